Background: an optimization exercise with open tools, aiming at a short achievable clock period and few clock cycles. Do not read the settings as production practice.
At most, simulation tests tie the RTL to the original design; equivalence was not proved.
Order is by start time. A run may have started before the one above it ended, and the first run may already hold edits.
Some runs may be left out. An edit can pass the tests and still lose a function that they never use.
Only the layout flow was run in run 2; the RTL was not checked for function there.
No activity file was given, so power comes from the tool's default toggle rates.

$ cat flow/run.sh
#!/bin/bash
# synth_recipe.tcl (not shown) runs the flow's synth.tcl, then flattens the netlist and writes it again
# the make line also repeats each setting of config.mk as NAME=value (left out here)
make -C /OpenROAD-flow-scripts/flow DESIGN_CONFIG=/design/flow/config.mk WORK_HOME=/design/flow/orfs CLKGATE_MAP_FILE= SYNTH_SCRIPT=/design/flow/synth_recipe.tcl finish
$ cat flow/config.mk
export PLATFORM = sky130hd
export DESIGN_NAME = l1dTop
export DESIGN_NICKNAME = l1dTop
export VERILOG_FILES = /design/flow/design.v
export SDC_FILE = /design/flow/constraint.sdc
export NUM_CORES = 4
export LEC_CHECK = 0
export CAP_MARGIN = 20
export CORE_MARGIN = 2
export CORE_UTILIZATION = 40
export SLEW_MARGIN = 20
$ cat flow/constraint.sdc
create_clock -name core_clock -period 4.5 [get_ports {clk}]
set_input_delay 0.9000 -clock core_clock [delete_from_list [all_inputs] [get_ports {clk}]]
set_output_delay 0.9000 -clock core_clock [all_outputs]
set_load 0.01 [all_outputs]
$ cat flow/design.v
`default_nettype none
package l1dPkg;
    localparam int wordBits = 32;                        
    localparam logic [2:0] opPut           = 3'd0;       
    localparam logic [2:0] opGet           = 3'd4;       
    localparam logic [2:0] opAccessAck     = 3'd0;       
    localparam logic [2:0] opAccessAckData = 3'd1;       
    localparam logic [3:0] sizeWord = 4'd2;              
    typedef enum logic [1:0] {
        stIdle       = 2'b00,                            
        stWriteBus   = 2'b01,                            
        stReadBus    = 2'b10,                            
        stWriteCache = 2'b11                             
    } ctrlState;
endpackage
`default_nettype wire
`default_nettype none
module l1dCacheArray #(
    parameter int indexBits = 4
) (
    input  wire                                      clk,
    input  wire                                      rst_n,
    input  wire  [indexBits-1:0]                     rdIndex,
    input  wire                                      wrEn,
    input  wire  [indexBits-1:0]                     wrIndex,
    input  wire  [l1dPkg::wordBits-indexBits-3:0]    wrTag,
    input  wire  [l1dPkg::wordBits-1:0]              wrData,
    input  wire                                      wrDirty,
    output logic [l1dPkg::wordBits-indexBits-3:0]    rdTag,
    output logic                                     rdValid,
    output logic                                     rdDirty,
    output logic [l1dPkg::wordBits-1:0]              rdData
);
    localparam int lines   = 1 << indexBits;
    localparam int tagBits = l1dPkg::wordBits - indexBits - 2;    
    logic [lines-1:0]                  validQ;           
    logic [lines-1:0]                  dirtyQ;           
    logic [tagBits-1:0]                tagMem  [lines];
    logic [l1dPkg::wordBits-1:0]       dataMem [lines];
    always_ff @(posedge clk or negedge rst_n)
    begin
        if (!rst_n)
        begin
            validQ <= '0;
            dirtyQ <= '0;
            rdValid <= 1'b0;
            rdDirty <= 1'b0;
        end
        else
        begin
            rdValid <= validQ[rdIndex];                  
            rdDirty <= dirtyQ[rdIndex];
            if (wrEn)
            begin
                validQ[wrIndex] <= 1'b1;                 
                dirtyQ[wrIndex] <= wrDirty;
            end
        end
    end
    always_ff @(posedge clk)
    begin
        rdTag  <= tagMem[rdIndex];
        rdData <= dataMem[rdIndex];
        if (wrEn)
        begin
            tagMem[wrIndex]  <= wrTag;
            dataMem[wrIndex] <= wrData;
        end
    end
endmodule
`default_nettype wire
`default_nettype none
module l1dControl #(
    parameter int indexBits = 4
) (
    input  wire                                      clk,
    input  wire                                      rst_n,
    input  wire                                      reqValid,
    input  wire                                      reqWrite,
    input  wire  [l1dPkg::wordBits-1:0]              reqAddr,
    input  wire  [l1dPkg::wordBits-1:0]              reqWdata,
    output logic                                     respValid,
    output logic [l1dPkg::wordBits-1:0]              respRdata,
    output logic                                     respError,
    output logic                                     busy,
    output logic [indexBits-1:0]                     rdIndex,
    output logic                                     wrEn,
    output logic [indexBits-1:0]                     wrIndex,
    output logic [l1dPkg::wordBits-indexBits-3:0]    wrTag,
    output logic [l1dPkg::wordBits-1:0]              wrData,
    output logic                                     wrDirty,
    input  wire  [l1dPkg::wordBits-indexBits-3:0]    rdTag,
    input  wire                                      rdValid,
    input  wire                                      rdDirty,
    input  wire  [l1dPkg::wordBits-1:0]              rdData,
    output l1dPkg::ctrlState                         state,
    output logic [l1dPkg::wordBits-1:0]              evictAddr,
    output logic [l1dPkg::wordBits-1:0]              evictData,
    input  wire                                      putDone,
    input  wire                                      getDone,
    input  wire                                      busFault,
    input  wire  [l1dPkg::wordBits-1:0]              fillData
);
    localparam int tagBits = l1dPkg::wordBits - indexBits - 2;
    logic                              lookupQ;          
    logic                              reqWriteQ;
    logic [l1dPkg::wordBits-1:0]       reqAddrQ;
    logic [l1dPkg::wordBits-1:0]       reqWdataQ;
    logic [indexBits-1:0]              reqIndex;
    logic [tagBits-1:0]                reqTag;
    logic                              accept;
    logic                              hit;
    assign reqIndex = reqAddrQ[indexBits+1:2];
    assign reqTag   = reqAddrQ[l1dPkg::wordBits-1:indexBits+2];
    assign busy   = lookupQ || (state != l1dPkg::stIdle) || respValid;
    assign accept = reqValid && !busy;
    assign hit    = rdValid && (rdTag == reqTag);
    assign rdIndex = busy ? reqIndex : reqAddr[indexBits+1:2];    
    assign evictAddr = (state == l1dPkg::stWriteBus) ? {rdTag, reqIndex, 2'b00}
                                                     : {reqAddrQ[l1dPkg::wordBits-1:2], 2'b00};
    assign evictData = rdData;                           
    always_comb
    begin
        wrEn    = 1'b0;
        wrIndex = reqIndex;
        wrTag   = reqTag;
        wrData  = reqWdataQ;
        wrDirty = 1'b1;
        if (lookupQ && hit && reqWriteQ)
        begin
            wrEn = 1'b1;                                 
        end
        else if (state == l1dPkg::stWriteCache)
        begin
            wrEn    = 1'b1;
            wrData  = reqWriteQ ? reqWdataQ : fillData;  
            wrDirty = reqWriteQ;
        end
    end
    always_ff @(posedge clk or negedge rst_n)
    begin
        if (!rst_n)
        begin
            state     <= l1dPkg::stIdle;
            lookupQ   <= 1'b0;
            respValid <= 1'b0;
            respError <= 1'b0;
        end
        else
        begin
            lookupQ   <= accept;
            respValid <= 1'b0;                           
            case (state)
                l1dPkg::stIdle:
                begin
                    if (lookupQ && hit)
                    begin
                        respValid <= 1'b1;
                        respError <= 1'b0;
                    end
                    else if (lookupQ && rdValid && rdDirty)
                        state <= l1dPkg::stWriteBus;     
                    else if (lookupQ)
                        state <= l1dPkg::stReadBus;      
                end
                l1dPkg::stWriteBus:
                begin
                    if (putDone && busFault)
                    begin
                        respValid <= 1'b1;
                        respError <= 1'b1;
                        state     <= l1dPkg::stIdle;
                    end
                    else if (putDone)
                        state <= l1dPkg::stReadBus;
                end
                l1dPkg::stReadBus:
                begin
                    if (getDone && busFault)
                    begin
                        respValid <= 1'b1;               
                        respError <= 1'b1;
                        state     <= l1dPkg::stIdle;
                    end
                    else if (getDone)
                        state <= l1dPkg::stWriteCache;
                end
                default:
                begin
                    respValid <= 1'b1;                   
                    respError <= 1'b0;
                    state     <= l1dPkg::stIdle;
                end
            endcase
        end
    end
    always_ff @(posedge clk)
    begin
        if (accept)
        begin
            reqWriteQ <= reqWrite;
            reqAddrQ  <= reqAddr;
            reqWdataQ <= reqWdata;
        end
        if (lookupQ && hit)
            respRdata <= reqWriteQ ? reqWdataQ : rdData;
        else if (state == l1dPkg::stWriteCache)
            respRdata <= wrData;
    end
endmodule
`default_nettype wire
`default_nettype none
module l1dBusPort #(
    parameter logic [4:0] sourceId = 5'd1
) (
    input  wire                                  clk,
    input  wire                                  rst_n,
    input  var   l1dPkg::ctrlState               state,
    input  wire  [l1dPkg::wordBits-1:0]          evictAddr,
    input  wire  [l1dPkg::wordBits-1:0]          evictData,
    output logic                                 aValid,
    input  wire                                  aReady,
    output logic [l1dPkg::wordBits-1:0]          aAddress,
    output logic [2:0]                           aOpcode,
    output logic [3:0]                           aSize,
    output logic [3:0]                           aMask,
    output logic [l1dPkg::wordBits-1:0]          aData,
    output logic [2:0]                           aParam,
    output logic [4:0]                           aSource,
    output logic                                 aCorrupt,
    input  wire                                  dValid,
    output logic                                 dReady,
    input  wire  [2:0]                           dOpcode,
    input  wire  [l1dPkg::wordBits-1:0]          dData,
    input  wire  [1:0]                           dParam,     
    input  wire  [1:0]                           dSink,      
    input  wire  [4:0]                           dSource,
    input  wire                                  dDenied,
    input  wire                                  dCorrupt,
    input  wire  [3:0]                           dSize,
    output logic                                 putDone,
    output logic                                 getDone,
    output logic                                 busFault,
    output logic [l1dPkg::wordBits-1:0]          fillData
);
    logic sent;                                          
    logic inBus;                                         
    logic beat;                                          
    logic idOk;                                          
    assign inBus = (state == l1dPkg::stWriteBus) || (state == l1dPkg::stReadBus);
    assign aValid   = inBus && !sent;
    assign aAddress = evictAddr;
    assign aOpcode  = (state == l1dPkg::stWriteBus) ? l1dPkg::opPut : l1dPkg::opGet;
    assign aSize    = l1dPkg::sizeWord;
    assign aMask    = 4'hf;                              
    assign aData    = evictData;
    assign aParam   = 3'd0;
    assign aSource  = sourceId;
    assign aCorrupt = 1'b0;                              
    assign dReady   = inBus && sent;
    assign beat     = dValid && dReady;
    assign idOk     = (dSource == sourceId) && (dSize == l1dPkg::sizeWord);
    assign putDone  = beat && idOk && (state == l1dPkg::stWriteBus)
                      && (dOpcode == l1dPkg::opAccessAck);
    assign getDone  = beat && idOk && (state == l1dPkg::stReadBus)
                      && (dOpcode == l1dPkg::opAccessAckData);
    assign busFault = (putDone || getDone) && (dDenied || dCorrupt);
    always_ff @(posedge clk or negedge rst_n)
    begin
        if (!rst_n)
            sent <= 1'b0;
        else if (!inBus || putDone || getDone)
            sent <= 1'b0;                                
        else if (aValid && aReady)
            sent <= 1'b1;
    end
    always_ff @(posedge clk)
    begin
        if (getDone)
            fillData <= dData;
    end
endmodule
`default_nettype wire
`default_nettype none
module l1dTop #(
    parameter int         indexBits = 4,
    parameter logic [4:0] sourceId  = 5'd1
) (
    input  wire                                  clk,
    input  wire                                  rst_n,
    input  wire                                  reqValid,
    input  wire                                  reqWrite,
    input  wire  [l1dPkg::wordBits-1:0]          reqAddr,
    input  wire  [l1dPkg::wordBits-1:0]          reqWdata,
    output logic                                 respValid,
    output logic [l1dPkg::wordBits-1:0]          respRdata,
    output logic                                 respError,
    output logic                                 busy,
    output logic                                 aValid,
    input  wire                                  aReady,
    output logic [l1dPkg::wordBits-1:0]          aAddress,
    output logic [2:0]                           aOpcode,
    output logic [3:0]                           aSize,
    output logic [3:0]                           aMask,
    output logic [l1dPkg::wordBits-1:0]          aData,
    output logic [2:0]                           aParam,
    output logic [4:0]                           aSource,
    output logic                                 aCorrupt,
    input  wire                                  dValid,
    output logic                                 dReady,
    input  wire  [2:0]                           dOpcode,
    input  wire  [l1dPkg::wordBits-1:0]          dData,
    input  wire  [1:0]                           dParam,
    input  wire  [4:0]                           dSource,
    input  wire  [1:0]                           dSink,
    input  wire                                  dDenied,
    input  wire                                  dCorrupt,
    input  wire  [3:0]                           dSize
);
    logic [indexBits-1:0]                        rdIndex;
    logic                                        wrEn;
    logic [indexBits-1:0]                        wrIndex;
    logic [l1dPkg::wordBits-indexBits-3:0]       wrTag;
    logic [l1dPkg::wordBits-1:0]                 wrData;
    logic                                        wrDirty;
    logic [l1dPkg::wordBits-indexBits-3:0]       rdTag;
    logic                                        rdValid;
    logic                                        rdDirty;
    logic [l1dPkg::wordBits-1:0]                 rdData;
    l1dPkg::ctrlState                            state;
    logic [l1dPkg::wordBits-1:0]                 evictAddr;
    logic [l1dPkg::wordBits-1:0]                 evictData;
    logic                                        putDone;
    logic                                        getDone;
    logic                                        busFault;
    logic [l1dPkg::wordBits-1:0]                 fillData;
    l1dCacheArray #(.indexBits(indexBits)) cacheArray (.*);
    l1dControl #(.indexBits(indexBits)) control (.*);
    l1dBusPort #(.sourceId(sourceId)) busPort (.*);
endmodule
`default_nettype wire
==> summary.md, run 1 <==
| Metric | Value |
|---|---|
| Hold_buf cts | `0` |
| Num CTS Buffers | `116` |
| CTS tree | `built` |
| Post-route ant nets | `0` |
| Max frequency | `251.4 MHz` |
| Initial DRC count | `2050` |
| Final period util | `0.8839` |
| Synth area leader | `edfxtp_1` |
| Hold_ws | `0.06300 ns` |
| CTS sink count | `1153` |
| Remaining DRCs | `0` |
| Post-Syn Instances | `2451` |
| FF-to-FF Start | `control.reqAddrQ[8]` |
| Post-route minimum period | `3.978 ns` |
| Vias | `23.51k` |
| Gr usage total | `0.1959` |
| Largest net degree at the start of global routing | `66` |
| Top post-synthesis cells by area | `edfxtp_1 72%, mux2i_1 12%, o22ai_1 3.4%` |
| Initial antenna violation count | `2` |
| Final setup vio count | `0` |
| Clock skew | `0.03341 ns` |
| First-pass GRT wire length | `160.5 mm` |
| RR Endpoint | `cacheArray.tagMem[7][15]` |
| FF+latch count, synth | `1153` |
| Htree depth | `3` |
| Unrepaired setup endpoints after global routing | `false` |
| Most frequent cell after synthesis | `edfxtp_1` |
| Startpoint types | `flop` |
| Synthesized area | `44040 um2` |
| P_leak | `18.74 nW` |
| Number of max-cap violations | `0` |
| Outcome | `complete, no violations` |
| Post-CTS Setup Bufs | `0` |
| WP data arrival | `4.33 ns` |
| First-pass DRT Iterations | `8` |
| Pwr Total | `32.36 mW` |
| CP Launch Point | `control.reqAddrQ[8]` |
| Worst-path clk slew | `0.07 ns` |
| Crit path to | `cacheArray.tagMem[7][15]` |
| IO Pins | `241` |
| Worst r2r path cells | `7` |
| Most frequent cells after synthesis | `1055 x edfxtp_1, 516 x mux2i_1, 240 x o22ai_1` |
| Clk root buf | `clkbuf_16` |
| Placer Congestion | `0.7938` |
| Vias/cell | `5.512` |
| Die X | `335.8 um` |
| Worst Tran Pin Value | `0.8956 ns` |
| Worst Path Required | `4.85 ns` |
| Congestion Overflow GR | `0` |
| Initial Utilization | `0.4040` |
| DP Area | `48690 um2` |
| Share of cells above drive strength 1 | `0.1285` |
| Mapped Avg Cell Area | `17.97 um2` |
| Post-CTS resize count | `0` |
| I/O Buffers | `213` |
| WL/cell | `25.99 um` |
| CTS max path bufs | `3` |
| Internal reg-to-reg setup slack | `0.52 ns` |
| Yosys top cell area share | `0.7193` |
| Fin. Hold Viols | `0` |
| FFs w/ async S/R, synth | `0.03469` |
| Max_slew headroom | `0.3859` |
| Sequential element share of the synthesized area | `0.7684` |
| Setup TNS | `0 ns` |
| Die Y | `335.8 um` |
| HPWL after DPL | `62.88 mm` |
| Core Area | `109000 um2` |
| FP Rows | `121` |
| Worst hold path type | `primary input to asynchronous set/reset pin` |
| Distinct cells, synth | `52` |
| Area Growth Syn to Fin | `19.57%` |
| Worst-Skew Late Latency | `0.71 ns` |
| Layout Nets | `2874` |
| Main synth FF type | `edfxtp_1` |
| Vias in the first global route | `23.78k` |
| Total die area | `112800 um2` |
| Worst Path Max Fanout | `32` |
| Warnings from Yosys | `3` |
| DRT Wirelength | `110.8 mm` |
| Max-slew violations | `0` |
| Critical path endpoint category | `flop` |
| Design Area, Final | `52660 um2` |
| Kind of critical path | `flop to flop` |
| Power per standard cell area | `614.6 nW/um2` |
| Worst IR Drop VDD | `0.3646 mV` |
| Post-synth EDFFs | `1055` |
==> critical path: stages (launching register included) <==
cell	delay (ns)
edfxtp_1	0.65
xor2_1	0.26
nor4_1	0.55
nand4_1	0.45
o41ai_4	0.56
nand2_1	0.36
nor2_4	0.41
buf_12	0.31
==> area by class of cell <==
class | count | area (um2)
inverter | 14 | 52.55
clock inverter | 64 | 740.7
multi-input combinational | 1158 | 9688
sequential | 1153 | 33840
fill | 9010 | 56350
clock buffer | 158 | 3204
antenna | 1 | 2.502
timing repair buffer | 302 | 3358
tap | 1414 | 1769
==> per-layer routing <==
layer / vias up / part of all wire / GRT usage
met5: - / 0.00011 / 0
met4: 2 / 0.024 / 0.05706
met3: 181 / 0.064 / 0.03466
met2: 801 / 0.49 / 0.3262
met1: 12130 / 0.43 / 0.2638
li1: 10400 / - / -
==> placed cells by master, fill, tap and decap left out, drive strengths merged, types with 8 or more instances in the layout <==
master,count
mux2i,516
nand3,13
edfxtp,1055
clkinv,38
o2bb2ai,12
nand2,20
nand2b,15
inv,18
clkdlybuf4s50,212
nor2,60
nor4,9
dfxtp,58
o22ai,240
nor3,8
bufinv,15
a21oi,36
or4,60
buf,90
conb,21
xor2,23
clkbuf,158
ha,9
mux2,62
dfrtp,40
==> cell families after synthesis <==
logic type,after synthesis,synth area share
muxes,578,0.1332
adders and majority gates,9,0.002557
buffers and inverters,159,0.01801
DFF,1153,0.7684
xor gates and xnor gates,27,0.005369
other,2,0.0001705
and+or+nand+nor,212,0.02744
AOI/OAI and AO/OA,311,0.04480
==> how the worst min path moves through the flow <==
stage / slack [ns] / start / cells after the start / to
floorplan: 0.43 / cacheArray.validQ[0] / 1 / cacheArray.validQ[0]
global placement: 0.44 / cacheArray.validQ[0] / 1 / cacheArray.validQ[0]
detailed placement: 0.45 / cacheArray.validQ[14] / 1 / cacheArray.validQ[14]
CTS: 0.34 / rst_n / 1 / cacheArray.validQ[5]
global route: 0.06 / rst_n / 1 / cacheArray.validQ[5]
finish: 0.06 / rst_n / 1 / cacheArray.dirtyQ[12]
==> flip-flops by register name, summed over array words and instances, names as in the netlist <==
register	flops
cacheArray.dataMem	512
cacheArray.tagMem	416
busPort.fillData	32
cacheArray.rdData	32
control.reqWdataQ	32
control.respRdata	32
control.reqAddrQ	30
cacheArray.rdTag	26
cacheArray.dirtyQ	16
cacheArray.validQ	16
control.state	2
busPort.sent	1
cacheArray.rdDirty	1
cacheArray.rdValid	1
control.lookupQ	1
control.reqWriteQ	1
control.respError	1
control.respValid	1
==> through the flow <==
step	cells	setup WS (ns)	utilization
6_report	4264	0.5223	0.4831
5_1_grt	4263	0.3264	0.4831
4_1_cts	4262	0.5405	0.4829
3_5_place_dp	4040	0.5863	0.4467
3_3_place_gp	4040	0.6206	0.4467
2_1_floorplan	2470	-0.4733	-
==> power by group <==
group / total [mW] / switching [mW] / internal, mW
logic: 8.70 / 4.96 / 3.74
registers: 13.8 / 0.641 / 13.2
clock network: 9.86 / 4.01 / 5.85
total: 32.4 / 9.61 / 22.8
Testbench counts, summed over its fixed seeds: cycles 23,977.
==> inputs of run 2 (changes only) <==
==> flow/design.v (replaced) <==
`default_nettype none
package l1dPkg;
    localparam int wordBits = 32;                        
    localparam logic [2:0] opPut           = 3'd0;       
    localparam logic [2:0] opGet           = 3'd4;       
    localparam logic [2:0] opAccessAck     = 3'd0;       
    localparam logic [2:0] opAccessAckData = 3'd1;       
    localparam logic [3:0] sizeWord = 4'd2;              
    typedef enum logic [1:0] {
        stIdle       = 2'b00,                            
        stWriteBus   = 2'b01,                            
        stReadBus    = 2'b10,                            
        stWriteCache = 2'b11                             
    } ctrlState;
endpackage
`default_nettype wire
`default_nettype none
module l1dTop #(
    parameter int         indexBits = 4,
    parameter logic [4:0] sourceId  = 5'd1
) (
    input  wire                                  clk,
    input  wire                                  rst_n,
    input  wire                                  reqValid,
    input  wire                                  reqWrite,
    input  wire  [l1dPkg::wordBits-1:0]          reqAddr,
    input  wire  [l1dPkg::wordBits-1:0]          reqWdata,
    output logic                                 respValid,
    output logic [l1dPkg::wordBits-1:0]          respRdata,
    output logic                                 respError,
    output logic                                 busy,
    output logic                                 aValid,
    input  wire                                  aReady,
    output logic [l1dPkg::wordBits-1:0]          aAddress,
    output logic [2:0]                           aOpcode,
    output logic [3:0]                           aSize,
    output logic [3:0]                           aMask,
    output logic [l1dPkg::wordBits-1:0]          aData,
    output logic [2:0]                           aParam,
    output logic [4:0]                           aSource,
    output logic                                 aCorrupt,
    input  wire                                  dValid,
    output logic                                 dReady,
    input  wire  [2:0]                           dOpcode,
    input  wire  [l1dPkg::wordBits-1:0]          dData,
    input  wire  [1:0]                           dParam,
    input  wire  [4:0]                           dSource,
    input  wire  [1:0]                           dSink,
    input  wire                                  dDenied,
    input  wire                                  dCorrupt,
    input  wire  [3:0]                           dSize
);
    localparam int lines   = 1 << indexBits;
    localparam int wb      = l1dPkg::wordBits;
    localparam int tagBits = wb - indexBits - 2;
    localparam int qBits   = 3;                          
    localparam int qLen    = 1 << qBits;
    typedef logic [qBits-1:0] qPtr;
    logic [lines-1:0]   validQ;
    logic [lines-1:0]   dirtyQ;
    logic [lines-1:0]   pendQ;                           
    logic [tagBits-1:0] tagQ  [lines];
    logic [wb-1:0]      dataQ [lines];
    qPtr                rHead, rTail;
    logic [qBits:0]     rCount;
    logic [qLen-1:0]    rReady;                          
    logic [qLen-1:0]    rErr;
    logic [wb-1:0]      rData [qLen];
    qPtr                  jHead, jTail;
    logic [qBits:0]       jCount;
    logic                 jPut    [qLen];                
    logic                 jOldVal [qLen];                
    logic                 jOldDty [qLen];
    logic [tagBits-1:0]   jOldTag [qLen];
    logic [wb-1:0]        jOldDat [qLen];
    logic [indexBits-1:0] jIdx    [qLen];
    logic [tagBits-1:0]   jTag    [qLen];
    logic                 jWrite  [qLen];
    logic [wb-1:0]        jWdata  [qLen];
    qPtr                  jRob    [qLen];
    logic                 bValid;
    logic                 bConf;                         
    logic                 bWrite;
    logic [indexBits-1:0] bIdx;
    logic [tagBits-1:0]   bTag;
    logic [wb-1:0]        bWdata;
    qPtr                  bRob;
    logic [lines-1:0]     bMatch;                        
    logic [lines-1:0]     bSel;                          
    logic                 accept;
    logic                 stay;                          
    logic                 go;
    logic                 hit;
    logic                 lHit;
    logic                 lMiss;
    logic [indexBits-1:0] cIdx;
    logic [tagBits-1:0]   cTag;
    logic [lines-1:0]     cMatch;
    assign accept = reqValid && !busy;
    assign go     = bValid && !bConf;
    assign stay   = bValid && bConf;
    assign hit    = |(bMatch & bSel);
    assign lHit   = go && hit;
    assign lMiss  = go && !hit;
    assign cIdx = stay ? bIdx : reqAddr[indexBits+1:2];
    assign cTag = stay ? bTag : reqAddr[wb-1:indexBits+2];
    always_comb
        for (int i = 0; i < lines; i++)
            cMatch[i] = validQ[i] && (tagQ[i] == cTag);
    logic active;
    logic isGetQ;
    logic done;
    logic fault;
    logic putOk;
    logic jobEnd;
    qPtr  jNext;
    assign active = (jCount != 0);
    assign done   = active && dValid && (dSource == sourceId) && (dSize == l1dPkg::sizeWord)
                    && (dOpcode == (isGetQ ? l1dPkg::opAccessAckData : l1dPkg::opAccessAck));
    assign fault  = dDenied || dCorrupt;
    assign putOk  = done && !isGetQ && !fault;
    assign jobEnd = done && (isGetQ || fault);
    assign jNext  = jHead + qPtr'(1);
    logic                 fValid;
    logic [indexBits-1:0] fIdx;
    logic                 fFault;
    logic                 fOldVal;
    logic                 fOldDty;
    logic [tagBits-1:0]   fOldTag;
    logic [wb-1:0]        fData;
    always_ff @(posedge clk or negedge rst_n)
    begin
        if (!rst_n)
            fValid <= 1'b0;
        else
            fValid <= jobEnd;
    end
    always_ff @(posedge clk)
    begin
        fIdx    <= jIdx[jHead];
        fFault  <= fault;
        fOldVal <= jOldVal[jHead];
        fOldDty <= jOldDty[jHead];
        fOldTag <= jOldTag[jHead];
        if (fault)
            fData <= jOldDat[jHead];
        else
            fData <= jWrite[jHead] ? jWdata[jHead] : dData;
    end
    always_ff @(posedge clk or negedge rst_n)
    begin
        if (!rst_n)
        begin
            bValid <= 1'b0;
            bConf  <= 1'b0;
        end
        else if (stay)
        begin
            bConf  <= pendQ[bIdx];
        end
        else
        begin
            bValid <= accept;
            bConf  <= pendQ[cIdx] || (lMiss && bIdx == cIdx);
        end
    end
    always_ff @(posedge clk)
    begin
        bMatch <= cMatch;
        if (!stay)
        begin
            bWrite <= reqWrite;
            bIdx   <= cIdx;
            bTag   <= cTag;
            bWdata <= reqWdata;
            bRob   <= rTail;
            for (int i = 0; i < lines; i++)
                bSel[i] <= (cIdx == i);
        end
    end
    always_ff @(posedge clk or negedge rst_n)
    begin
        if (!rst_n)
        begin
            validQ <= '0;
            dirtyQ <= '0;
            pendQ  <= '0;
        end
        else
            for (int i = 0; i < lines; i++)
            begin
                if (go && bSel[i])
                begin
                    if (bMatch[i])
                        dirtyQ[i] <= dirtyQ[i] || bWrite;
                    else
                    begin
                        validQ[i] <= 1'b1;
                        dirtyQ[i] <= bWrite;
                        pendQ[i]  <= 1'b1;
                    end
                end
                else if (fValid && fIdx == i)
                begin
                    pendQ[i] <= 1'b0;
                    if (fFault)
                    begin
                        validQ[i] <= fOldVal;
                        dirtyQ[i] <= fOldDty;
                    end
                end
            end
    end
    always_ff @(posedge clk)
        for (int i = 0; i < lines; i++)
        begin
            if (go && bSel[i])
            begin
                if (!bMatch[i])
                    tagQ[i] <= bTag;
                if (bWrite)
                    dataQ[i] <= bWdata;
            end
            else if (fValid && fIdx == i)
            begin
                if (fFault)
                    tagQ[i] <= fOldTag;
                dataQ[i] <= fData;
            end
        end
    logic                 vDirty;
    logic [tagBits-1:0]   vTag;
    logic [wb-1:0]        vData;
    assign vDirty = validQ[bIdx] && dirtyQ[bIdx];
    assign vTag   = tagQ[bIdx];
    assign vData  = dataQ[bIdx];
    always_ff @(posedge clk)
        if (lMiss)
        begin
            jPut[jTail]    <= vDirty;
            jOldVal[jTail] <= validQ[bIdx];
            jOldDty[jTail] <= dirtyQ[bIdx];
            jOldTag[jTail] <= vTag;
            jOldDat[jTail] <= vData;
            jIdx[jTail]    <= bIdx;
            jTag[jTail]    <= bTag;
            jWrite[jTail]  <= bWrite;
            jWdata[jTail]  <= bWdata;
            jRob[jTail]    <= bRob;
        end
    always_ff @(posedge clk or negedge rst_n)
    begin
        if (!rst_n)
        begin
            jHead  <= '0;
            jTail  <= '0;
            jCount <= '0;
        end
        else
        begin
            if (lMiss)
                jTail <= jTail + qPtr'(1);
            if (jobEnd)
                jHead <= jNext;
            jCount <= jCount + (lMiss ? 1 : 0) - (jobEnd ? 1 : 0);
        end
    end
    logic [wb-1:2] aAddrQ;
    always_ff @(posedge clk or negedge rst_n)
    begin
        if (!rst_n)
            aValid <= 1'b0;
        else if ((lMiss && (jCount == 0 || (jCount == 1 && jobEnd)))
                 || (jobEnd && jCount > 1) || putOk)
            aValid <= 1'b1;
        else if (aReady)
            aValid <= 1'b0;
    end
    always_ff @(posedge clk)
    begin
        if (putOk)
        begin
            isGetQ <= 1'b1;
            aAddrQ <= {jTag[jHead], jIdx[jHead]};
        end
        else if (jobEnd && jCount > 1)
        begin
            isGetQ <= !jPut[jNext];
            aAddrQ <= jPut[jNext] ? {jOldTag[jNext], jIdx[jNext]} : {jTag[jNext], jIdx[jNext]};
            aData  <= jOldDat[jNext];
        end
        else if (jCount == 0 || jobEnd)
        begin
            isGetQ <= !vDirty;
            aAddrQ <= vDirty ? {vTag, bIdx} : {bTag, bIdx};
            aData  <= vData;
        end
    end
    logic          headReady;
    logic          cmplHead;                             
    logic          lookHead;                             
    logic          pop;
    logic [wb-1:0] cmplData;
    logic [wb-1:0] hitData;
    logic          accNext;
    assign headReady = (rCount != 0) && rReady[rHead];
    assign cmplData  = jWrite[jHead] ? jWdata[jHead] : dData;
    assign hitData   = bWrite ? bWdata : dataQ[bIdx];
    assign cmplHead  = jobEnd && (jRob[jHead] == rHead);
    assign lookHead  = lHit && (bRob == rHead);
    assign pop       = headReady || cmplHead || lookHead;
    always_ff @(posedge clk or negedge rst_n)
    begin
        if (!rst_n)
        begin
            rHead     <= '0;
            rTail     <= '0;
            rCount    <= '0;
            rReady    <= '0;
            respValid <= 1'b0;
            respError <= 1'b0;
            busy      <= 1'b0;
        end
        else
        begin
            if (accept)
                rTail <= rTail + qPtr'(1);
            if (pop)
                rHead <= rHead + qPtr'(1);
            rCount <= rCount + (accept ? 1 : 0) - (pop ? 1 : 0);
            busy   <= (stay ? pendQ[bIdx]
                            : accept && (pendQ[cIdx] || (lMiss && bIdx == cIdx)))
                      || (rCount + (accept ? 1 : 0) - (pop ? 1 : 0) == qLen);
            for (int e = 0; e < qLen; e++)
            begin
                if (pop && rHead == e)
                    rReady[e] <= 1'b0;
                else if ((lHit && bRob == e) || (jobEnd && jRob[jHead] == e))
                    rReady[e] <= 1'b1;
            end
            respValid <= pop;
            if (headReady)
                respError <= rErr[rHead];
            else if (active && jRob[jHead] == rHead)
                respError <= fault;
            else
                respError <= 1'b0;
        end
    end
    always_ff @(posedge clk)
    begin
        for (int e = 0; e < qLen; e++)
        begin
            if (lHit && bRob == e)
            begin
                rData[e] <= hitData;
                rErr[e]  <= 1'b0;
            end
            else if (jobEnd && jRob[jHead] == e)
            begin
                rData[e] <= cmplData;
                rErr[e]  <= fault;
            end
        end
        if (headReady)
            respRdata <= rData[rHead];
        else if (active && jRob[jHead] == rHead)
            respRdata <= cmplData;
        else
            respRdata <= hitData;
    end
    assign aAddress = {aAddrQ, 2'b00};
    assign aOpcode  = isGetQ ? l1dPkg::opGet : l1dPkg::opPut;
    assign aSize    = l1dPkg::sizeWord;
    assign aMask    = 4'hf;
    assign aParam   = 3'd0;
    assign aSource  = sourceId;
    assign aCorrupt = 1'b0;
    assign dReady   = 1'b1;
endmodule
`default_nettype wire
--- a/flow/config.mk
+++ b/flow/config.mk
@@ -9,3 +9,5 @@
 export CORE_MARGIN = 2
 export CORE_UTILIZATION = 40
+export SETUP_SLACK_MARGIN = 1.5
 export SLEW_MARGIN = 20
+export TNS_END_PERCENT = 5
==> summary.md, run 2 <==
| Metric | Value |
|---|---|
| Outcome | `complete, no violations` |
| DRT Wirelength | `527.6 mm` |
| WP data arrival | `4.22 ns` |
| Max_slew headroom | `0.1575` |
| CTS sink count | `2549` |
| Placer Congestion | `1.079` |
| Commonest non-fill, non-tap cell in the layout | `edfxtp_1` |
| IO Pins | `241` |
| FFs w/ async S/R, synth | `0.03256` |
| Total die area | `314800 um2` |
| Synth area leader | `edfxtp_1` |
| Remaining DRCs | `0` |
| Commonest cells after routing, fill and taps aside | `2344 x edfxtp_1, 1167 x nand2_1, 744 x mux2_2` |
| Max-slew violations | `0` |
| Pwr Total | `102.6 mW` |
| Layout Nets | `9754` |
| Internal reg-to-reg setup slack | `0.94 ns` |
| Final setup vio count | `0` |
| FF-to-FF Start | `bIdx[2]` |
| Post-route ant nets | `0` |
| HPWL after DPL | `330.5 mm` |
| Most flop-heavy register | `dataQ` |
| Largest net degree at the start of global routing | `81` |
| Clk root buf | `clkbuf_16` |
| Distinct cells, synth | `91` |
| Number of max-cap violations | `0` |
| Worst Path Required | `5.17 ns` |
| FP Rows | `204` |
| Hold_ws | `0.06583 ns` |
| Final period util | `0.7904` |
| Vias in the first global route | `85.52k` |
| Core Area | `308800 um2` |
| Initial DRC count | `15.10k` |
| Initial Utilization | `0.4019` |
| Worst-Skew Late Latency | `0.96 ns` |
| Critical path endpoint category | `flop` |
| Num CTS Buffers | `291` |
| Unrepaired setup endpoints after global routing | `true` |
| Main synth FF type | `edfxtp_1` |
| First-pass GRT wire length | `713.1 mm` |
| Worst Slack Setup Final | `0.9433 ns` |
| Post-route minimum period | `3.557 ns` |
| Worst Path Max Fanout | `17` |
| Number of flip-flops in the largest register | `512` |
| Top post-synthesis cells by area | `edfxtp_1 57%, mux4_2 8.2%, mux2_2 6.8%` |
| Congestion Overflow GR | `0` |
| Vias | `90.52k` |
| Worst IR Drop VDD | `0.4388 mV` |
| Kind of critical path | `flop to flop` |
| Warnings from Yosys | `4` |
| Max frequency | `281.2 MHz` |
| CTS max path bufs | `4` |
| Clock skew | `0.1001 ns` |
| CP Launch Point | `bIdx[2]` |
| Post-Syn Instances | `8996` |
| Initial antenna violation count | `50` |
| Startpoint types | `flop` |
| Htree depth | `5` |
| CTS tree | `built` |
| Most frequent cells after synthesis | `2344 x edfxtp_1, 1191 x nand2_1, 745 x mux2_2` |
| Largest registers | `dataQ (512), tagQ (416)` |
| Area Growth Syn to Fin | `20.35%` |
| WL/cell | `37.73 um` |
| Synthesized area | `124100 um2` |
| Mapped Avg Cell Area | `13.80 um2` |
| Design Area, Final | `149400 um2` |
| P_leak | `50.99 nW` |
| Die X | `561.1 um` |
| Vias/cell | `6.474` |
| I/O Buffers | `212` |
| FF+latch count, synth | `2549` |
| Sequential element share of the synthesized area | `0.6035` |
| Power per standard cell area | `686.9 nW/um2` |
| DP Area | `134900 um2` |
| Gr usage total | `0.3248` |
| Worst-path clk slew | `0.06 ns` |
| Pre-CTS WS | `0.1108 ns` |
| Yosys top cell area share | `0.5671` |
| Fin. Hold Viols | `0` |
| Post-synth EDFFs | `2344` |
| Most frequent cell after synthesis | `edfxtp_1` |
| Worst Tran Pin Value | `1.262 ns` |
| Share of cells above drive strength 1 | `0.2926` |
| First-pass DRT Iterations | `8` |
| Die Y | `561.1 um` |
| Worst hold path type | `primary input to asynchronous set/reset pin` |
run 2: cell count changes after synthesis, sizes merged, moves of 96 or more:
cell	previous run	this run
mux2	62	745
xor2	23	416
o21ai	5	172
o22ai	240	58
edfxtp	1055	2344
nand2	20	1191
buf	105	278
nand3	13	109
mux2i	516	330
clkbuf	40	521
nor2	60	421
nand4	6	105
mux4	0	453
a21oi	36	404
run 2: stage by stage:
stage,setup TNS [ns],utilization,cells
after CTS,0,0.4811,13930
after floorplan,-984.69,-,9016
after global routing,0,0.4835,13970
after detailed placement,0,0.4367,13180
after global placement,-0.03305,0.4366,13180
final,0,0.4837,13980
run 2: path summary, 6_finish.rpt:
| path | endpoint | cells after the start |
|---|---|---|
| max in group asynchronous | dirtyQ[11] | 2 |
| max | aAddrQ[10] | 9 |
| max reg2reg | aAddrQ[10] | 9 |
| min in group core_clock | rTail[2] | 1 |
| min reg2reg | rTail[2] | 1 |
| min | aValid | 1 |
run 2: what timing repair did:
action	4_1_cts	5_1_grt
cloned	26	7
hold buffers	0	0
setup buffers	195	26
pin swaps	45	24
gates resized for setup	257	89
setup endpoints to repair	2114	2173
run 2: per-layer routing:
layer	vias to the layer above	GRT usage	share of wire
li1	35610	-	-
met1	46340	0.4351	0.37
met2	7018	0.4809	0.43
met3	1511	0.09354	0.13
met4	48	0.1640	0.064
met5	-	0	0.00083
run 2: power by group:
part	leakage, nW	internal (mW)	switching (mW)
clock	4.73	14.2	10.3
combinational	23.0	14.4	29.0
sequential	23.2	32.3	2.38
run 2: critical path, cell delays in order (launching register included):
cell and delay (ns):
edfxtp_1 0.36, buf_4 0.20, buf_16 0.19, nand2_1 0.86
a21oi_1 0.14, a2111oi_0 0.95, buf_4 0.24, a21oi_1 0.12
mux2i_1 0.16, a21oi_1 0.08
run 2: layout make-up:
cell class	count	area (um2)
Sequential cell	2549	74930
Clock buffer	377	7921
Antenna cell	16	40.04
Clock inverter	152	1789
Tap cell	4120	5155
Fill cell	26470	159500
Timing Repair Buffer	1097	11790
Inverter	84	349.1
Multi-Input combinational cell	5586	47390
Timing Repair inverter	1	16.27
run 2: cells by family (layout without fill, tap and decap cells):
group,count (synthesis),count (layout),share of synthesized area
AO/OA/AOI/OAI,1285,1286,0.06907
buffers and inverters,883,1711,0.03024
flip-flops,2549,2549,0.6035
AND/OR/NAND/NOR,2284,2285,0.08452
adder cells (fa/ha/maj),24,24,0.002540
XOR/XNOR,441,441,0.03112
multiplexers,1528,1528,0.1789
other,2,38,0.00006051
==> inputs of run 3 (changes only) <==
==> flow/design.v (replaced) <==
`default_nettype none
package l1dPkg;
    localparam int wordBits = 32;                        
    localparam logic [2:0] opPut           = 3'd0;       
    localparam logic [2:0] opGet           = 3'd4;       
    localparam logic [2:0] opAccessAck     = 3'd0;       
    localparam logic [2:0] opAccessAckData = 3'd1;       
    localparam logic [3:0] sizeWord = 4'd2;              
    typedef enum logic [1:0] {
        stIdle       = 2'b00,                            
        stWriteBus   = 2'b01,                            
        stReadBus    = 2'b10,                            
        stWriteCache = 2'b11                             
    } ctrlState;
endpackage
`default_nettype wire
`default_nettype none
module l1dTop #(
    parameter int         indexBits = 4,
    parameter logic [4:0] sourceId  = 5'd1
) (
    input  wire                                  clk,
    input  wire                                  rst_n,
    input  wire                                  reqValid,
    input  wire                                  reqWrite,
    input  wire  [l1dPkg::wordBits-1:0]          reqAddr,
    input  wire  [l1dPkg::wordBits-1:0]          reqWdata,
    output logic                                 respValid,
    output logic [l1dPkg::wordBits-1:0]          respRdata,
    output logic                                 respError,
    output logic                                 busy,
    output logic                                 aValid,
    input  wire                                  aReady,
    output logic [l1dPkg::wordBits-1:0]          aAddress,
    output logic [2:0]                           aOpcode,
    output logic [3:0]                           aSize,
    output logic [3:0]                           aMask,
    output logic [l1dPkg::wordBits-1:0]          aData,
    output logic [2:0]                           aParam,
    output logic [4:0]                           aSource,
    output logic                                 aCorrupt,
    input  wire                                  dValid,
    output logic                                 dReady,
    input  wire  [2:0]                           dOpcode,
    input  wire  [l1dPkg::wordBits-1:0]          dData,
    input  wire  [1:0]                           dParam,
    input  wire  [4:0]                           dSource,
    input  wire  [1:0]                           dSink,
    input  wire                                  dDenied,
    input  wire                                  dCorrupt,
    input  wire  [3:0]                           dSize
);
    localparam int lines   = 1 << indexBits;
    localparam int wb      = l1dPkg::wordBits;
    localparam int tagBits = wb - indexBits - 2;
    localparam int qBits   = 3;                          
    localparam int qLen    = 1 << qBits;
    typedef logic [qBits-1:0] qPtr;
    localparam int jRob    = 0;
    localparam int jWrite  = jRob + qLen;
    localparam int jTag    = jWrite + 1;
    localparam int jIdx    = jTag + tagBits;
    localparam int jOldDat = jIdx + indexBits;
    localparam int jOldTag = jOldDat + wb;
    localparam int jOldDty = jOldTag + tagBits;
    localparam int jOldVal = jOldDty + 1;
    localparam int jPut    = jOldVal + 1;
    localparam int jobBits = jPut + 1;
    typedef logic [jobBits-1:0] job_t;
    logic [lines-1:0]   validQ;
    logic [lines-1:0]   dirtyQ;
    logic [lines-1:0]   pendQ;                           
    logic [tagBits-1:0] tagQ  [lines];
    logic [wb-1:0]      dataQ [lines];
    qPtr                rHead, rTail;
    logic [qLen-1:0]    rUsed;                           
    logic [qLen-1:0]    rReady;                          
    logic [qLen-1:0]    rErr;
    logic [wb-1:0]      rData [qLen];
    logic               cActive;
    job_t               cJob;
    logic [lines-1:0]   cSel;                            
    job_t               wJob [qLen];
    qPtr                wHead, wTail;
    logic [qLen-1:0]    wUsed;                           
    logic                 bValid;
    logic                 bConf;                         
    logic                 bRedoRead;                     
    logic                 bRedoCmp;                      
    logic                 bWrite;
    logic [indexBits-1:0] bIdx;
    logic [tagBits-1:0]   bTag;
    logic [wb-1:0]        bWdata;
    logic [qLen-1:0]      bRob;                          
    logic [lines-1:0]     bSel;                          
    logic                 bHit;                          
    logic                 bVVal;                         
    logic                 bVDty;                         
    logic [tagBits-1:0]   bVTag;
    logic [wb-1:0]        bData;
    logic                 accept;
    logic                 stay;                          
    logic                 go;
    logic                 lHit;
    logic                 lMiss;
    logic [indexBits-1:0] rIdx;
    logic [tagBits-1:0]   rTag;
    logic [lines-1:0]     inMatch;
    assign accept = reqValid && !busy;
    assign go     = bValid && !bConf;
    assign stay   = bValid && bConf;
    assign lHit   = go && bHit;
    assign lMiss  = go && !bHit;
    assign rIdx = reqAddr[indexBits+1:2];
    assign rTag = reqAddr[wb-1:indexBits+2];
    always_comb
        for (int i = 0; i < lines; i++)
            inMatch[i] = validQ[i] && (tagQ[i] == rTag);
    logic isGetQ;
    logic done;
    logic fault;
    logic putOk;
    logic jobEnd;
    logic endOk;                                         
    assign done   = cActive && dValid && (dSource == sourceId) && (dSize == l1dPkg::sizeWord)
                    && (dOpcode == (isGetQ ? l1dPkg::opAccessAckData : l1dPkg::opAccessAck));
    assign fault  = dDenied || dCorrupt;
    assign putOk  = done && !isGetQ && !fault;
    assign jobEnd = done && (isGetQ || fault);
    assign endOk  = done && isGetQ && !fault;
    logic                 fValid;
    logic [lines-1:0]     fSel;
    logic                 fFault;
    logic                 fOldVal;
    logic                 fOldDty;
    logic [tagBits-1:0]   fOldTag;
    logic [wb-1:0]        fData;
    logic                 fWrData;
    always_ff @(posedge clk or negedge rst_n)
    begin
        if (!rst_n)
            fValid <= 1'b0;
        else
            fValid <= jobEnd;
    end
    always_ff @(posedge clk)
    begin
        fSel    <= cSel;
        fFault  <= fault;
        fOldVal <= cJob[jOldVal];
        fOldDty <= cJob[jOldDty];
        fOldTag <= cJob[jOldTag +: tagBits];
        fWrData <= fault || !cJob[jWrite];                 
        fData   <= fault ? cJob[jOldDat +: wb] : dData;
    end
    logic [lines-1:0] settle;
    assign settle = endOk ? cSel : '0;
    logic          pSame;
    logic          inHit;
    logic          inVVal;
    logic          inVDty;
    logic [tagBits-1:0] inVTag;
    logic [wb-1:0] inData;
    logic          confIn;
    logic          confB;
    logic          bValidNext;
    logic          bConfNext;
    assign pSame = go && (bIdx == rIdx);
    always_comb
    begin
        inHit  = inMatch[rIdx];
        inVVal = validQ[rIdx];
        inVDty = dirtyQ[rIdx];
        inVTag = tagQ[rIdx];
        inData = dataQ[rIdx];
        if (fValid && fWrData && fSel[rIdx])
            inData = fData;
        if (pSame)
        begin
            if (bWrite)
            begin
                inData = bWdata;
                inVDty = 1'b1;
            end
            if (!bHit)
            begin
                inHit  = (rTag == bTag);
                inVVal = 1'b1;
                inVTag = bTag;
                inVDty = bWrite;
            end
        end
    end
    assign confIn = (pendQ[rIdx] && !settle[rIdx] && !(fValid && !fFault && fSel[rIdx]))
                    || (lMiss && bIdx == rIdx);
    assign confB  = pendQ[bIdx] && !settle[bIdx];
    always_comb
    begin
        if (stay)
        begin
            bValidNext = 1'b1;
            bConfNext  = bRedoRead || (!bRedoCmp && confB);
        end
        else
        begin
            bValidNext = accept;
            bConfNext  = confIn;
        end
    end
    always_ff @(posedge clk or negedge rst_n)
    begin
        if (!rst_n)
        begin
            bValid    <= 1'b0;
            bConf     <= 1'b0;
            bRedoRead <= 1'b0;
            bRedoCmp  <= 1'b0;
        end
        else
        begin
            bValid    <= bValidNext;
            bConf     <= bConfNext;
            if (stay)
            begin
                bRedoRead <= !bRedoRead && !bRedoCmp && fValid && fFault && |(fSel & bSel);
                bRedoCmp  <= bRedoRead;
            end
            else
            begin
                bRedoRead <= fValid && fFault && fSel[rIdx];
                bRedoCmp  <= 1'b0;
            end
        end
    end
    always_ff @(posedge clk)
    begin
        if (!stay)
        begin
            bWrite <= reqWrite;
            bIdx   <= rIdx;
            bTag   <= rTag;
            bWdata <= reqWdata;
            for (int e = 0; e < qLen; e++)
                bRob[e] <= (rTail == e);
            for (int i = 0; i < lines; i++)
                bSel[i] <= (rIdx == i);
            bHit   <= inHit;
            bVVal  <= inVVal;
            bVDty  <= inVDty;
            bVTag  <= inVTag;
            bData  <= inData;
        end
        else if (bRedoRead)
        begin
            bVVal  <= validQ[bIdx];
            bVDty  <= dirtyQ[bIdx];
            bVTag  <= tagQ[bIdx];
            bData  <= dataQ[bIdx];
        end
        else if (bRedoCmp)
            bHit   <= bVVal && (bVTag == bTag);
    end
    logic          fwd;
    logic [wb-1:0] lineData;
    assign fwd      = fValid && fWrData && |(fSel & bSel);
    assign lineData = fwd ? fData : bData;
    always_ff @(posedge clk or negedge rst_n)
    begin
        if (!rst_n)
        begin
            validQ <= '0;
            dirtyQ <= '0;
            pendQ  <= '0;
        end
        else
            for (int i = 0; i < lines; i++)
            begin
                if (go && bSel[i])
                begin
                    if (bHit)
                        dirtyQ[i] <= dirtyQ[i] || bWrite;
                    else
                    begin
                        validQ[i] <= 1'b1;
                        dirtyQ[i] <= bWrite;
                    end
                end
                else if (fValid && fFault && fSel[i])
                begin
                    validQ[i] <= fOldVal;
                    dirtyQ[i] <= fOldDty;
                end
                if (go && bSel[i] && !bHit)
                    pendQ[i] <= 1'b1;
                else if (fValid && fSel[i])
                    pendQ[i] <= 1'b0;
            end
    end
    always_ff @(posedge clk)
        for (int i = 0; i < lines; i++)
        begin
            if (go && bSel[i] && !bHit)
                tagQ[i] <= bTag;
            else if (fValid && fFault && fSel[i])
                tagQ[i] <= fOldTag;
            if (go && bSel[i] && bWrite)
                dataQ[i] <= bWdata;
            else if (fValid && fWrData && fSel[i])
                dataQ[i] <= fData;
        end
    job_t bJob;                                          
    assign bJob = {bVVal && bVDty, bVVal, bVDty, bVTag, lineData, bIdx, bTag, bWrite, bRob};
    logic fromWait;                                      
    logic fromLook;                                      
    logic busFree;                                       
    logic push;
    logic pop;
    assign busFree  = !cActive || jobEnd;
    assign fromWait = jobEnd && wUsed[0];
    assign fromLook = lMiss && busFree && !wUsed[0];
    assign push     = lMiss && !fromLook;
    assign pop      = fromWait;
    always_ff @(posedge clk)
        wJob[wTail] <= bJob;
    always_ff @(posedge clk or negedge rst_n)
    begin
        if (!rst_n)
        begin
            wHead   <= '0;
            wTail   <= '0;
            wUsed   <= '0;
            cActive <= 1'b0;
        end
        else
        begin
            if (push)
                wTail <= wTail + qPtr'(1);
            if (pop)
                wHead <= wHead + qPtr'(1);
            if (push && !pop)
                wUsed <= {wUsed[qLen-2:0], 1'b1};
            else if (pop && !push)
                wUsed <= {1'b0, wUsed[qLen-1:1]};
            if (fromWait || fromLook)
                cActive <= 1'b1;
            else if (jobEnd)
                cActive <= 1'b0;
        end
    end
    logic [wb-1:2] aAddrQ;
    job_t          nJob;
    assign nJob = wUsed[0] ? wJob[wHead] : bJob;
    always_ff @(posedge clk or negedge rst_n)
    begin
        if (!rst_n)
            aValid <= 1'b0;
        else if (fromWait || fromLook || putOk)
            aValid <= 1'b1;
        else if (aReady)
            aValid <= 1'b0;
    end
    always_ff @(posedge clk)
    begin
        if (putOk)
        begin
            isGetQ <= 1'b1;
            aAddrQ <= {cJob[jTag +: tagBits], cJob[jIdx +: indexBits]};
        end
        else if (busFree)
        begin
            cJob   <= nJob;
            for (int i = 0; i < lines; i++)
                cSel[i] <= (nJob[jIdx +: indexBits] == i);
            isGetQ <= !nJob[jPut];
            aAddrQ <= nJob[jPut] ? {nJob[jOldTag +: tagBits], nJob[jIdx +: indexBits]} : {nJob[jTag +: tagBits], nJob[jIdx +: indexBits]};
            aData  <= nJob[jOldDat +: wb];
        end
    end
    logic respNow;
    assign respNow = rUsed[0] && rReady[rHead];
    always_ff @(posedge clk or negedge rst_n)
    begin
        if (!rst_n)
        begin
            rHead     <= '0;
            rTail     <= '0;
            rUsed     <= '0;
            rReady    <= '0;
            respValid <= 1'b0;
            busy      <= 1'b0;
        end
        else
        begin
            if (accept)
                rTail <= rTail + qPtr'(1);
            if (respNow)
                rHead <= rHead + qPtr'(1);
            if (accept && !respNow)
                rUsed <= {rUsed[qLen-2:0], 1'b1};
            else if (respNow && !accept)
                rUsed <= {1'b0, rUsed[qLen-1:1]};
            busy   <= (bValidNext && bConfNext) || rUsed[qLen-1] || (rUsed[qLen-2] && accept);
            for (int e = 0; e < qLen; e++)
            begin
                if (respNow && rHead == e)
                    rReady[e] <= 1'b0;
                else if ((lHit && bRob[e]) || (jobEnd && cJob[jRob + e]))
                    rReady[e] <= 1'b1;
            end
            respValid <= respNow;
        end
    end
    always_ff @(posedge clk)
    begin
        for (int e = 0; e < qLen; e++)
        begin
            if (bValid && bRob[e])
            begin
                rData[e] <= bWrite ? bWdata : lineData;
                rErr[e]  <= 1'b0;
            end
            else if (jobEnd && cJob[jRob + e])
            begin
                if (!cJob[jWrite])
                    rData[e] <= dData;
                rErr[e]  <= fault;
            end
        end
        respRdata <= rData[rHead];
        respError <= rErr[rHead];
    end
    assign aAddress = {aAddrQ, 2'b00};
    assign aOpcode  = isGetQ ? l1dPkg::opGet : l1dPkg::opPut;
    assign aSize    = l1dPkg::sizeWord;
    assign aMask    = 4'hf;
    assign aParam   = 3'd0;
    assign aSource  = sourceId;
    assign aCorrupt = 1'b0;
    assign dReady   = 1'b1;
endmodule
`default_nettype wire
==> summary.md, run 3 <==
| Metric | Value |
|---|---|
| Clock skew | `0.05196 ns` |
| Htree depth | `5` |
| HPWL after DPL | `302.5 mm` |
| Internal power | `53.34 mW` |
| Worst Path Required | `5.09 ns` |
| P_leak | `45.28 nW` |
| Outcome | `complete, no violations` |
| Vias in the first global route | `81.70k` |
| Largest registers | `wJob (800), dataQ (512), tagQ (416)` |
| FP Rows | `200` |
| Most frequent cells after synthesis | `2277 x edfxtp_1, 1064 x mux2_2, 576 x clkbuf_1` |
| Initial Utilization | `0.4021` |
| Mapped Avg Cell Area | `13.95 um2` |
| Power per standard cell area | `595.8 nW/um2` |
| Area Growth Syn to Fin | `15.62%` |
| I/O Buffers | `212` |
| Fin util | `0.4649` |
| DRT Wirelength | `490.7 mm` |
| Number of max-cap violations | `0` |
| Part of the power in combinational logic | `0.288` |
| Vias/cell | `6.675` |
| Die Y | `550.2 um` |
| CTS max path bufs | `4` |
| Share of cells above drive strength 1 | `0.2713` |
| Pwr Total | `82.21 mW` |
| FF+latch count, synth | `2490` |
| Worst Tran Pin Value | `1.235 ns` |
| Max frequency | `310.1 MHz` |
| CTS sink count | `2490` |
| Remaining DRCs | `0` |
| Post-route ant nets | `0` |
| Num CTS Buffers | `274` |
| FFs w/ async S/R, synth | `0.03735` |
| Final period util | `0.7166` |
| Post-Syn Instances | `8553` |
| Worst IR Drop VDD | `0.6912 mV` |
| Synthesized area | `119300 um2` |
| Die X | `550.2 um` |
| Sequential share of power | `0.444` |
| Hold_ws | `0.3440 ns` |
| First-pass DRT Iterations | `13` |
| Worst hold path type | `flop to flop` |
| Worst-Skew Late Latency | `0.88 ns` |
| Initial antenna violation count | `43` |
| Commonest cells after routing, fill and taps aside | `2277 x edfxtp_1, 1060 x mux2_2, 523 x a22oi_1` |
| Clock share of power | `0.268` |
| Top post-synthesis cells by area | `edfxtp_1 57%, mux2_2 10%, mux4_2 4.6%` |
| Final setup vio count | `0` |
| WL/cell | `38.21 um` |
| Number of flip-flops in the largest register | `800` |
| Placer Congestion | `1.045` |
| Total die area | `302700 um2` |
| Critical path endpoint category | `flop` |
| Yosys top cell area share | `0.5729` |
| Post-route minimum period | `3.225 ns` |
| Max_slew headroom | `0.1764` |
| Most flop-heavy register | `wJob` |
| Gr usage total | `0.3149` |
| Sw power | `28.87 mW` |
| Fin. Hold Viols | `0` |
| CTS tree | `built` |
| Core Area | `296800 um2` |
| Layout Nets | `8803` |
| Worst-path clk slew | `0.06 ns` |
| Warnings from Yosys | `4` |
| Multi-input logic area | `43640 um2` |
| Startpoint types | `primary input` |
| Vias | `85.72k` |
| Most frequent cell after synthesis | `edfxtp_1` |
| Largest net degree at the start of global routing | `96` |
| Kind of critical path | `primary input to flop` |
| Max-slew violations | `0` |
| WP data arrival | `3.81 ns` |
| Clk root buf | `clkbuf_16` |
| Initial DRC count | `15.91k` |
| First-pass GRT wire length | `667.3 mm` |
| Distinct cells, synth | `80` |
| Worst Path Max Fanout | `12` |
| IO Pins | `241` |
| Sequential element share of the synthesized area | `0.6126` |
| Main synth FF type | `edfxtp_1` |
| Net Sw Frac | `0.3512` |
| Unrepaired setup endpoints after global routing | `true` |
| Commonest non-fill, non-tap cell in the layout | `edfxtp_1` |
| Fillers | `25.99k` |
| Synth area leader | `edfxtp_1` |
| Post-synth EDFFs | `2277` |
| Reg area | `73130 um2` |
| Congestion Overflow GR | `0` |
-- run 3: final cells by class --
type / count / share of cell area
flip-flops and latches: 2490 / 0.5300
multi-input cells: 5174 / 0.3162
clock buffers: 376 / 0.05508
repair buffers: 705 / 0.05474
well taps: 3939 / 0.03572
clock inverters: 103 / 0.007000
inverters: 22 / 0.0006619
diodes: 33 / 0.0005985
-- run 3: final timing paths --
check                           startpoint          to  slack (ns)  cells past startpoint
worst max-delay path            reqAddr[7]        bHit        1.28                     12
min in group asynchronous            rst_n    wUsed[7]        0.56                      2
worst min register to register    cJob[71]  fOldTag[0]        0.34                      0
worst max register to register     bIdx[2]    bData[8]        1.41                      9
worst min-delay path              cJob[71]  fOldTag[0]        0.34                      0
max in group asynchronous            rst_n   validQ[8]        2.92                      3
-- run 3: power groups by stage --
stage               combinational [mW]  clock (mW)  sequential [mW]
finish                            23.6        22.1             36.5
floorplan                         12.7           0             35.0
detailed placement                22.2           0             36.8
global route                      24.5        23.1             36.9
CTS                               22.5        22.2             36.4
global placement                  21.9           0             36.5
-- run 3: cell families (layout without fill, tap and decap cells) --
group / after synthesis / count (layout) / share of synthesized area
AO/OA/AOI/OAI: 1791 / 1791 / 0.1035
XOR/XNOR: 479 / 479 / 0.03515
adder cells (fa/ha/maj): 16 / 16 / 0.001677
buffers and inverters: 911 / 1206 / 0.03236
flip-flops: 2490 / 2490 / 0.6126
multiplexers: 1484 / 1484 / 0.1610
other: 2 / 55 / 0.00006293
AND/OR/NAND/NOR: 1380 / 1382 / 0.05367
-- run 3: critical path, stage by stage --
cell,delay (ns)
clkdlybuf4s50_1,0.50
buf_12,0.15
buf_6,0.19
xor2_1,0.53
nor4_1,0.16
nand3_1,0.22
nor3_1,0.08
a31oi_1,0.22
a31oi_1,0.12
o311ai_1,0.39
buf_4,0.22
o41ai_1,0.10
-- run 3: timing repair --
item	4_1_cts	5_1_grt
cloned	2	1
gates resized for setup	45	100
hold endpoints to repair	13	0
pin swaps	4	9
hold buffers	1	0
setup endpoints to repair	2155	451
setup buffers	7	26
-- run 3: per-layer routing --
layer,part of all wire,global-route usage
met4,0.052,0.1331
met5,0.00034,0.0003127
met2,0.42,0.4548
met1,0.39,0.4317
met3,0.14,0.1058
-- run 3: per-stage QoR --
step	TNS (ns)	cells	cell area, um2	worst slack, ns
floorplan	-185.25	8573	119500	-0.6694
global placement	0	12290	128200	0.1397
detailed placement	0	12290	128200	0.1410
CTS	0	12780	137000	1.215
global route	0	12810	137900	1.323
finish	0	12840	138000	1.275
Testbench counts for the RTL of run 3, summed over its fixed seeds: cycles 13,055.
==> inputs of run 4 (changes only) <==
--- a/flow/design.v
+++ b/flow/design.v
@@ -88,4 +88,6 @@
     logic                 bRedoRead;                     
     logic                 bRedoCmp;                      
+    logic                 bFix;                          
+    logic                 bTagEqP;                       
     logic                 bWrite;
     logic [indexBits-1:0] bIdx;
@@ -112,8 +114,12 @@
     assign lHit   = go && bHit;
     assign lMiss  = go && !bHit;
+    logic [lines-1:0]     rSel;
     assign rIdx = reqAddr[indexBits+1:2];
     assign rTag = reqAddr[wb-1:indexBits+2];
     always_comb
         for (int i = 0; i < lines; i++)
+            rSel[i] = (rIdx == i);
+    always_comb
+        for (int i = 0; i < lines; i++)
             inMatch[i] = validQ[i] && (tagQ[i] == rTag);
     logic isGetQ;
@@ -169,5 +175,5 @@
     always_comb
     begin
-        inHit  = inMatch[rIdx];
+        inHit  = |(inMatch & rSel);
         inVVal = validQ[rIdx];
         inVDty = dirtyQ[rIdx];
@@ -185,5 +191,4 @@
             if (!bHit)
             begin
-                inHit  = (rTag == bTag);
                 inVVal = 1'b1;
                 inVTag = bTag;
@@ -216,7 +221,9 @@
             bRedoRead <= 1'b0;
             bRedoCmp  <= 1'b0;
+            bFix      <= 1'b0;
         end
         else
         begin
+            bFix      <= !stay && lMiss && (bIdx == rIdx);
             bValid    <= bValidNext;
             bConf     <= bConfNext;
@@ -243,7 +250,7 @@
             for (int e = 0; e < qLen; e++)
                 bRob[e] <= (rTail == e);
-            for (int i = 0; i < lines; i++)
-                bSel[i] <= (rIdx == i);
+            bSel   <= rSel;
             bHit   <= inHit;
+            bTagEqP <= (rTag == bTag);
             bVVal  <= inVVal;
             bVDty  <= inVDty;
@@ -258,11 +265,21 @@
             bData  <= dataQ[bIdx];
         end
+        else if (bFix)
+            bHit   <= bTagEqP;
         else if (bRedoCmp)
             bHit   <= bVVal && (bVTag == bTag);
     end
-    logic          fwd;
+    logic          bFwd;                               
     logic [wb-1:0] lineData;
-    assign fwd      = fValid && fWrData && |(fSel & bSel);
-    assign lineData = fwd ? fData : bData;
+    logic [lines-1:0] nextSel;
+    assign nextSel  = stay ? bSel : rSel;
+    assign lineData = bFwd ? fData : bData;
+    always_ff @(posedge clk or negedge rst_n)
+    begin
+        if (!rst_n)
+            bFwd <= 1'b0;
+        else
+            bFwd <= jobEnd && (fault || !cJob[jWrite]) && |(cSel & nextSel);
+    end
     always_ff @(posedge clk or negedge rst_n)
     begin
@@ -360,19 +377,53 @@
             aValid <= 1'b0;
     end
-    always_ff @(posedge clk)
+    logic          isGetS;
+    logic [wb-1:2] aAddrS;
+    logic [wb-1:0] aDataS;
+    logic          isGetN;
+    logic [wb-1:2] aAddrN;
+    logic [wb-1:0] aDataN;
+    always_comb
     begin
+        isGetN = isGetS;
+        aAddrN = aAddrS;
+        aDataN = aDataS;
         if (putOk)
         begin
-            isGetQ <= 1'b1;
-            aAddrQ <= {cJob[jTag +: tagBits], cJob[jIdx +: indexBits]};
+            isGetN = 1'b1;
+            aAddrN = {cJob[jTag +: tagBits], cJob[jIdx +: indexBits]};
         end
         else if (busFree)
         begin
+            isGetN = !nJob[jPut];
+            aAddrN = nJob[jPut] ? {nJob[jOldTag +: tagBits], nJob[jIdx +: indexBits]}
+                                : {nJob[jTag +: tagBits], nJob[jIdx +: indexBits]};
+            aDataN = nJob[jOldDat +: wb];
+        end
+    end
+    always_ff @(posedge clk or negedge rst_n)
+    begin
+        if (!rst_n)
+        begin
+            isGetQ <= 1'b0;
+            aAddrQ <= '0;
+            aData  <= '0;
+        end
+        else
+        begin
+            isGetQ <= isGetN;
+            aAddrQ <= aAddrN;
+            aData  <= aDataN;
+        end
+    end
+    always_ff @(posedge clk)
+    begin
+        isGetS <= isGetN;
+        aAddrS <= aAddrN;
+        aDataS <= aDataN;
+        if (!putOk && busFree)
+        begin
             cJob   <= nJob;
             for (int i = 0; i < lines; i++)
                 cSel[i] <= (nJob[jIdx +: indexBits] == i);
-            isGetQ <= !nJob[jPut];
-            aAddrQ <= nJob[jPut] ? {nJob[jOldTag +: tagBits], nJob[jIdx +: indexBits]} : {nJob[jTag +: tagBits], nJob[jIdx +: indexBits]};
-            aData  <= nJob[jOldDat +: wb];
         end
     end
==> flow/flow/run.sh (new file) <==
#!/bin/bash
# Layout flow: the standard flow (standard synthesis, then ORFS from floorplan to finish),
# except that the port buffers are plain sky130_fd_sc_hd__buf_4 cells instead of the delay
# cells buffer_ports picks by default, which the resizer then leaves slow on every port path.
set -euo pipefail
bash standard.sh synth > synth.log 2>&1
bash standard.sh BUFFER_PORTS_ARGS="-buffer_cell sky130_fd_sc_hd__buf_4" finish > layout.log 2>&1
==> flow/standard.sh (new file) <==
#!/bin/bash
# synth_recipe.tcl (not shown) runs the flow's synth.tcl, then flattens the netlist and writes it again
# the make line also repeats each setting of config.mk as NAME=value (left out here)
make -C /OpenROAD-flow-scripts/flow DESIGN_CONFIG=/design/flow/config.mk WORK_HOME=/design/flow/orfs CLKGATE_MAP_FILE= SYNTH_SCRIPT=/design/flow/synth_recipe.tcl "${@:-finish}"
--- a/flow/config.mk
+++ b/flow/config.mk
@@ -9,5 +9,5 @@
 export CORE_MARGIN = 2
 export CORE_UTILIZATION = 40
-export SETUP_SLACK_MARGIN = 1.5
+export SETUP_SLACK_MARGIN = 2.3
 export SLEW_MARGIN = 20
-export TNS_END_PERCENT = 5
+export TNS_END_PERCENT = 100
removed: flow/run.sh
==> summary.md, run 4 <==
| Metric | Value |
|---|---|
| Max-slew violations | `0` |
| Most frequent cell after synthesis | `edfxtp_1` |
| Power per standard cell area | `539.7 nW/um2` |
| First-pass GRT wire length | `778.9 mm` |
| Reg area | `75070 um2` |
| Met2 wire length | `242.6 mm` |
| Most frequent cells after synthesis | `2232 x edfxtp_1, 1056 x mux2_2, 726 x nand2_1` |
| Vias/cell | `7.064` |
| HPWL after DPL | `316.5 mm` |
| Fin. Hold Viols | `0` |
| DRT Wirelength | `613.6 mm` |
| Number of flip-flops in the largest register | `800` |
| Fillers | `24.30k` |
| Inst Count DP | `12.55k` |
| Remaining DRCs | `0` |
| Worst Path Required | `5.24 ns` |
| Setup TNS | `0 ns` |
| Top Layer Used | `met5` |
| CP Launch Point | `tagQ[14][20]` |
| Final setup vio count | `0` |
| Multi-input logic area | `50060 um2` |
| Clock skew | `0.05504 ns` |
| Largest registers | `wJob (800), dataQ (512), tagQ (416)` |
| Worst Path Max Fanout | `3` |
| Kind of critical path | `flop to flop` |
| Post-synth EDFFs | `2232` |
| Htree depth | `5` |
| Initial antenna violation count | `58` |
| Startpoint types | `flop` |
| Main synth FF type | `edfxtp_1` |
| Total die area | `309500 um2` |
| Layout Nets | `9848` |
| Final period util | `0.6519` |
| WP data arrival | `3.67 ns` |
| Largest net degree at the start of global routing | `103` |
| Synthesized area | `122000 um2` |
| Mapped Avg Cell Area | `13.83 um2` |
| Top post-synthesis cells by area | `edfxtp_1 55%, mux2_2 9.7%, mux4_2 4.4%` |
| Distinct cells, synth | `76` |
| Worst IR Drop VDD | `0.6454 mV` |
| Gr usage total | `0.3684` |
| Yosys top cell area share | `0.5493` |
| Post-Syn Instances | `8821` |
| P_leak | `56.93 nW` |
| Critical path endpoint category | `flop` |
| Worst Slack Setup Final | `1.566 ns` |
| Hold_ws | `0.03876 ns` |
| I/O Buffers | `212` |
| Commonest non-fill, non-tap cell in the layout | `edfxtp_1` |
| Worst hold path type | `primary input to asynchronous set/reset pin` |
| Max_slew headroom | `0.09405` |
| Sequential element share of the synthesized area | `0.6142` |
| WL/cell | `43.99 um` |
| Die X | `556.3 um` |
| Core Area | `303000 um2` |
| Warnings from Yosys | `4` |
| Vias in the first global route | `89.03k` |
| Vias | `98.53k` |
| FF-to-FF Start | `tagQ[14][20]` |
| Synth area leader | `edfxtp_1` |
| CTS sink count | `2588` |
| Worst-path clk slew | `0.06 ns` |
| Clk root buf | `clkbuf_16` |
| Max frequency | `340.9 MHz` |
| Unrepaired setup endpoints after global routing | `true` |
| Die Y | `556.3 um` |
| Share of cells above drive strength 1 | `0.3952` |
| First-pass DRT Iterations | `11` |
| Worst-Skew Late Latency | `0.92 ns` |
| Placer Congestion | `1.075` |
| Number of max-cap violations | `0` |
| Congestion Overflow GR | `0` |
| Area Growth Syn to Fin | `31.49%` |
| FP Rows | `202` |
| Outcome | `complete, no violations` |
| CTS tree | `built` |
| Met3 WL | `102.4 mm` |
| Final Non-Filler Cells | `13.95k` |
| Commonest cells after routing, fill and taps aside | `2232 x edfxtp_1, 622 x nand2_1, 587 x buf_4` |
| Pwr Total | `86.59 mW` |
| FFs w/ async S/R, synth | `0.06105` |
| Pre-CTS WS | `0.5225 ns` |
| Initial Utilization | `0.4026` |
| IO Pins | `241` |
| Num CTS Buffers | `281` |
| FF+latch count, synth | `2588` |
| Most flop-heavy register | `wJob` |
| Post-route ant nets | `0` |
| CTS max path bufs | `4` |
| Worst Tran Pin Value | `1.347 ns` |
| Metal-1 WL | `212.5 mm` |
| Initial DRC count | `19.20k` |
| Post-route minimum period | `2.934 ns` |
run 4: cell types whose count changed after synthesis, moves of 29 or more:
cell / change
nand2_1: +155
dfxtp_1: +78
xnor2_1: +72
xor2_1: -72
dfrtp_1: +65
a22oi_1: -57
edfxtp_1: -45
buf_2: +43
nand3_1: +40
a22o_1: +29
run 4: area by class of cell:
class                   instances  share of cell area
diodes                         48           0.0007487
clock buffers                 378             0.04893
clock inverters               116            0.006629
inverters                      22           0.0006707
multi-input cells            5360              0.3120
flip-flops and latches       2588              0.4679
well taps                    3978             0.03102
repair buffers               1459              0.1321
run 4: metal layers:
layer / up-vias / GRT usage
met2: 10020 / 0.5068
met1: 49030 / 0.4623
li1: 36180 / -
met5: - / 0.01188
met3: 3231 / 0.1734
met4: 63 / 0.2316
run 4: worst paths after layout:
kind / to / slack, ns / depth (start not counted)
min in group core_clock: bWdata[12] / 0.17 / 1
setup / recovery: bHit / 1.57 / 7
max in group asynchronous: aData[18] / 3.47 / 2
hold reg to reg: fOldDty / 0.34 / 0
hold / removal: aAddrQ[23] / 0.04 / 1
setup reg to reg: bHit / 1.57 / 7
run 4: repair_timing:
action,in CTS,in global routing
resized for setup,1316,1034
hold buffers,0,0
endpoints found under the setup margin,3201,2145
pin swaps,318,223
setup buffers,407,231
gates cloned,157,63
run 4: metrics by stage:
step                      instance area, um2  utilization
after floorplan                       122500            -
final                                 160400       0.5294
after detailed placement              129700       0.4281
after global placement                129700       0.4281
after global routing                  160300       0.5291
after CTS                             152300       0.5027
run 4: critical path, stage by stage, from the launching register on:
cell and delay [ns]:
edfxtp_1 0.48, xnor2_1 0.74, nand4_1 0.19, nor3_1 0.56, a2111oi_2 0.17, and4_4 0.26
a31oi_1 0.19, buf_4 0.17
run 4: cells by family after synthesis:
kind of cell | count (synthesis) | synth area share
buffers and inverters | 900 | 0.03102
other | 2 | 0.00006155
XOR/XNOR | 479 | 0.03438
flip-flops | 2588 | 0.6142
AO/OA/AOI/OAI | 1786 | 0.1019
adder cells (fa/ha/maj) | 16 | 0.001641
AND/OR/NAND/NOR | 1561 | 0.05917
multiplexers | 1489 | 0.1576
run 4: where the power goes:
group | switching [mW] | internal, mW
combinational | 17.4 | 10.3
sequential | 3.06 | 32.6
clock | 10.0 | 13.2
total | 30.5 | 56.1
Testbench counts for the RTL of run 4, summed over its fixed seeds: cycles 13,055.
==> inputs of run 5 (changes only) <==
--- a/flow/design.v
+++ b/flow/design.v
@@ -61,5 +61,6 @@
     localparam int jTag    = jWrite + 1;
     localparam int jIdx    = jTag + tagBits;
-    localparam int jOldDat = jIdx + indexBits;
+    localparam int jSel    = jIdx + indexBits;
+    localparam int jOldDat = jSel + lines;
     localparam int jOldTag = jOldDat + wb;
     localparam int jOldDty = jOldTag + tagBits;
@@ -90,4 +91,8 @@
     logic                 bFix;                          
     logic                 bTagEqP;                       
+    logic [tagBits-1:0]   bPTag;                         
+    logic                 bPWrite;
+    logic [wb-1:0]        bPWdata;
+    logic                 bPFwd;                         
     logic                 bWrite;
     logic [indexBits-1:0] bIdx;
@@ -177,23 +182,28 @@
         inHit  = |(inMatch & rSel);
         inVVal = validQ[rIdx];
-        inVDty = dirtyQ[rIdx];
+        inVDty = dirtyQ[rIdx] || (pSame && bWrite);
         inVTag = tagQ[rIdx];
         inData = dataQ[rIdx];
         if (fValid && fWrData && fSel[rIdx])
             inData = fData;
-        if (pSame)
-        begin
-            if (bWrite)
-            begin
-                inData = bWdata;
-                inVDty = 1'b1;
-            end
-            if (!bHit)
+    end
+    logic               rdVVal;
+    logic               rdVDty;
+    logic [tagBits-1:0] rdVTag;
+    logic [wb-1:0]      rdData;
+    always_comb
+    begin
+        rdVVal = 1'b0;
+        rdVDty = 1'b0;
+        rdVTag = '0;
+        rdData = '0;
+        for (int i = 0; i < lines; i++)
+            if (bSel[i])
             begin
-                inVVal = 1'b1;
-                inVTag = bTag;
-                inVDty = bWrite;
+                rdVVal = rdVVal | validQ[i];
+                rdVDty = rdVDty | dirtyQ[i];
+                rdVTag = rdVTag | tagQ[i];
+                rdData = rdData | dataQ[i];
             end
-        end
     end
     assign confIn = (pendQ[rIdx] && !settle[rIdx] && !(fValid && !fFault && fSel[rIdx]))
@@ -253,4 +263,8 @@
             bHit   <= inHit;
             bTagEqP <= (rTag == bTag);
+            bPTag   <= bTag;
+            bPWrite <= bWrite;
+            bPWdata <= bWdata;
+            bPFwd   <= pSame && bWrite;
             bVVal  <= inVVal;
             bVDty  <= inVDty;
@@ -260,11 +274,17 @@
         else if (bRedoRead)
         begin
-            bVVal  <= validQ[bIdx];
-            bVDty  <= dirtyQ[bIdx];
-            bVTag  <= tagQ[bIdx];
-            bData  <= dataQ[bIdx];
+            bVVal  <= rdVVal;
+            bVDty  <= rdVDty;
+            bVTag  <= rdVTag;
+            bData  <= rdData;
+            bPFwd  <= 1'b0;
         end
         else if (bFix)
+        begin
             bHit   <= bTagEqP;
+            bVVal  <= 1'b1;
+            bVTag  <= bPTag;
+            bVDty  <= bPWrite;
+        end
         else if (bRedoCmp)
             bHit   <= bVVal && (bVTag == bTag);
@@ -274,5 +294,5 @@
     logic [lines-1:0] nextSel;
     assign nextSel  = stay ? bSel : rSel;
-    assign lineData = bFwd ? fData : bData;
+    assign lineData = bFwd ? fData : bPFwd ? bPWdata : bData;
     always_ff @(posedge clk or negedge rst_n)
     begin
@@ -327,5 +347,5 @@
         end
     job_t bJob;                                          
-    assign bJob = {bVVal && bVDty, bVVal, bVDty, bVTag, lineData, bIdx, bTag, bWrite, bRob};
+    assign bJob = {bVVal && bVDty, bVVal, bVDty, bVTag, lineData, bSel, bIdx, bTag, bWrite, bRob};
     logic fromWait;                                      
     logic fromLook;                                      
@@ -367,5 +387,11 @@
     logic [wb-1:2] aAddrQ;
     job_t          nJob;
-    assign nJob = wUsed[0] ? wJob[wHead] : bJob;
+    job_t          hJob;
+    always_ff @(posedge clk)
+        if (pop)
+            hJob <= wUsed[1] ? wJob[wHead + qPtr'(1)] : bJob;
+        else if (!wUsed[0])
+            hJob <= bJob;
+    assign nJob = wUsed[0] ? hJob : bJob;
     always_ff @(posedge clk or negedge rst_n)
     begin
@@ -424,6 +450,5 @@
         begin
             cJob   <= nJob;
-            for (int i = 0; i < lines; i++)
-                cSel[i] <= (nJob[jIdx +: indexBits] == i);
+            cSel   <= nJob[jSel +: lines];
         end
     end
==> summary.md, run 5 <==
| Metric | Value |
|---|---|
| Vias in the first global route | `91.21k` |
| Critical path endpoint category | `flop` |
| Unrepaired setup endpoints after global routing | `true` |
| Commonest non-fill, non-tap cell in the layout | `edfxtp_1` |
| Most frequent cells after synthesis | `2420 x edfxtp_1, 1112 x mux2_2, 597 x nor2_1` |
| Post-route ant nets | `0` |
| Sequential share of power | `0.443` |
| Vias/cell | `6.882` |
| Fin. Hold Viols | `0` |
| Internal power | `60.98 mW` |
| Max_slew headroom | `0.1748` |
| Mapped Avg Cell Area | `14.05 um2` |
| Net Sw Frac | `0.3343` |
| IO Pins | `241` |
| Yosys top cell area share | `0.5476` |
| Largest family of logic cells by synthesized area | `multiplexers` |
| CTS max path bufs | `4` |
| Post-synth EDFFs | `2420` |
| Xor/xnor share of the synthesized area | `0.03168` |
| Clock share of power | `0.291` |
| First-pass DRT Iterations | `14` |
| HPWL after DPL | `308.8 mm` |
| Worst hold path type | `primary input to asynchronous set/reset pin` |
| Synthesized-area fraction occupied by adder cells | `0.001509` |
| Part of the power in combinational logic | `0.266` |
| Outcome | `complete, no violations` |
| Sequential element share of the synthesized area | `0.6248` |
| Kind of critical path | `flop to flop` |
| Startpoint types | `flop` |
| Largest net degree at the start of global routing | `110` |
| Number of max-cap violations | `0` |
| Most flop-heavy register | `wJob` |
| Share of cells above drive strength 1 | `0.3465` |
| Compound-gate portion of the synthesized area | `0.1006` |
| P_leak | `56.63 nW` |
| Final Non-Filler Cells | `14.68k` |
| I/O Buffers | `212` |
| Most frequent cell after synthesis | `edfxtp_1` |
| Post-Syn Instances | `9447` |
| Power per standard cell area | `551.6 nW/um2` |
| FFs w/ async S/R, synth | `0.05463` |
| DP Area | `139800 um2` |
| Htree depth | `5` |
| Worst Path Required | `5.20 ns` |
| Worst-Skew Late Latency | `0.90 ns` |
| Simple-gate portion of the synthesized area | `0.05450` |
| Commonest cells after routing, fill and taps aside | `2420 x edfxtp_1, 783 x mux2_2, 567 x a22oi_1` |
| Gr usage total | `0.3294` |
| Vias | `101.0k` |
| Max frequency | `318.6 MHz` |
| Core Area | `330300 um2` |
| Largest registers | `wJob (928), dataQ (512), tagQ (416)` |
| Congestion Overflow GR | `0` |
| Placer Congestion | `1.046` |
| Proportion of synthesized area in mux cells | `0.1566` |
| CTS sink count | `2892` |
| Distinct cells, synth | `70` |
| Final period util | `0.6976` |
| Main synth FF type | `edfxtp_1` |
| Worst IR Drop VDD | `0.6767 mV` |
| Synthesized area | `132700 um2` |
| Warnings from Yosys | `4` |
| FP Rows | `211` |
| Fillers | `27.23k` |
| Number of flip-flops in the largest register | `928` |
| Synth area leader | `edfxtp_1` |
| Die X | `580.0 um` |
| Inst Count DP | `13.45k` |
| Top post-synthesis cells by area | `edfxtp_1 55%, mux2_2 9.4%, dfxtp_1 4.7%` |
| Pwr Total | `91.61 mW` |
| Total die area | `336400 um2` |
| Remaining DRCs | `0` |
| Area Growth Syn to Fin | `25.15%` |
| Num CTS Buffers | `309` |
| Final setup vio count | `0` |
| Setup TNS | `0 ns` |
| Post-route minimum period | `3.139 ns` |
| First-pass GRT wire length | `772.2 mm` |
| Clk root buf | `clkbuf_16` |
| Layout Nets | `10.15k` |
| Worst-path clk slew | `0.06 ns` |
| Sw power | `30.63 mW` |
| Clock skew | `0.05486 ns` |
| Die Y | `580.0 um` |
| WP data arrival | `3.84 ns` |
| Reg area | `83080 um2` |
| Initial Utilization | `0.4018` |
| Fin util | `0.5029` |
| Max-slew violations | `0` |
| Worst Tran Pin Value | `1.238 ns` |
| Worst Path Max Fanout | `3` |
| WL/cell | `41.51 um` |
| CTS tree | `built` |
| Multi-input logic area | `50160 um2` |
| Design Area, Final | `166100 um2` |
| FF+latch count, synth | `2892` |
| Initial DRC count | `20.05k` |
| Initial antenna violation count | `64` |
| DRT Wirelength | `609.2 mm` |
run 5: changes by cell type in the layout (fill, tap and decap cells not counted), moves of 68 or more:
cell	before	now
edfxtp_1	2232	2420
nand2_1	622	386
dfxtp_1	148	248
nand4_1	122	206
buf_4	587	431
nand3_1	170	102
a21oi_1	199	471
o21ai_0	297	100
a22oi_1	424	567
nor2_1	236	505
mux2_4	578	329
buf_6	271	194
mux2_2	478	783
run 5: timing repair:
item	in CTS	in global routing
gates cloned	102	103
hold buffers	0	0
pin swaps	63	179
setup endpoints to repair	3548	2028
setup buffers	236	173
resized for setup	840	937
run 5: power groups by stage:
stage               registers [mW]  clock network (mW)  logic (mW)
floorplan                     39.1                   0        11.9
global placement              40.9                   0        18.6
detailed placement            41.3                   0        19.0
CTS                           40.5                26.6        21.7
global route                  40.9                27.7        25.1
finish                        40.6                26.6        24.3
run 5: cell type report:
type | instances | area share
diodes | 57 | 0.0008589
clock buffers | 409 | 0.05263
clock inverters | 147 | 0.009689
inverters | 12 | 0.0006102
multi-input cells | 5662 | 0.3021
flip-flops and latches | 2892 | 0.5002
well taps | 4366 | 0.03289
repair buffers | 1128 | 0.1006
repair inverters | 4 | 0.0004445
run 5: worst paths after layout:
kind	to	from	slack, ns	cells after the start
worst max-delay path	bHit	tagQ[13][9]	1.36	7
worst min-delay path	aAddrQ[11]	rst_n	0.05	1
worst max register to register	bHit	tagQ[13][9]	1.36	7
worst min register to register	fOldTag[9]	cJob[96]	0.35	0
max in group asynchronous	aData[10]	rst_n	3.37	2
min in group core_clock	bWdata[12]	reqWdata[12]	0.17	1
run 5: logic make-up after synthesis:
family | count (synthesis)
AOI/OAI and AO/OA | 1962
muxes | 1604
xor gates and xnor gates | 480
other | 2
adders and majority gates | 16
buffers and inverters | 920
and+or+nand+nor | 1571
DFF | 2892
run 5: worst max-delay path, cell delays in order, from the launching register on:
cell and delay [ns]:
edfxtp_1 0.51, xnor2_1 0.57, nand4_1 0.78, nor4_1 0.43, nand4_1 0.17, nand4_1 0.17
nor4_2 0.10, a21oi_4 0.23
run 5: metal layers:
layer  part of all wire  routed length (um)  track usage  vias to the layer above
met1               0.36              218500       0.4324                    50620
met3               0.15               91540       0.1188                     2692
met2               0.41              251400       0.4710                     9613
met4              0.077               46840       0.1829                       42
met5             0.0015                 908     0.005670                        -
li1                   -                   -            -                    38040
run 5: per-stage QoR:
stage	worst slack, ns	hold slack (ns)
after floorplan	0.5653	0.3233
after global placement	0.5721	0.3345
after detailed placement	0.5981	0.3286
after CTS	2.010	0.05036
after global routing	1.470	0.08442
final	1.361	0.05003
Testbench counts for the RTL of run 5, summed over its fixed seeds: cycles 13,055.
==> inputs of run 6 (changes only) <==
--- a/flow/design.v
+++ b/flow/design.v
@@ -72,5 +72,7 @@
     logic [lines-1:0]   dirtyQ;
     logic [lines-1:0]   pendQ;                           
-    logic [tagBits-1:0] tagQ  [lines];
+    logic [tagBits-1:0] tagQ  [lines];                   
+    logic [tagBits-1:0] tagNS [lines];                   
+    logic [tagBits-1:0] tagN  [lines];
     logic [wb-1:0]      dataQ [lines];
     qPtr                rHead, rTail;
@@ -84,4 +86,6 @@
     job_t               wJob [qLen];
     qPtr                wHead, wTail;
+    logic [qLen-1:0]    wTailSel;                        
+    logic [qLen-1:0]    wNextSel;                        
     logic [qLen-1:0]    wUsed;                           
     logic                 bValid;
@@ -114,5 +118,6 @@
     logic [tagBits-1:0]   rTag;
     logic [lines-1:0]     inMatch;
-    assign accept = reqValid && !busy;
+    logic ready;                                         
+    assign accept = reqValid && ready;
     assign go     = bValid && !bConf;
     assign stay   = bValid && bConf;
@@ -334,11 +339,18 @@
             end
     end
-    always_ff @(posedge clk)
+    always_comb
         for (int i = 0; i < lines; i++)
         begin
+            tagN[i] = ~tagNS[i];
             if (go && bSel[i] && !bHit)
-                tagQ[i] <= bTag;
+                tagN[i] = bTag;
             else if (fValid && fFault && fSel[i])
-                tagQ[i] <= fOldTag;
+                tagN[i] = fOldTag;
+        end
+    always_ff @(posedge clk)
+        for (int i = 0; i < lines; i++)
+        begin
+            tagQ[i]  <= tagN[i];
+            tagNS[i] <= ~tagN[i];
             if (go && bSel[i] && bWrite)
                 dataQ[i] <= bWdata;
@@ -359,5 +371,7 @@
     assign pop      = fromWait;
     always_ff @(posedge clk)
-        wJob[wTail] <= bJob;
+        for (int e = 0; e < qLen; e++)
+            if (wTailSel[e])
+                wJob[e] <= bJob;
     always_ff @(posedge clk or negedge rst_n)
     begin
@@ -366,4 +380,6 @@
             wHead   <= '0;
             wTail   <= '0;
+            wTailSel <= qLen'(1);
+            wNextSel <= qLen'(2);
             wUsed   <= '0;
             cActive <= 1'b0;
@@ -372,7 +388,13 @@
         begin
             if (push)
-                wTail <= wTail + qPtr'(1);
+            begin
+                wTail    <= wTail + qPtr'(1);
+                wTailSel <= {wTailSel[qLen-2:0], wTailSel[qLen-1]};
+            end
             if (pop)
-                wHead <= wHead + qPtr'(1);
+            begin
+                wHead    <= wHead + qPtr'(1);
+                wNextSel <= {wNextSel[qLen-2:0], wNextSel[qLen-1]};
+            end
             if (push && !pop)
                 wUsed <= {wUsed[qLen-2:0], 1'b1};
@@ -388,22 +410,34 @@
     job_t          nJob;
     job_t          hJob;
+    job_t          wNextJob;
+    always_comb
+    begin
+        wNextJob = '0;
+        for (int e = 0; e < qLen; e++)
+            if (wNextSel[e])
+                wNextJob = wNextJob | wJob[e];
+    end
     always_ff @(posedge clk)
         if (pop)
-            hJob <= wUsed[1] ? wJob[wHead + qPtr'(1)] : bJob;
+            hJob <= wUsed[1] ? wNextJob : bJob;
         else if (!wUsed[0])
             hJob <= bJob;
     assign nJob = wUsed[0] ? hJob : bJob;
+    logic          aValidI;
+    logic          aValidN;
+    assign aValidN = (fromWait || fromLook || putOk) || (aValidI && !aReady);
     always_ff @(posedge clk or negedge rst_n)
     begin
         if (!rst_n)
-            aValid <= 1'b0;
-        else if (fromWait || fromLook || putOk)
-            aValid <= 1'b1;
-        else if (aReady)
-            aValid <= 1'b0;
-    end
-    logic          isGetS;
-    logic [wb-1:2] aAddrS;
-    logic [wb-1:0] aDataS;
+            aValidI <= 1'b0;
+        else
+            aValidI <= aValidN;
+    end
+    always_ff @(posedge clk)
+        aValid <= aValidN;
+    logic          isGetNS;
+    logic [wb-1:2] aAddrNS;
+    logic [wb-1:0] aDataNS;
+    logic          aOpQ;
     logic          isGetN;
     logic [wb-1:2] aAddrN;
@@ -411,7 +445,7 @@
     always_comb
     begin
-        isGetN = isGetS;
-        aAddrN = aAddrS;
-        aDataN = aDataS;
+        isGetN = !isGetNS;
+        aAddrN = ~aAddrNS;
+        aDataN = ~aDataNS;
         if (putOk)
         begin
@@ -430,21 +464,16 @@
     begin
         if (!rst_n)
-        begin
             isGetQ <= 1'b0;
-            aAddrQ <= '0;
-            aData  <= '0;
-        end
         else
-        begin
             isGetQ <= isGetN;
-            aAddrQ <= aAddrN;
-            aData  <= aDataN;
-        end
     end
     always_ff @(posedge clk)
     begin
-        isGetS <= isGetN;
-        aAddrS <= aAddrN;
-        aDataS <= aDataN;
+        aOpQ    <= isGetN;
+        aAddrQ  <= aAddrN;
+        aData   <= aDataN;
+        isGetNS <= !isGetN;
+        aAddrNS <= ~aAddrN;
+        aDataNS <= ~aDataN;
         if (!putOk && busFree)
         begin
@@ -455,4 +484,11 @@
     logic respNow;
     assign respNow = rUsed[0] && rReady[rHead];
+    logic busyN;
+    assign busyN = (bValidNext && bConfNext) || rUsed[qLen-1] || (rUsed[qLen-2] && accept);
+    always_ff @(posedge clk)
+    begin
+        respValid <= respNow;
+        busy      <= busyN;
+    end
     always_ff @(posedge clk or negedge rst_n)
     begin
@@ -463,6 +499,5 @@
             rUsed     <= '0;
             rReady    <= '0;
-            respValid <= 1'b0;
-            busy      <= 1'b0;
+            ready     <= 1'b1;
         end
         else
@@ -476,5 +511,5 @@
             else if (respNow && !accept)
                 rUsed <= {1'b0, rUsed[qLen-1:1]};
-            busy   <= (bValidNext && bConfNext) || rUsed[qLen-1] || (rUsed[qLen-2] && accept);
+            ready  <= !busyN;
             for (int e = 0; e < qLen; e++)
             begin
@@ -484,5 +519,4 @@
                     rReady[e] <= 1'b1;
             end
-            respValid <= respNow;
         end
     end
@@ -507,5 +541,5 @@
     end
     assign aAddress = {aAddrQ, 2'b00};
-    assign aOpcode  = isGetQ ? l1dPkg::opGet : l1dPkg::opPut;
+    assign aOpcode  = aOpQ ? l1dPkg::opGet : l1dPkg::opPut;
     assign aSize    = l1dPkg::sizeWord;
     assign aMask    = 4'hf;
==> summary.md, run 6 <==
| Metric | Value |
|---|---|
| Top post-synthesis cells by area | `edfxtp_1 43%, dfxtp_1 17%, a22oi_1 4.4%` |
| FF-to-FF Start | `bIdx[0]` |
| Slowest CP cell | `mux4_2` |
| Hold Path Depth | `1` |
| Inst Count DP | `15.48k` |
| Vias in the first global route | `101.5k` |
| Worst-path clk slew | `0.06 ns` |
| Vias/cell | `6.716` |
| DP Area | `147000 um2` |
| Gr usage total | `0.3307` |
| CTS tree | `built` |
| Worst-Skew Late Latency | `0.94 ns` |
| Post-Syn Instances | `11.42k` |
| FP Rows | `217` |
| Congestion Overflow GR | `0` |
| Pre-CTS WS | `0.6607 ns` |
| HPWL after DPL | `340.8 mm` |
| IO Pins | `241` |
| Worst Path Max Fanout | `4` |
| Post-route minimum period | `2.477 ns` |
| Initial DRC count | `19.87k` |
| Sequential element share of the synthesized area | `0.6226` |
| Power per standard cell area | `664.9 nW/um2` |
| First-pass DRT Iterations | `12` |
| Worst IR Drop VDD | `0.4710 mV` |
| CP most frequent cell | `buf_12` |
| Worst r2r path cells | `10` |
| Remaining DRCs | `0` |
| Area Growth Syn to Fin | `20.48%` |
| Worst Slack Setup Final | `2.023 ns` |
| Post-route ant nets | `0` |
| Startpoint types | `flop` |
| FFs w/ async S/R, synth | `0.03162` |
| Core Area | `348600 um2` |
| Yosys top cell area share | `0.4303` |
| FF+latch count, synth | `3321` |
| Commonest cells after routing, fill and taps aside | `2004 x edfxtp_1, 1075 x dfxtp_1, 833 x nor2_1` |
| CP Cell Sequence | `buf_12 > buf_12 > mux4_2 > mux2i_1 > or3_1 > a21oi_2 > nor3_4 > buf_12 > nor3_4 > a2111o_1` |
| Synth area leader | `edfxtp_1` |
| Hold Path End | `bWdata[12]` |
| Initial antenna violation count | `65` |
| Worst hold path type | `primary input to flop` |
| Synthesized area | `139900 um2` |
| Layout Nets | `11.78k` |
| Commonest non-fill, non-tap cell in the layout | `edfxtp_1` |
| Design Area, Final | `168500 um2` |
| Internal reg-to-reg setup slack | `2.02 ns` |
| Unrepaired setup endpoints after global routing | `true` |
| Most frequent cell after synthesis | `edfxtp_1` |
| Initial Utilization | `0.4012` |
| Min-delay src | `reqWdata[12]` |
| Share of cells above drive strength 1 | `0.2142` |
| Vias | `111.4k` |
| WL/cell | `38.59 um` |
| Largest registers | `wJob (928), dataQ (512)` |
| CTS sink count | `3321` |
| Largest net degree at the start of global routing | `120` |
| DRT Wirelength | `640.0 mm` |
| Clk root buf | `clkbuf_16` |
| Max frequency | `403.7 MHz` |
| Kind of critical path | `flop to flop` |
| Number of max-cap violations | `0` |
| Multi-input logic area | `49890 um2` |
| Clock skew | `0.05143 ns` |
| Die Y | `595.3 um` |
| Number of flip-flops in the largest register | `928` |
| Htree depth | `5` |
| Distinct cells, synth | `71` |
| Final Non-Filler Cells | `16.58k` |
| Final setup vio count | `0` |
| I/O Buffers | `212` |
| Max-slew violations | `0` |
| CP max stage delay | `0.44 ns` |
| Worst Tran Pin Value | `1.177 ns` |
| Final period util | `0.5505` |
| Post-synth EDFFs | `2004` |
| Critical path buffer and inverter count | `3` |
| P_leak | `61.58 nW` |
| Num CTS Buffers | `348` |
| Main synth FF type | `edfxtp_1` |
| Die X | `595.3 um` |
| Max_slew headroom | `0.2153` |
| Mapped Avg Cell Area | `12.25 um2` |
| Most flop-heavy register | `wJob` |
| Outcome | `complete, no violations` |
| Warnings from Yosys | `7` |
| Fin. Hold Viols | `0` |
| Total die area | `354400 um2` |
| RR Endpoint | `busy` |
| Placer Congestion | `1.038` |
| Setup TNS | `0 ns` |
| Fillers | `30.16k` |
| WP data arrival | `3.25 ns` |
| Critical path endpoint category | `flop` |
| First-pass GRT wire length | `826.3 mm` |
| Most frequent cells after synthesis | `2004 x edfxtp_1, 1212 x dfxtp_1, 866 x nor2_1` |
| Reg area | `87440 um2` |
| Worst Path Required | `5.28 ns` |
| Crit-path leading delay family | `multiplexers` |
| CTS max path bufs | `4` |
==> run 6: logic make-up after synthesis <==
kind of cell	after synthesis	synth area share
flops	3321	0.6226
compound gates	3308	0.1697
simple gates	1864	0.06168
buf+inv	1569	0.04379
mux	862	0.07115
xor+xnor	475	0.02975
fa+ha+maj	14	0.001252
other cells	2	0.00005370
==> run 6: metal layers <==
metal | part of all wire | routed length, um | GRT usage | vias up
met5 | 0.00049 | 312 | 0.0002705 | -
met4 | 0.074 | 47090 | 0.1914 | 33
met3 | 0.14 | 89910 | 0.1018 | 2497
met2 | 0.41 | 265000 | 0.4733 | 9601
met1 | 0.37 | 237600 | 0.4414 | 55550
li1 | - | - | - | 43700
==> run 6: what timing repair did <==
| item | 4_1_cts | 5_1_grt |
|---|---|---|
| pin swaps | 68 | 64 |
| gates cloned | 39 | 66 |
| hold endpoints to repair | 21 | 0 |
| gates resized for setup | 698 | 267 |
| endpoints found under the setup margin | 3288 | 1389 |
| setup buffers | 215 | 92 |
| hold buffers | 1 | 0 |
==> run 6: worst max path at each step <==
stage                      startpoint          to  slack (ns)  depth (start not counted)
after floorplan           wTailSel[5]  wJob[5][0]        1.36                          0
after CTS                     bIdx[0]        busy        2.11                          9
after global placement     reqAddr[5]        bHit        0.70                          9
after global routing          bIdx[0]        busy        2.00                          9
final                         bIdx[0]        busy        2.02                         10
after detailed placement   reqAddr[5]        bHit        0.66                          9
==> run 6: power by group <==
part / internal [mW] / total [mW] / switching [mW] / leakage, nW
clock network: 17.2 / 29.6 / 12.4 / 5.65
logic: 12.5 / 31.7 / 19.2 / 26.1
registers: 42.1 / 50.7 / 8.63 / 29.8
total: 71.8 / 112 / 40.3 / 61.6
==> run 6: layout make-up <==
| type | count | area share |
|---|---|---|
| Antenna cell | 58 | 0.0008614 |
| Timing Repair Buffer | 935 | 0.07049 |
| Sequential cell | 3321 | 0.5190 |
| Clock buffer | 487 | 0.05932 |
| Tap cell | 4599 | 0.03415 |
| Clock inverter | 143 | 0.009171 |
| Inverter | 479 | 0.01086 |
| Multi-Input combinational cell | 6560 | 0.2961 |
| Timing Repair inverter | 2 | 0.0001040 |
==> run 6: metrics by stage <==
step	power [mW]	hold slack [ns]	util
detailed placement	76.46	0.3269	0.4216
global route	114.5	0.1592	0.4830
CTS	108.6	0.1610	0.4728
global placement	75.66	0.3325	0.4215
finish	112.0	0.1747	0.4833
floorplan	62.66	0.3233	-
Testbench counts for the RTL of run 6, summed over its fixed seeds: cycles 13,055.
==> inputs of run 7 (changes only) <==
--- a/flow/design.v
+++ b/flow/design.v
@@ -188,5 +188,5 @@
         inVVal = validQ[rIdx];
         inVDty = dirtyQ[rIdx] || (pSame && bWrite);
-        inVTag = tagQ[rIdx];
+        inVTag = ~tagNS[rIdx];
         inData = dataQ[rIdx];
         if (fValid && fWrData && fSel[rIdx])
@@ -208,5 +208,5 @@
                 rdVVal = rdVVal | validQ[i];
                 rdVDty = rdVDty | dirtyQ[i];
-                rdVTag = rdVTag | tagQ[i];
+                rdVTag = rdVTag | ~tagNS[i];
                 rdData = rdData | dataQ[i];
             end
@@ -214,5 +214,5 @@
     assign confIn = (pendQ[rIdx] && !settle[rIdx] && !(fValid && !fFault && fSel[rIdx]))
                     || (lMiss && bIdx == rIdx);
-    assign confB  = pendQ[bIdx] && !settle[bIdx];
+    assign confB  = |(pendQ & ~settle & bSel);
     always_comb
     begin
==> summary.md, run 7 <==
| Metric | Value |
|---|---|
| Distinct cells, synth | `75` |
| Initial Utilization | `0.4026` |
| Most frequent cells after synthesis | `2004 x edfxtp_1, 1212 x dfxtp_1, 783 x nand2_1` |
| Congestion Overflow GR | `1` |
| Top post-synthesis cells by area | `edfxtp_1 43%, dfxtp_1 17%, mux2_2 5.8%` |
| Inst Count DP | `15.61k` |
| Most frequent cell after synthesis | `edfxtp_1` |
| Mapped Avg Cell Area | `12.10 um2` |
| Htree depth | `5` |
| CTS sink count | `3321` |
| Outcome | `aborted with a tool error` |
| Main synth FF type | `edfxtp_1` |
| Synth area leader | `edfxtp_1` |
| Synthesized area | `139700 um2` |
| Placer Congestion | `1.037` |
| Largest net degree at the start of global routing | `131` |
| HPWL after DPL | `332.9 mm` |
| Gr usage total | `0.3845` |
| FF+latch count, synth | `3321` |
| Pre-CTS WS | `0.5839 ns` |
| FFs w/ async S/R, synth | `0.03162` |
| Post-Syn Instances | `11.55k` |
| I/O Buffers | `212` |
| Die Y | `595.0 um` |
| Yosys top cell area share | `0.4308` |
| DP Area | `146700 um2` |
| FP Rows | `216` |
| Clk root buf | `clkbuf_16` |
| Stopped at | `global routing` |
| IO Pins | `241` |
| Die X | `595.0 um` |
| Warnings from Yosys | `7` |
| CTS max path bufs | `4` |
| Num CTS Buffers | `340` |
| Sequential element share of the synthesized area | `0.6233` |
| Log Error | `[ERROR GRT-0232] Routing congestion too high. Check the congestion heatmap in the GUI.` |
| Post-synth EDFFs | `2004` |
[run 7: worst min-delay path by stage]
stage | end | slack, ns | depth (start not counted)
2_1_floorplan | fOldDty | 0.32 | 0
3_3_place_gp | fOldTag[22] | 0.33 | 0
3_5_place_dp | fOldTag[1] | 0.33 | 0
4_1_cts | bWdata[6] | 0.13 | 1
[run 7: per-layer routing]
metal | global-route usage | GRT overflow
met5 | 0.09466 | 0
met3 | 0.2169 | 0
met2 | 0.5218 | 0
met1 | 0.4489 | 0
met4 | 0.2637 | 1
[run 7: cell families after synthesis]
| family | after synthesis | share of synthesized area |
|---|---|---|
| AO/OA/AOI/OAI | 3273 | 0.1643 |
| XOR/XNOR | 474 | 0.02972 |
| adder cells (fa/ha/maj) | 14 | 0.001254 |
| buffers and inverters | 1599 | 0.04618 |
| flip-flops | 3321 | 0.6233 |
| multiplexers | 826 | 0.06774 |
| other | 2 | 0.00005376 |
| AND/OR/NAND/NOR | 2039 | 0.06746 |
[run 7: timing repair]
item                                     CTS
hold endpoints to repair                  27
gates resized for setup                 1071
pin swaps                                162
setup buffers                            222
endpoints found under the setup margin  3271
cloned                                    99
hold buffers                               1
[run 7: power groups by stage]
stage          Clock [mW]  Sequential (mW)  Combinational (mW)
2_1_floorplan           0             45.8                16.6
3_3_place_gp            0             49.2                26.0
3_5_place_dp            0             49.4                26.5
4_1_cts              29.5             48.9                31.3
Testbench counts for the RTL of run 7, summed over its fixed seeds: cycles 13,055.
==> inputs of run 8 (changes only) <==
--- a/flow/design.v
+++ b/flow/design.v
@@ -120,5 +120,6 @@
     logic ready;                                         
     assign accept = reqValid && ready;
-    assign go     = bValid && !bConf;
+    logic                 bGo;                           
+    assign go     = bGo;
     assign stay   = bValid && bConf;
     assign lHit   = go && bHit;
@@ -188,5 +189,5 @@
         inVVal = validQ[rIdx];
         inVDty = dirtyQ[rIdx] || (pSame && bWrite);
-        inVTag = ~tagNS[rIdx];
+        inVTag = tagQ[rIdx];
         inData = dataQ[rIdx];
         if (fValid && fWrData && fSel[rIdx])
@@ -208,5 +209,5 @@
                 rdVVal = rdVVal | validQ[i];
                 rdVDty = rdVDty | dirtyQ[i];
-                rdVTag = rdVTag | ~tagNS[i];
+                rdVTag = rdVTag | tagQ[i];
                 rdData = rdData | dataQ[i];
             end
@@ -234,4 +235,5 @@
             bValid    <= 1'b0;
             bConf     <= 1'b0;
+            bGo       <= 1'b0;
             bRedoRead <= 1'b0;
             bRedoCmp  <= 1'b0;
@@ -243,4 +245,5 @@
             bValid    <= bValidNext;
             bConf     <= bConfNext;
+            bGo       <= bValidNext && !bConfNext;
             if (stay)
             begin
==> summary.md, run 8 <==
| Metric | Value |
|---|---|
| Internal power | `69.18 mW` |
| Most frequent cell after synthesis | `edfxtp_1` |
| Pwr Total | `107.0 mW` |
| First-pass DRT Iterations | `10` |
| Worst Path Max Fanout | `8` |
| Setup TNS | `0 ns` |
| Vias | `109.7k` |
| Synthesized area | `140500 um2` |
| CTS sink count | `3322` |
| Clock share of power | `0.277` |
| Congestion Overflow GR | `0` |
| FP Rows | `217` |
| Startpoint types | `flop` |
| Core Area | `349400 um2` |
| Worst Tran Pin Value | `1.136 ns` |
| Post-synth EDFFs | `2004` |
| Design Area, Final | `167200 um2` |
| Synth area leader | `edfxtp_1` |
| Share of cells above drive strength 1 | `0.2225` |
| Total die area | `356100 um2` |
| CP Launch Point | `fSel[4]` |
| Post-Syn Instances | `11.89k` |
| Most flop-heavy register | `wJob` |
| Multi-input logic area | `50380 um2` |
| Critical path endpoint category | `flop` |
| Final Non-Filler Cells | `16.95k` |
| FF+latch count, synth | `3322` |
| Commonest non-fill, non-tap cell in the layout | `edfxtp_1` |
| Placer Congestion | `1.057` |
| Inst Count DP | `15.95k` |
| Post-route ant nets | `0` |
| Warnings from Yosys | `7` |
| WL/cell | `36.23 um` |
| Min-delay src | `reqWdata[4]` |
| RR Endpoint | `bData[24]` |
| Die Y | `596.8 um` |
| Vias/cell | `6.469` |
| Worst hold path type | `primary input to flop` |
| Max-slew violations | `0` |
| Worst-Skew Late Latency | `0.98 ns` |
| Distinct cells, synth | `71` |
| Fin util | `0.4786` |
| WP data arrival | `3.21 ns` |
| I/O Buffers | `212` |
| Sw power | `37.85 mW` |
| Top post-synthesis cells by area | `edfxtp_1 43%, dfxtp_1 17%, mux2_2 6.0%` |
| Final period util | `0.5407` |
| Initial Utilization | `0.4022` |
| Initial DRC count | `18.10k` |
| Unrepaired setup endpoints after global routing | `true` |
| Vias in the first global route | `100.5k` |
| Commonest cells after routing, fill and taps aside | `2004 x edfxtp_1, 1231 x nand2_1, 1057 x dfxtp_1` |
| Fillers | `30.40k` |
| Initial antenna violation count | `64` |
| Outcome | `complete, no violations` |
| HPWL after DPL | `335.7 mm` |
| Largest net degree at the start of global routing | `111` |
| FF-to-FF Start | `fSel[4]` |
| Worst IR Drop VDD | `0.4582 mV` |
| Power per standard cell area | `640.0 nW/um2` |
| DRT Wirelength | `614.1 mm` |
| CTS tree | `built` |
| Number of max-cap violations | `0` |
| Sequential element share of the synthesized area | `0.6197` |
| Clock skew | `0.05858 ns` |
| Die X | `596.8 um` |
| FFs w/ async S/R, synth | `0.03191` |
| IO Pins | `241` |
| Remaining DRCs | `0` |
| Net Sw Frac | `0.3536` |
| Largest registers | `wJob (928), dataQ (512)` |
| Fin. Hold Viols | `0` |
| Worst Path Required | `5.27 ns` |
| Layout Nets | `12.16k` |
| Clk root buf | `clkbuf_16` |
| Worst r2r path cells | `8` |
| Part of the power in combinational logic | `0.273` |
| DP Area | `147000 um2` |
| First-pass GRT wire length | `808.7 mm` |
| Main synth FF type | `edfxtp_1` |
| Area Growth Syn to Fin | `18.99%` |
| Post-route minimum period | `2.433 ns` |
| Kind of critical path | `flop to flop` |
| CTS max path bufs | `4` |
| Number of flip-flops in the largest register | `928` |
| Sequential share of power | `0.450` |
| Num CTS Buffers | `347` |
| Worst-path clk slew | `0.07 ns` |
| Crit path to | `bData[24]` |
| Reg area | `87480 um2` |
| Final setup vio count | `0` |
| Mapped Avg Cell Area | `11.83 um2` |
| Yosys top cell area share | `0.4282` |
| Most frequent cells after synthesis | `2004 x edfxtp_1, 1305 x nand2_1, 1212 x dfxtp_1` |
| Gr usage total | `0.3212` |
| P_leak | `60.06 nW` |
| Max frequency | `411.0 MHz` |
| Htree depth | `5` |
| Max_slew headroom | `0.2425` |
| Internal reg-to-reg setup slack | `2.07 ns` |
-- run 8: repair_timing --
| item | in CTS | in global routing |
|---|---|---|
| gates cloned | 34 | 51 |
| hold buffers | 1 | 0 |
| setup buffers | 164 | 82 |
| pin swaps | 53 | 85 |
| endpoints found under the setup margin | 3148 | 1590 |
| resized for setup | 599 | 480 |
| hold endpoints to repair | 23 | 0 |
-- run 8: worst min path at each step --
stage	endpoint	slack, ns	cells after the start
after CTS	bWdata[4]	0.07	1
final	bWdata[4]	0.11	1
after global placement	fOldTag[5]	0.33	0
after global routing	bWdata[4]	0.09	1
after detailed placement	fOldTag[12]	0.33	0
after floorplan	fOldDty	0.32	0
-- run 8: cell type report --
class / instances / area share
inverter: 471 / 0.01077
clock inverter: 151 / 0.009682
clock buffer: 495 / 0.05972
sequential: 3322 / 0.5232
antenna: 29 / 0.0004340
timing repair buffer: 834 / 0.06056
multi-input combinational: 7051 / 0.3013
tap: 4599 / 0.03441
-- run 8: logic make-up (layout without fill, tap and decap cells) --
family / count (synthesis) / after routing / synth area share
flip-flops: 3322 / 3322 / 0.6197
AO/OA/AOI/OAI: 3256 / 3264 / 0.1593
AND/OR/NAND/NOR: 2413 / 2423 / 0.07639
buffers and inverters: 1550 / 1951 / 0.04406
multiplexers: 854 / 854 / 0.06967
XOR/XNOR: 474 / 474 / 0.02954
adder cells (fa/ha/maj): 14 / 14 / 0.001246
other: 2 / 51 / 0.00005344
-- run 8: power groups by stage --
stage | Clock (mW) | Combinational, mW | Sequential (mW)
after floorplan | 0 | 16.3 | 44.7
after global placement | 0 | 23.9 | 48.3
after detailed placement | 0 | 24.6 | 48.5
after CTS | 29.7 | 27.1 | 47.7
after global routing | 30.9 | 30.8 | 48.3
final | 29.6 | 29.2 | 48.2
-- run 8: metal layers --
layer | global-route usage | routed length [um]
met5 | 0.0004057 | 266
met4 | 0.1643 | 41170
met3 | 0.09404 | 80970
met2 | 0.4786 | 262800
met1 | 0.4239 | 228900
-- run 8: metrics by stage --
stage	hold slack (ns)	setup WS [ns]
final	0.1097	2.067
after global routing	0.09330	2.017
after CTS	0.07217	2.062
after detailed placement	0.3281	0.7520
after global placement	0.3316	0.7565
after floorplan	0.3233	0.6298
-- run 8: critical path, stage by stage (launching register included) --
cell and delay [ns]:
dfxtp_4 0.35, mux4_2 0.47, mux2_4 0.29, mux2_4 0.34, nand2_8 0.15, buf_12 0.12
buf_16 0.19, o221ai_1 0.13, a31oi_1 0.19
Testbench counts for the RTL of run 8, summed over its fixed seeds: cycles 13,055.
==> inputs of run 9 (changes only) <==
--- a/flow/design.v
+++ b/flow/design.v
@@ -269,5 +269,4 @@
                 bRob[e] <= (rTail == e);
             bSel   <= rSel;
-            bHit   <= inHit;
             bTagEqP <= (rTag == bTag);
             bPTag   <= bTag;
@@ -278,5 +277,4 @@
             bVDty  <= inVDty;
             bVTag  <= inVTag;
-            bData  <= inData;
         end
         else if (bRedoRead)
@@ -285,16 +283,39 @@
             bVDty  <= rdVDty;
             bVTag  <= rdVTag;
-            bData  <= rdData;
             bPFwd  <= 1'b0;
         end
         else if (bFix)
         begin
-            bHit   <= bTagEqP;
             bVVal  <= 1'b1;
             bVTag  <= bPTag;
             bVDty  <= bPWrite;
         end
+    end
+    logic          bHitNS;
+    logic          bHitN;
+    logic [wb-1:0] bDataNS;
+    logic [wb-1:0] bDataN;
+    always_comb
+    begin
+        bHitN  = !bHitNS;
+        bDataN = ~bDataNS;
+        if (!stay)
+        begin
+            bHitN  = inHit;
+            bDataN = inData;
+        end
+        else if (bRedoRead)
+            bDataN = rdData;
+        else if (bFix)
+            bHitN  = bTagEqP;
         else if (bRedoCmp)
-            bHit   <= bVVal && (bVTag == bTag);
+            bHitN  = bVVal && (bVTag == bTag);
+    end
+    always_ff @(posedge clk)
+    begin
+        bHit    <= bHitN;
+        bHitNS  <= !bHitN;
+        bData   <= bDataN;
+        bDataNS <= ~bDataN;
     end
     logic          bFwd;                               
==> summary.md, run 9 <==
| Metric | Value |
|---|---|
| Outcome | `complete, no violations` |
| First-pass DRT Iterations | `13` |
| Setup TNS | `0 ns` |
| Vias in the first global route | `105.4k` |
| Startpoint types | `flop` |
| Post-route ant nets | `0` |
| Initial antenna violation count | `56` |
| Hold_buf cts | `0` |
| Warnings from Yosys | `7` |
| Fillers | `30.39k` |
| Distinct cells, synth | `81` |
| Synth area leader | `edfxtp_1` |
| Final period util | `0.5546` |
| WL/cell | `37.12 um` |
| P_leak | `63.16 nW` |
| Final Non-Filler Cells | `17.44k` |
| Initial DRC count | `19.56k` |
| CTS sink count | `3355` |
| Most flop-heavy register | `wJob` |
| Main synth FF type | `edfxtp_1` |
| Layout Nets | `12.50k` |
| Met2 wire length | `271.3 mm` |
| Number of flip-flops in the largest register | `928` |
| Worst Tran Pin Value | `1.241 ns` |
| DRT Wirelength | `647.4 mm` |
| CTS tree | `built` |
| Multi-input logic area | `52300 um2` |
| Post-Syn Instances | `12.07k` |
| Max-slew violations | `0` |
| Yosys top cell area share | `0.4239` |
| FF-to-FF Start | `tagQ[1][2]` |
| Placer Congestion | `1.055` |
| Max_slew headroom | `0.1728` |
| WP data arrival | `3.35 ns` |
| Num CTS Buffers | `345` |
| Largest net degree at the start of global routing | `103` |
| CP max stage delay | `0.71 ns` |
| Die X | `599.6 um` |
| CP Cell Sequence | `xnor2_1 > nand4_1 > nor4_2 > a2111oi_1 > and4_4 > a21o_1` |
| First-pass GRT wire length | `856.4 mm` |
| Worst r2r path cells | `6` |
| CTS max path bufs | `4` |
| Share of cells above drive strength 1 | `0.2415` |
| Most frequent cell after synthesis | `edfxtp_1` |
| Clk root buf | `clkbuf_16` |
| Post-route minimum period | `2.496 ns` |
| Inst Count DP | `16.29k` |
| Critical path endpoint category | `flop` |
| Mapped Avg Cell Area | `11.75 um2` |
| Metal-1 WL | `234.3 mm` |
| Most frequent cells after synthesis | `2003 x edfxtp_1, 1310 x nand2_1, 1246 x dfxtp_1` |
| FF+latch count, synth | `3355` |
| Post-synth EDFFs | `2003` |
| Congestion Overflow GR | `0` |
| Power per standard cell area | `660.6 nW/um2` |
| Gr usage total | `0.3406` |
| Pwr Total | `114.1 mW` |
| Commonest non-fill, non-tap cell in the layout | `edfxtp_1` |
| Core Area | `353000 um2` |
| Fin. Hold Viols | `0` |
| Hold_ws | `0.06435 ns` |
| CP Launch Point | `tagQ[1][2]` |
| Final setup vio count | `0` |
| Reg area | `88160 um2` |
| Initial Utilization | `0.4020` |
| HPWL after DPL | `358.5 mm` |
| Vias | `114.7k` |
| Met3 WL | `90.16 mm` |
| Top Layer Used | `met5` |
| FP Rows | `218` |
| Top post-synthesis cells by area | `edfxtp_1 42%, dfxtp_1 18%, mux2_2 5.4%` |
| I/O Buffers | `212` |
| Sequential element share of the synthesized area | `0.6184` |
| Commonest cells after routing, fill and taps aside | `2003 x edfxtp_1, 1244 x nand2_1, 1079 x dfxtp_1` |
| Die Y | `599.6 um` |
| Remaining DRCs | `0` |
| Area Growth Syn to Fin | `21.70%` |
| Clock skew | `0.05365 ns` |
| Vias/cell | `6.574` |
| Worst Path Max Fanout | `3` |
| Number of max-cap violations | `0` |
| Worst-path clk slew | `0.06 ns` |
| Unrepaired setup endpoints after global routing | `true` |
| IO Pins | `241` |
| Max frequency | `400.7 MHz` |
| FFs w/ async S/R, synth | `0.03159` |
| Slowest CP cell | `xnor2_1` |
| Worst IR Drop VDD | `0.4655 mV` |
| Largest registers | `wJob (928), dataQ (512)` |
| Total die area | `359500 um2` |
| Worst hold path type | `primary input to asynchronous set/reset pin` |
| Synthesized area | `141900 um2` |
| Kind of critical path | `flop to flop` |
| Worst-Skew Late Latency | `0.98 ns` |
| Worst Path Required | `5.36 ns` |
| Htree depth | `5` |
-- run 9: changes by cell type after synthesis, moves of 61 or more --
cell / previous run / this run
mux2_2: 747 / 686
inv_1: 467 / 551
nand4_1: 325 / 264
mux2i_1: 82 / 157
o21ai_0: 725 / 815
a22oi_1: 786 / 639
-- run 9: kinds of logic (layout without fill, tap and decap cells) --
kind of cell | count (synthesis) | in the layout | synth area share
xor+xnor | 474 | 474 | 0.02926
other cells | 2 | 69 | 0.00005293
buf+inv | 1643 | 2198 | 0.04522
fa+ha+maj | 14 | 14 | 0.001234
mux | 868 | 868 | 0.06948
simple gates | 2382 | 2396 | 0.07422
flops | 3355 | 3355 | 0.6184
compound gates | 3335 | 3338 | 0.1622
-- run 9: what timing repair did --
item | 4_1_cts | 5_1_grt
setup endpoints to repair | 3396 | 1367
pin swaps | 118 | 80
gates cloned | 55 | 32
resized for setup | 1062 | 439
setup buffers | 242 | 130
-- run 9: final cells by class --
type	count	area share
sequential	3355	0.5105
multi-input combinational	7112	0.3029
timing repair buffer	999	0.07285
clock buffer	488	0.05735
tap	4730	0.03427
inverter	557	0.01227
clock inverter	154	0.009202
antenna	47	0.0006811
-- run 9: power breakdown --
part | total, mW | switching, mW | internal [mW]
combinational | 34.9 | 21.4 | 13.5
sequential | 49.8 | 7.91 | 41.9
clock | 29.4 | 12.8 | 16.7
-- run 9: final timing paths --
check	slack, ns	endpoint
setup / recovery	2.00	bHitNS
max in group asynchronous	3.59	dirtyQ[6]
min in group core_clock	0.11	bWdata[17]
hold reg to reg	0.34	fOldDty
setup reg to reg	2.00	bHitNS
hold / removal	0.06	wTailSel[7]
-- run 9: worst max-delay path: cells and delay by family (launching register included) --
kind,cells,cell delay (ns)
and+or+nand+nor,3,1.03
xor gates and xnor gates,1,0.71
DFF,1,0.38
AOI/OAI and AO/OA,2,0.28
-- run 9: layer usage --
metal,global-route usage,vias to the layer above
li1,-,45430
met1,0.4380,56620
met2,0.4995,9929
met3,0.1094,2669
met4,0.2062,26
met5,0,-
-- run 9: per-stage QoR --
stage | worst slack [ns] | utilization | instance area (um2)
CTS | 2.020 | 0.4778 | 168700
global placement | 0.5254 | 0.4221 | 149000
floorplan | 0.4735 | - | 142400
finish | 2.004 | 0.4893 | 172700
global route | 2.044 | 0.4890 | 172600
detailed placement | 0.4916 | 0.4221 | 149000
Testbench counts for the RTL of run 9, summed over its fixed seeds: cycles 13,055.

-- separate check: timing with driven ports --
The results above use ideal ports. As a check the final layouts listed here were re-extracted and re-timed, cells and wires unchanged. Step 1, drivers: a clkbuf_16 drives clk and a buf_2 each remaining input, both assumed. Step 2 adds t to the input delays and takes it off the output delays; t is the mean of the earliest and latest rising clock arrival at the registers after step 1. Input paths then give back, and output paths get back, about the clock's delay inside the block. a / b / c = ideal / step 1 / step 2; a / b = the first two.
run | t, ns | slack for setup (ns) | worst hold slack (ns) | cell pins on the clock port's net
run 1 | 0.770 | 0.522 / 0.522 / 0.522 | 0.063 / 0.099 / 0.464 | 1
run 2 | 1.024 | 0.943 / 0.943 / 0.207 | 0.066 / -0.022 / 0.469 | 1
run 3 | 0.960 | 1.275 / 1.356 / 0.397 | 0.344 / 0.344 / 0.344 | 1
run 4 | 1.002 | 1.566 / 1.566 / 0.654 | 0.039 / -0.039 / 0.342 | 1
run 5 | 1.003 | 1.361 / 1.361 / 0.629 | 0.050 / -0.038 / 0.347 | 1
run 6 | 1.022 | 2.023 / 1.914 / 0.893 | 0.175 / 0.087 / 0.345 | 1
run 8 | 1.049 | 2.067 / 1.974 / 0.925 | 0.110 / 0.033 / 0.339 | 1
run 9 | 1.068 | 2.004 / 1.946 / 0.957 | 0.064 / -0.019 / 0.345 | 1
After both steps every run listed still meets setup and hold. The setup slack of run 8, which loses most, moves by -0.093 ns with the drivers and by -1.142 ns with both steps.
